Source: an optimization exercise on an open RTL-to-GDS flow (aim: small area). Production flows keep margins and buffers that such runs may drop.
RTL that was checked went through simulation tests only; none was proved equivalent to the original.
Order is by start time. A run may have started before the one above it ended, and the first run may already hold edits.
Not every run is shown, and edits may drop behaviour that the tests do not exercise.
For run 7, only the layout was checked, not whether the RTL still works.
Power figures rest on the tool's default switching activity, not on a simulated workload.

==> design.v <==
module cclu_multi_entry #(
  parameter int AW           = 32,
  parameter int TW           = 32,
  parameter int CW           = 32,
  parameter int DEPTH        = 16,
  parameter int REPLACE_MODE = 0
) (
  input  logic                         clk,
  input  logic                         reset,
  input  logic                         cmd_valid,
  output logic                         cmd_ready,
  input  logic [1:0]                   command,
  input  logic [AW-1:0]                addres_in,
  input  logic [TW-1:0]                target_in,
  input  logic [CW-1:0]                counter_in,
  output logic                         valid,
  output logic                         hit,
  output logic                         error,
  output logic [TW-1:0]                target_out,
  output logic                         isFull,
  output logic                         isEmpty,
  output logic [$clog2(DEPTH+1)-1:0]   occupancy
);
  localparam int OW = $clog2(DEPTH+1);
  localparam int IW = $clog2(DEPTH);
  logic [AW-1:0]    addr_r [DEPTH];
  logic [TW-1:0]    tgt_r  [DEPTH];
  logic [CW-1:0]    cnt_r  [DEPTH];
  logic [DEPTH-1:0] vld_r;
  logic [IW-1:0]    ord_r  [DEPTH];
  logic [OW-1:0]    occ_r;
  logic             flush_r;
  logic idle, acc, pop, fls;
  assign idle = !flush_r;
  assign acc  = idle && cmd_valid && (command == 2'b01);
  assign pop  = idle && cmd_valid && (command == 2'b10);
  assign fls  = idle && cmd_valid && (command == 2'b11);
  logic occ_zero, occ_one, occ_full;
  assign occ_zero = (occ_r == {OW{1'b0}});
  assign occ_one  = (occ_r == OW'(1));
  assign occ_full = (occ_r == OW'(DEPTH));
  assign cmd_ready = idle && !reset;
  assign occupancy = occ_r;
  assign isFull    = occ_full;
  assign isEmpty   = occ_zero;
  logic [DEPTH-1:0] m;
  logic             hit_any;
  logic [IW-1:0]    hidx;
  always_comb begin
    hidx = {IW{1'b0}};
    for (int i = 0; i < DEPTH; i++) begin
      m[i] = vld_r[i] && (addr_r[i] == addres_in);
      if (m[i]) hidx = hidx | IW'(i);
    end
  end
  assign hit_any = |m;
  logic [DEPTH-1:0] old_oh;
  always_comb begin
    for (int i = 0; i < DEPTH; i++) old_oh[i] = (ord_r[0] == IW'(i));
  end
  logic [DEPTH-1:0] rsel;
  logic [TW-1:0]    rd_tgt;
  logic [CW-1:0]    rd_cnt;
  assign rsel = command[1] ? old_oh : m;
  always_comb begin
    rd_tgt = {TW{1'b0}};
    rd_cnt = {CW{1'b0}};
    for (int i = 0; i < DEPTH; i++) begin
      rd_tgt = rd_tgt | ({TW{rsel[i]}} & tgt_r[i]);
      rd_cnt = rd_cnt | ({CW{m[i]}} & cnt_r[i]);
    end
  end
  logic last;
  assign last = (rd_cnt == CW'(1));
  logic cnt_zero, cnt_one;
  assign cnt_zero = (counter_in == {CW{1'b0}});
  assign cnt_one  = (counter_in == CW'(1));
  logic acc_hit, acc_miss, miss_store, ins, rem, hit_rem, pop_ok, repl;
  assign acc_hit    = acc && hit_any;
  assign acc_miss   = acc && !hit_any;
  assign miss_store = acc_miss && !cnt_zero && !cnt_one;
  assign repl       = (REPLACE_MODE != 0) && miss_store && occ_full;
  assign ins        = miss_store && (!occ_full || (REPLACE_MODE != 0));
  assign hit_rem    = acc_hit && last;
  assign pop_ok     = pop && !occ_zero;
  assign rem        = hit_rem || pop_ok || repl;
  logic [IW-1:0] ins_phys;
  assign ins_phys = occ_full ? ord_r[0] : ord_r[occ_r[IW-1:0]];
  logic [DEPTH-1:0] ins_oh;
  always_comb begin
    for (int i = 0; i < DEPTH; i++) ins_oh[i] = ins && (ins_phys == IW'(i));
  end
  logic [CW-1:0] wcnt;
  assign wcnt = (acc_hit ? rd_cnt : counter_in) - CW'(1);
  logic [DEPTH-1:0] q, s;
  logic [IW-1:0]    rem_phys;
  always_comb begin
    for (int j = 0; j < DEPTH; j++) begin
      q[j] = hit_rem ? (ord_r[j] == hidx) : (j == 0);
    end
    s[0] = q[0];
    for (int j = 1; j < DEPTH; j++) s[j] = s[j-1] || q[j];
  end
  assign rem_phys = hit_rem ? hidx : ord_r[0];
  always_ff @(posedge clk) begin
    for (int i = 0; i < DEPTH; i++) begin
      if (ins_oh[i]) begin
        addr_r[i] <= addres_in;
        tgt_r[i]  <= target_in;
      end
      if (ins_oh[i] || (acc_hit && m[i])) begin
        cnt_r[i] <= wcnt;
      end
    end
  end
  logic [OW-1:0] occ_s;
  logic          flush_s;
  always_comb begin
    occ_s   = occ_r;
    flush_s = flush_r;
    if (flush_r) begin
      occ_s   = occ_r - OW'(1);
      flush_s = !occ_one;
    end else if (ins && !rem) begin
      occ_s = occ_r + OW'(1);
    end else if (rem && !ins) begin
      occ_s = occ_r - OW'(1);
    end else if (fls && !occ_zero) begin
      flush_s = 1'b1;
    end
  end
  logic          valid_s, hit_s, error_s, tout_en;
  logic [TW-1:0] tout_s;
  assign hit_s   = acc_hit;
  assign error_s = (acc_miss && (cnt_zero || (miss_store && !ins))) ||
                   (pop && occ_zero);
  assign tout_en = acc_hit || (acc_miss && cnt_one) || ins || pop_ok;
  assign valid_s = tout_en || (fls && occ_zero) || (flush_r && occ_one);
  assign tout_s  = acc_miss ? target_in : rd_tgt;
  always_ff @(posedge clk or posedge reset) begin
    if (reset) begin
      for (int j = 0; j < DEPTH; j++) ord_r[j] <= IW'(j);
      vld_r      <= {DEPTH{1'b0}};
      occ_r      <= {OW{1'b0}};
      flush_r    <= 1'b0;
      valid      <= 1'b0;
      hit        <= 1'b0;
      error      <= 1'b0;
      target_out <= {TW{1'b0}};
    end else begin
      if (rem) begin
        for (int j = 0; j < DEPTH - 1; j++) begin
          if (s[j]) ord_r[j] <= ord_r[j+1];
        end
        ord_r[DEPTH-1] <= rem_phys;
      end
      if (fls && !occ_zero) begin
        vld_r <= {DEPTH{1'b0}};
      end else begin
        for (int i = 0; i < DEPTH; i++) begin
          if (ins_oh[i]) vld_r[i] <= 1'b1;
          else if (rem && (rem_phys == IW'(i))) vld_r[i] <= 1'b0;
        end
      end
      occ_r   <= occ_s;
      flush_r <= flush_s;
      valid   <= valid_s;
      hit     <= hit_s;
      error   <= error_s;
      if (tout_en) target_out <= tout_s;
    end
  end
endmodule
==> run.sh <==
#!/bin/bash
# synth_recipe.tcl (not shown) runs the flow's synth.tcl, then flattens the netlist and writes it again
# the make line also repeats each setting of config.mk as NAME=value (left out here)
make -C /OpenROAD-flow-scripts/flow DESIGN_CONFIG=/design/flow/config.mk WORK_HOME=/design/flow/orfs CLKGATE_MAP_FILE= SYNTH_SCRIPT=/design/flow/synth_recipe.tcl finish
==> config.mk <==
export PLATFORM = sky130hd
export DESIGN_NAME = cclu_multi_entry
export DESIGN_NICKNAME = cclu_multi_entry
export VERILOG_FILES = /design/flow/design.v
export SDC_FILE = /design/flow/constraint.sdc
export NUM_CORES = 4
export LEC_CHECK = 0
export ABC_CLOCK_PERIOD_IN_PS = 6000
export CAP_MARGIN = 20
export CORE_MARGIN = 2
export CORE_UTILIZATION = 40
export PLACE_DENSITY = 0.6
export SETUP_SLACK_MARGIN = 0.5
export SLEW_MARGIN = 20
==> constraint.sdc <==
create_clock -name core_clock -period 8.5 [get_ports {clk}]
set_input_delay 1.7000 -clock core_clock [delete_from_list [all_inputs] [get_ports {clk}]]
set_output_delay 1.7000 -clock core_clock [all_outputs]
set_load 0.01 [all_outputs]
==> results.toml, run 1 <==
[grt]
grtUsageTotal_pct = 26.3
grt_max_degree = 74
grt_pass1_wl_mm = 329
grt_pass1_vias = 42700
overflow = 0
grt_antenna_before_repair = 9

[outcome]
status = "no timing/DRC/antenna violations"

[logic_synthesis]
synth_fa_ha_area_share_pct = 0.108
yosys_most_used_dff = "edfxtp_1"
synth-simple-area-share_pct = 8.62
synth_top_area_cell = "edfxtp_1"
synth_fp_nets = 4667
synth_cell_type_count = 85
synth_mux_area_share_pct = 1.67
ys_warn_count = 5
ys_seq_area_share_pct = 70.9
ys_seq_elements = 1657
syn_area_um2 = 69400
synth_comb_area_leader = "compound AO/OA/AOI/OAI gates"
synth-xor-area-share_pct = 6.64
synth_top_cell_area_share_pct = 66.5
synth_compound_gate_area_share_pct = 9.68
syn_inst = 4560
synth_edf_count = 1536
synth_area_per_cell_um2 = 15.2
synth_area_leaders = "edfxtp_1 (66%), xnor2_1 (5.2%), dfrtp_1 (3.2%)"
async_flop_share_pct = 7.30

[place]
dp.cells = 7014
place.gp.congestion = 1.00
portBuffers = 143
hpwl_mm = 147
dpl_cell_area_um2 = 75000

[sta]
hold_viol_final = 0
fin_crit_ns = 7.30
finalSetupTns_ns = 0
slew_headroom_pct = 17.8
worst-slew-pin-transition_ns = 1.22
slew_viol_final = 0
skew_ns = 0.0354
final-setup-viol-count = 0
fin_crit_sh_pct = 85.9
rsz0062_at_grt = "no"
fmax_ghz = 0.137

[critical_path]
rrSetupSlack_ns = 2.53
worstPathArrival_ns = 7.77
critPathKind = "input pin to flop"
critical_path_required_ns = 8.97
start_kind = "input pin"
r2r-start = "addr_r[11][7]$_DFFE_PP_"
reg2reg_depth = 14
crit_path_end_kind = "flop"
reg2reg_to = "cnt_r[3][15]$_DFFE_PP_"
critPathMaxFanout = 33

[clocking]
cts_buffers = 171
cts_setup_buffers = 0
root_buffer = "clkbuf_16"
cts.sinks = 1657
cts_hold_buf = 0
clk_pin_slew_ns = 0.06
insertion_delay_ns = 0.82
cts_resized = 0
h-tree-depth = 4
cts_tree = "built"
ctsLongestPathBuffers = 3

[floorplan]
die_h_um = 421
initial_core_util_pct = 40.4
row_count = 152
die_x_um = 421
core_area_um2 = 172000
dieArea_um2 = 177000
io_pins = 144

[final_layout]
area_delta_synth_final_pct = 16.0
stdcell_area_um2 = 80500
drive_above_1_share_pct = 15.4
fin_util_pct = 46.8
nets = 4984
instances_no_fill = 7337

[detailed_routing]
drtPass1Iterations = 6
wl_mm = 234
vias = 44700
drc = 0
wl_met1_mm = 94.7
dr.first_iter.drc_count = 6452
post_drt_wl_per_cell_um = 31.9
ant_nets = 0
dr_wl_met3_mm = 22.8
top_layer = "met5"
dr_wl_met2_mm = 107
routed_via_density = 6.09

[power]
power.leakage_nw = 25.8
p_per_area_nw_per_um2 = 230
worst_ir_drop_vdd_mv = 0.214

[min_path]
hold_end = "target_out[21]$_DFFE_PP0P_"
whs_path_depth = 2
hp-start = "target_out[21]$_DFFE_PP0P_"
hold_class = "flop to flop"

[run]
cap_violations = 0
==> worst max-delay path by stage <==
stage	from	endpoint	slack [ns]	cells after the start
final	addres_in[31]	cnt_r[3][15]$_DFFE_PP_	1.20	15
after CTS	addres_in[31]	cnt_r[12][27]$_DFFE_PP_	1.43	16
after global placement	addres_in[31]	cnt_r[3][17]$_DFFE_PP_	0.63	15
after global routing	addres_in[6]	cnt_r[6][27]$_DFFE_PP_	1.13	16
after floorplan	addres_in[17]	cnt_r[8][0]$_DFFE_PP_	0.91	15
after detailed placement	addres_in[31]	cnt_r[8][27]$_DFFE_PP_	0.55	16
==> metal layers <==
layer,vias up,GRT usage [%]
met5,-,1.22
met2,2587,40.9
met4,12,9.75
li1,18700,-
met3,499,6.02
met1,22900,35.9
==> sequential cells by signal (all words and copies together) (netlist names), 5 cells and up <==
name and count:
target_out 32, vld_r 16, tgt_r 512, addr_r 512, occ_r 5, ord_r 64, cnt_r 512
==> cell usage after synthesis, drive strengths merged (32+ instances only) <==
cell type	number
a21oi	47
a221oi	166
a22o	172
a22oi	169
and2	60
and3	36
and4	33
buf	113
clkbuf	151
dfrtp	89
dfstp	32
edfxtp	1536
inv	86
mux2	72
mux2i	35
nand2	241
nand2b	45
nand3	118
nand4	234
nor2	90
nor3	63
nor4	74
o2111ai	34
o21ai	108
o22ai	43
xnor2	413
xor2	113
==> metrics by stage <==
| step | power, mW | hold WS [ns] | setup WS (ns) |
|---|---|---|---|
| after floorplan | 10.4 | 0.496 | 0.908 |
| after global placement | 11.3 | 0.466 | 0.633 |
| after detailed placement | 11.3 | 0.474 | 0.553 |
| after CTS | 18.6 | 0.487 | 1.43 |
| after global routing | 19.1 | 0.511 | 1.13 |
| final | 18.5 | 0.481 | 1.20 |
==> placed cells by master (no fill, tap or decap), types with 25 or more instances in the layout <==
master	instances
nand2b_1	45
nor4_1	43
buf_2	33
nand4_1	234
buf_4	235
clkdlybuf4s50_1	110
o221ai_1	25
nand2_1	227
o21ai_0	89
edfxtp_1	1536
o2111ai_1	33
nor3_1	56
inv_1	72
a22o_1	172
clkbuf_16	176
clkbuf_1	42
o22ai_1	43
nor2_1	80
and4_1	30
a221oi_1	166
mux2_2	72
and3_1	34
a21oi_1	41
a22oi_1	169
and2_1	51
clkinv_1	31
xor2_1	113
nand3_1	118
nor4_2	25
dfstp_2	32
dfrtp_1	89
buf_12	29
clkinv_2	36
xnor2_1	409
mux2i_1	34
==> power breakdown <==
group / switching (mW) / leakage (nW) / internal (mW)
logic: 1.08 / 7.82 / 0.552
clock network: 3.17 / 2.68 / 4.23
registers: 0.201 / 15.3 / 9.30
==> logic make-up after synthesis <==
family	Yosys count
buffers and inverters	350
XOR/XNOR	526
adder cells (fa/ha/maj)	6
multiplexers	107
AO/OA/AOI/OAI	853
AND/OR/NAND/NOR	1061
flip-flops	1657
==> area by class of cell <==
cell class              count  area (um^2)
inverters                  86          345
clock buffers             230         4730
fillers                 15000        91400
well taps                2310         2890
clock inverters            84          724
multi-input cells        2553        19000
flip-flops and latches   1657        49200
diodes                      9         22.5
repair buffers            408         3640
==> critical path, cell delays in order <==
cell	delay [ns]
buf_2	0.69
inv_1	0.20
o2111ai_1	0.39
nor3_1	0.09
buf_4	0.22
and4_1	0.29
nor4_1	0.72
nand4_1	0.42
or2_2	0.43
nor3_1	0.80
nand2_1	0.25
nor2_1	0.23
nand2_1	0.31
o21ai_4	0.49
buf_4	0.44
==> inputs of run 2 (changes only) <==
--- a/config.mk
+++ b/config.mk
@@ -10,5 +10,6 @@
 export CORE_MARGIN = 2
-export CORE_UTILIZATION = 40
-export PLACE_DENSITY = 0.6
-export SETUP_SLACK_MARGIN = 0.5
+export CORE_UTILIZATION = 60
+export CTS_BUF_LIST = sky130_fd_sc_hd__clkbuf_4 sky130_fd_sc_hd__clkbuf_8
+export PLACE_DENSITY = 0.7
+export SETUP_SLACK_MARGIN = 0
 export SLEW_MARGIN = 20
==> run 2 against run 1 <==
  * Still clean on timing, DRC and antenna
  * Final cell count decreased by 8.7%
  * Combinational power about the same
  * Global-route usage increased by 11 points
  * Synthesized area unchanged
  * Count of clock-buffer cells in the layout increased by 167
  * Largest cell class unchanged
  * Largest power group unchanged
==> results.toml, run 2 <==
[floorplan]
die_h_um = 344
die_x_um = 344
initial_core_util_pct = 60.6
core_area_um2 = 115000
dieArea_um2 = 118000
io_pins = 144
row_count = 124

[detailed_routing]
drtPass1Iterations = 7
dr.first_iter.drc_count = 7198
routed_via_density = 6.88
wl_mm = 223
ant_nets = 0
vias = 46100
drc = 0
post_drt_wl_per_cell_um = 33.4

[sta]
hold_viol_final = 0
fmax_ghz = 0.140
finalSetupTns_ns = 0
fin_crit_ns = 7.16
final-setup-viol-count = 0
rsz0062_at_grt = "no"
worst-slew-pin-transition_ns = 1.21
slew_headroom_pct = 19.3
slew_viol_final = 0
fin_crit_sh_pct = 84.2
worst_slack_ns = 1.34
skew_ns = 0.0841

[logic_synthesis]
synth_area_per_cell_um2 = 15.2
synth_top_cell_area_share_pct = 66.5
ys_warn_count = 5
syn_area_um2 = 69400
synth_edf_count = 1536
synthTopCellsByCount = "edfxtp_1 (1536), xnor2_1 (413), nand2_1 (241)"
synth_cell_type_count = 85
async_flop_share_pct = 7.30
synth_fp_nets = 4667
yosys_most_used_dff = "edfxtp_1"
synth_area_leaders = "edfxtp_1 (66%), xnor2_1 (5.2%), dfrtp_1 (3.2%)"
syn_inst = 4560
ys_seq_elements = 1657
synth_top_area_cell = "edfxtp_1"
synth_most_common_cell = "edfxtp_1"
ys_seq_area_share_pct = 70.9

[critical_path]
reg2reg_depth = 16
max_stage_delay_ns = 0.84
r2r-start = "addr_r[4][2]$_DFFE_PP_"
start_kind = "input pin"
path_cells = "buf_2 -> buf_4 -> xnor2_1 -> nand4_1 -> nor4_2 -> buf_4 -> and4_2 -> nor4_1 -> a41oi_2 -> buf_4 -> or4_1 -> nand2_1 -> nand3b_2 -> or3_1 -> or2_1 -> nor4_2 -> xor2_1"
slowest_stage = "xor2_1"
cp_common_cell = "buf_4"
critPathKind = "input pin to flop"
rrSetupSlack_ns = 2.35
critical_path_required_ns = 9.06
reg2reg_to = "cnt_r[7][26]$_DFFE_PP_"
critPathMaxFanout = 25
worstPathArrival_ns = 7.72
crit_path_end_kind = "flop"

[clocking]
root_buffer = "clkbuf_8"
cts_tree = "built"
insertion_delay_ns = 1.00
clk_pin_slew_ns = 0.05
cts.sinks = 1657
cts_hold_buf = 0
cts_buffers = 287
h-tree-depth = 5
cts_resized = 0
cts_setup_buffers = 0
ctsLongestPathBuffers = 4

[final_layout]
layout_commonest_cell = "edfxtp_1"
nets = 5096
drive_above_1_share_pct = 18.5
area_delta_synth_final_pct = 14.5
fillers = 7713
instances_no_fill = 6697
stdcell_area_um2 = 79500
reg_top3 = "addr_r x512, cnt_r x512, tgt_r x512"
final_cell_mix = "edfxtp_1 (1536), xnor2_1 (409), clkbuf_8 (299), nand4_1 (234)"
ff_latch_area_um2 = 49200
multi_input_area_um2 = 19000

[grt]
met3_usage_pct = 11.9
grtUsageTotal_pct = 37.7
grt_util_met1_pct = 50.6
grt_antenna_before_repair = 5
overflow = 0
grt_pass1_vias = 45000
grt_pass1_wl_mm = 317
grt_most_used_layer = "met2"
grt_max_degree = 78
grt_util_met2_pct = 57.1

[power]
p_per_area_nw_per_um2 = 228
seqPwrFrac_pct = 52.2
worst_ir_drop_vdd_mv = 0.183
pwr-share-clk_pct = 38.6
power.leakage_nw = 26.0
p_sw_mw = 4.43
intPower_mw = 13.7
combinationalPowerShare_pct = 9.1
p_sw_share_pct = 24.4
p_total_mw = 18.1

[place]
hpwl_mm = 136
place.gp.congestion = 1.04
dp.cells = 6212
dp_slack_ns = 0.770
dpl_cell_area_um2 = 74000
portBuffers = 143

[run]
cap_violations = 0

[outcome]
status = "no timing/DRC/antenna violations"

[min_path]
hold_class = "flop to flop"
whs_path_depth = 2
hp-start = "target_out[1]$_DFFE_PP0P_"
hold_end = "target_out[1]$_DFFE_PP0P_"
-- run 2: cell types whose count changed in the layout (fill, tap and decap cells not counted), moves of 5 or more --
cell and change:
clkbuf_1 -42, clkbuf_8 +287, diode_2 -5, clkinvlp_4 +5, clkbuf_4 +98, buf_4 -8, clkinv_1 +19, clkbuf_16 -176
clkinv_4 -7, bufinv_16 -6, clkinv_2 -8
-- run 2: logic make-up after synthesis --
group | count (synthesis) | share of synthesized area [%]
DFF | 1657 | 70.9
and+or+nand+nor | 1061 | 8.62
adders and majority gates | 6 | 0.108
muxes | 107 | 1.67
xor gates and xnor gates | 526 | 6.64
buffers and inverters | 350 | 2.41
AOI/OAI and AO/OA | 853 | 9.68
-- run 2: worst max-delay path, delay by kind of cell --
kind / cells / cell delay, ns
AO/OA/AOI/OAI: 1 / 0.34
buffers and inverters: 4 / 1.46
XOR/XNOR: 2 / 0.94
AND/OR/NAND/NOR: 10 / 3.25
-- run 2: area by class of cell --
cell class              count  share of cell area (%)
well taps                1512                    2.38
flip-flops and latches   1657                    61.9
repair buffers            404                    4.62
clock buffers             397                    6.10
diodes                      4                  0.0126
multi-input cells        2553                    23.9
inverters                  86                   0.431
clock inverters            84                   0.674
-- run 2: how the worst max path moves through the flow --
stage	startpoint	endpoint	slack, ns	cells after the start
floorplan	addres_in[17]	cnt_r[11][0]$_DFFE_PP_	0.08	16
global route	addres_in[0]	cnt_r[12][27]$_DFFE_PP_	1.25	16
global placement	addres_in[12]	cnt_r[4][26]$_DFFE_PP_	0.74	19
CTS	addres_in[22]	cnt_r[12][27]$_DFFE_PP_	1.72	17
detailed placement	addres_in[22]	cnt_r[9][27]$_DFFE_PP_	0.77	17
finish	addres_in[22]	cnt_r[6][27]$_DFFE_PP_	1.34	17
-- run 2: power by group through the flow --
| stage | Sequential (mW) | Combinational [mW] | Clock (mW) |
|---|---|---|---|
| 2_1_floorplan | 9.63 | 0.804 | 0 |
| 3_3_place_gp | 9.62 | 1.59 | 0 |
| 3_5_place_dp | 9.63 | 1.62 | 0 |
| 4_1_cts | 9.47 | 1.63 | 7.05 |
| 5_1_grt | 9.49 | 1.75 | 7.40 |
| 6_report | 9.47 | 1.65 | 7.00 |
-- run 2: stage by stage --
| stage | utilization, % | hold slack [ns] |
|---|---|---|
| after floorplan | - | 0.496 |
| final | 69.4 | 0.478 |
| after global routing | 69.4 | 0.511 |
| after global placement | 64.5 | 0.462 |
| after detailed placement | 64.6 | 0.472 |
| after CTS | 69.3 | 0.484 |
-- run 2: routing by layer --
layer	wire, um	share of wire (%)
met1	82200	37
met2	101000	45
met3	29800	13
met4	10700	4.8
met5	13	0.0058
==> inputs of run 3 (changes only) <==
--- a/design.v
+++ b/design.v
@@ -55,3 +55,3 @@
   end
-  assign hit_any = |m;
+  assign hit_any = |m && !command[1];
   logic [DEPTH-1:0] old_oh;
@@ -65,4 +65,4 @@
   always_comb begin
-    rd_tgt = {TW{1'b0}};
-    rd_cnt = {CW{1'b0}};
+    rd_tgt = target_in  & {TW{!hit_any && !command[1]}};
+    rd_cnt = counter_in & {CW{!hit_any}};
     for (int i = 0; i < DEPTH; i++) begin
@@ -73,3 +73,3 @@
   logic last;
-  assign last = (rd_cnt == CW'(1));
+  assign last = (rd_cnt == CW'(1));    
   logic cnt_zero, cnt_one;
@@ -93,3 +93,3 @@
   logic [CW-1:0] wcnt;
-  assign wcnt = (acc_hit ? rd_cnt : counter_in) - CW'(1);
+  assign wcnt = rd_cnt - CW'(1);
   logic [DEPTH-1:0] q, s;
@@ -104,11 +104,26 @@
   assign rem_phys = hit_rem ? hidx : ord_r[0];
+  logic [DEPTH-1:0] nf, keep_c, wr_c;
+  always_comb begin
+    for (int i = 0; i < DEPTH; i++) begin
+      nf[i]     = !occ_full && (ord_r[occ_r[IW-1:0]] == IW'(i));
+      keep_c[i] = vld_r[i] && !(acc_hit && m[i]);
+      wr_c[i]   = nf[i] || (acc_hit && m[i]);
+    end
+    if (REPLACE_MODE != 0) begin
+      for (int i = 0; i < DEPTH; i++) begin
+        if (repl && old_oh[i]) begin
+          nf[i]     = 1'b1;
+          keep_c[i] = 1'b0;
+          wr_c[i]   = 1'b1;
+        end
+      end
+    end
+  end
   always_ff @(posedge clk) begin
     for (int i = 0; i < DEPTH; i++) begin
-      if (ins_oh[i]) begin
-        addr_r[i] <= addres_in;
-        tgt_r[i]  <= target_in;
-      end
-      if (ins_oh[i] || (acc_hit && m[i])) begin
-        cnt_r[i] <= wcnt;
-      end
+      addr_r[i] <= (addr_r[i] & {AW{vld_r[i] && !(repl && old_oh[i])}}) |
+                   (addres_in & {AW{nf[i]}});
+      tgt_r[i]  <= (tgt_r[i]  & {TW{vld_r[i] && !(repl && old_oh[i])}}) |
+                   (target_in & {TW{nf[i]}});
+      cnt_r[i]  <= (cnt_r[i]  & {CW{keep_c[i]}}) | (wcnt & {CW{wr_c[i]}});
     end
@@ -138,3 +153,3 @@
   assign valid_s = tout_en || (fls && occ_zero) || (flush_r && occ_one);
-  assign tout_s  = acc_miss ? target_in : rd_tgt;
+  assign tout_s  = rd_tgt;
   always_ff @(posedge clk or posedge reset) begin
==> run 3 against run 2 <==
  * Count of clock-buffer cells in the layout rose by 50
  * Highest routed layer unchanged
  * Die area rose by 0.34%
  * First-iteration DRC count rose by 30%
  * Utilization fell by 0.86 points
  * Non-clock buffer count rose by 19
  * Still clean
  * Total power rose by 65%
  * Register-to-register slack got worse by 0.32 ns
  * Largest power group unchanged
  * Combinational power rose to 5.7 times the previous value
  * Worst setup slack got worse by 0.084 ns
  * Critical endpoint is now vld_r[2]$_DFFE_PP0P_
==> results.toml, run 3 <==
[outcome]
status = "no timing/DRC/antenna violations"

[clocking]
ctsLongestPathBuffers = 4
cts_hold_buf = 0
cts_setup_buffers = 0
insertion_delay_ns = 1.03
cts.sinks = 1657
h-tree-depth = 5
root_buffer = "clkbuf_8"
cts_resized = 0
cts_tree = "built"
cts_buffers = 286
clk_pin_slew_ns = 0.06

[logic_synthesis]
ys_seq_area_share_pct = 48.6
ys_warn_count = 5
synthTopCellsByCount = "dfxtp_1 (1536), a22o_1 (1389), clkbuf_1 (467)"
synth_top_cell_area_share_pct = 44.2
synth_cell_type_count = 101
synth_area_per_cell_um2 = 10.1
synth_most_common_cell = "dfxtp_1"
synth_fp_nets = 6979
synth_edf_count = 0
syn_inst = 6871
yosys_most_used_dff = "dfxtp_1"
synth_area_leaders = "dfxtp_1 (44%), a22o_1 (17%), xnor2_1 (4.6%)"
async_flop_share_pct = 7.30
syn_area_um2 = 69600
ys_seq_elements = 1657
synth_top_area_cell = "dfxtp_1"

[final_layout]
fin_util_pct = 68.5
reg_top3 = "addr_r x512, cnt_r x512, tgt_r x512"
final_cell_mix = "dfxtp_1 (1536), a22o_1 (1389), xnor2_1 (361), nand2_1 (360), clkbuf_8 (360)"
layout_commonest_cell = "dfxtp_1"
area_delta_synth_final_pct = 12.8
drive_above_1_share_pct = 14.8
nets = 6968

[power]
combinationalPowerShare_pct = 31.6
power.leakage_nw = 31.1
worst_ir_drop_vdd_mv = 0.553
p_total_mw = 30.0
intPower_mw = 19.2
pwr-share-clk_pct = 25.3
p_per_area_nw_per_um2 = 382
p_sw_share_pct = 36.1
p_sw_mw = 10.8
seqPwrFrac_pct = 43.1

[grt]
grt_pass1_wl_mm = 403
grtUsageTotal_pct = 45.9
grt_pass1_vias = 58600
grt_max_degree = 76
overflow = 0
grt_antenna_before_repair = 16

[critical_path]
critPathKind = "input pin to flop"
start_kind = "input pin"
critPathMaxFanout = 21
worstPathArrival_ns = 8.11
critical_path_required_ns = 9.37
crit_path_end_kind = "flop"

[sta]
worst-slew-pin-transition_ns = 1.23
slew_viol_final = 0
fin_hold_ws_ns = 0.453
slew_headroom_pct = 18.2
fin_crit_sh_pct = 85.2
finalSetupTns_ns = 0
final-setup-viol-count = 0
rsz0062_at_grt = "no"
fmax_ghz = 0.138
fin_crit_ns = 7.24
hold_viol_final = 0
skew_ns = 0.0648

[detailed_routing]
ant_nets = 0
post_drt_wl_per_cell_um = 32.7
routed_via_density = 7.28
drtPass1Iterations = 9
drc = 0
wl_mm = 281
dr.first_iter.drc_count = 9353
vias = 62400

[floorplan]
initial_core_util_pct = 60.7
row_count = 124
die_h_um = 345
die_x_um = 345
dieArea_um2 = 119000
core_area_um2 = 115000
io_pins = 144

[place]
hpwl_mm = 174
place.gp.congestion = 1.06
portBuffers = 143

[min_path]
hold_class = "flop to flop"

[run]
cap_violations = 0
[run 3: cell count changes after synthesis, sizes merged, moves of 54 or more]
cell	delta
dfxtp	+1536
edfxtp	-1536
a22o	+1217
clkbuf	+317
o21ai	+175
a22oi	+165
buf	+141
nand2	+123
a221oi	-111
nand2b	+67
xor2	+54
[run 3: final cells by class]
cell class,instances,area (um^2)
Clock buffer,447,5610
Fill cell,9049,36100
Inverter,79,302
Multi-Input combinational cell,4413,33100
Clock inverter,30,269
Sequential cell,1657,33900
Timing Repair Buffer,423,3520
Antenna cell,12,30.0
Tap cell,1512,1890
[run 3: worst max-delay path, cell delays in order]
cell and delay (ns):
buf_2 0.67, xor2_1 0.14, nor4_1 0.65, nor4bb_1 0.88
and4_1 0.90, or4_1 0.21, nor4b_1 0.06, a21oi_1 0.16
buf_4 0.17, o21ai_0 0.15, or4_4 0.63, nor4_4 0.57
a21boi_1 0.30, buf_4 0.22, nor3b_1 0.48, o211ai_1 0.17
[run 3: cells by family after synthesis]
family / synth area share (%)
buf+inv: 4.86
xor+xnor: 6.68
flops: 48.6
mux: 1.24
compound gates: 27.4
simple gates: 11.1
fa+ha+maj: 0.126
[run 3: path summary, 6_finish.rpt]
kind,slack [ns],cells past startpoint,end,startpoint
setup / recovery,1.26,16,vld_r[2]$_DFFE_PP0P_,addres_in[26]
hold / removal,0.45,2,cnt_r[3][16]$_DFF_P_,cnt_r[3][16]$_DFF_P_
setup reg to reg,2.03,16,vld_r[2]$_DFFE_PP0P_,addr_r[0][13]$_DFF_P_
hold reg to reg,0.45,2,cnt_r[3][16]$_DFF_P_,cnt_r[3][16]$_DFF_P_
max in group asynchronous,6.05,3,vld_r[9]$_DFFE_PP0P_,reset
min in group asynchronous,1.25,2,target_out[24]$_DFFE_PP0P_,reset
[run 3: through the flow]
step                      instance area, um^2  setup WS (ns)  std cells
after detailed placement                72500          0.544       8081
final                                   78600           1.26       8573
after global routing                    78600           1.18       8566
after floorplan                         69600           1.40       6871
after global placement                  72500          0.519       8080
after CTS                               78400           1.60       8558
[run 3: power groups by stage]
stage          Combinational [mW]  Clock [mW]  Sequential, mW
6_report                     9.47        7.58            12.9
3_3_place_gp                 8.90           0            12.9
3_5_place_dp                 9.09           0            12.9
2_1_floorplan                6.29           0            12.3
5_1_grt                      9.94        7.92            13.2
4_1_cts                      9.13        7.57            12.8
[run 3: metal layers]
| metal | part of all wire, % | up-vias | global-route usage, % |
|---|---|---|---|
| li1 | - | 26000 | - |
| met1 | 38 | 30500 | 60.8 |
| met2 | 42 | 4755 | 66.7 |
| met3 | 13 | 1144 | 13.4 |
| met4 | 6.7 | 18 | 26.9 |
| met5 | 0.044 | - | 0 |
==> inputs of run 4 (changes only) <==
==> flow/run.sh (new file) <==
#!/bin/bash
set -o pipefail
cp standard.sh standard_sh_copy.log
export CTS_ARGS="-sink_clustering_enable -repair_clock_nets -dont_use_dummy_load -buf_list {sky130_fd_sc_hd__clkbuf_4 sky130_fd_sc_hd__clkbuf_8}"
export BUFFER_PORTS_ARGS="-buffer_cell sky130_fd_sc_hd__buf_1"
bash standard.sh > standard.log 2>&1
==> standard.sh (new file) <==
#!/bin/bash
# synth_recipe.tcl (not shown) runs the flow's synth.tcl, then flattens the netlist and writes it again
# the make line also repeats each setting of config.mk as NAME=value (left out here)
make -C /OpenROAD-flow-scripts/flow DESIGN_CONFIG=/design/flow/config.mk WORK_HOME=/design/flow/orfs CLKGATE_MAP_FILE= SYNTH_SCRIPT=/design/flow/synth_recipe.tcl "${@:-finish}"
removed: run.sh
==> run 4 against run 3 <==
  * Count of clock-buffer cells in the layout fell by 162
  * Worst setup slack got worse by 0.32 ns
  * First-iteration DRC count fell by 0.71%
  * Fmax fell by 4.2%
  * Flip-flop and latch count did not move
  * Sequential power barely moved
  * Total power fell by 5.6%
  * Via count fell by 0.45%
  * Critical path type unchanged
  * Highest routed layer unchanged
==> results.toml, run 4 <==
[detailed_routing]
dr_wl_met3_mm = 38.7
post_drt_wl_per_cell_um = 33.7
drc = 0
top_layer = "met5"
ant_nets = 0
vias = 62100
drtPass1Iterations = 6
routed_via_density = 7.41
dr.first_iter.drc_count = 9287
dr_wl_met2_mm = 117
wl_mm = 282
wl_met1_mm = 108

[floorplan]
dieArea_um2 = 119000
die_x_um = 345
row_count = 124
core_area_um2 = 115000
die_h_um = 345
initial_core_util_pct = 60.7
io_pins = 144

[sta]
finalSetupTns_ns = 0
slew_viol_final = 0
fin_crit_ns = 7.56
worst_slack_ns = 0.940
fmax_ghz = 0.132
skew_ns = 0.122
rsz0062_at_grt = "no"
worst-slew-pin-transition_ns = 1.30
slew_headroom_pct = 13.2
hold_viol_final = 0
final-setup-viol-count = 0
fin_crit_sh_pct = 88.9

[final_layout]
layout_commonest_cell = "dfxtp_1"
drive_above_1_share_pct = 12.5
final_cell_mix = "dfxtp_1 (1536), a22o_1 (1389), xnor2_1 (362), nand2_1 (360), a22oi_1 (334)"
area_delta_synth_final_pct = 9.14
fillers = 9311
instances_no_fill = 8381
reg_top3 = "addr_r x512, cnt_r x512, tgt_r x512"
nets = 6971

[logic_synthesis]
synth_edf_count = 0
ys_warn_count = 5
synthTopCellsByCount = "dfxtp_1 (1536), a22o_1 (1389), clkbuf_1 (467)"
synth_top_area_cell = "dfxtp_1"
synth_most_common_cell = "dfxtp_1"
syn_inst = 6871
syn_area_um2 = 69600
async_flop_share_pct = 7.30
ys_seq_area_share_pct = 48.6
ys_seq_elements = 1657
synth_cell_type_count = 101
synth_fp_nets = 6979
synth_area_leaders = "dfxtp_1 (44%), a22o_1 (17%), xnor2_1 (4.6%)"
yosys_most_used_dff = "dfxtp_1"
synth_area_per_cell_um2 = 10.1
synth_top_cell_area_share_pct = 44.2

[clocking]
cts_tree = "built"
root_buffer = "clkbuf_8"
cts_hold_buf = 0
insertion_delay_ns = 1.06
ctsLongestPathBuffers = 4
cts_buffers = 285
cts_resized = 0
h-tree-depth = 5
clk_pin_slew_ns = 0.06
cts.sinks = 1657
cts_setup_buffers = 0

[critical_path]
reg2reg_to = "ord_r[11][2]$_DFFE_PP0P_"
critical_path_required_ns = 9.34
r2r-start = "addr_r[10][28]$_DFF_P_"
reg2reg_depth = 20
crit_path_end_kind = "flop"
startpoint = "addres_in[1]"
cp_common_cell = "buf_4"
slowest_stage = "nor4_4"
crit_path_end = "vld_r[1]$_DFFE_PP0P_"
start_kind = "input pin"
path_cells = "clkbuf_2 -> buf_4 -> xor2_1 -> or4_1 -> nor4_4 -> and3_1 -> buf_4 -> buf_4 -> or4_1 -> nor2_1 -> a21oi_1 -> o21ai_0 -> or4_4 -> nor4_4 -> a21boi_1 -> nor3b_1 -> o21ai_0"
worstPathArrival_ns = 8.40
rrSetupSlack_ns = 1.97
critPathMaxFanout = 18
max_stage_delay_ns = 0.63
critPathKind = "input pin to flop"

[place]
portBuffers = 143
place.gp.congestion = 1.03
dp_slack_ns = 0.144
hpwl_mm = 175
dp.cells = 8087

[run]
cap_violations = 0

[outcome]
status = "no timing/DRC/antenna violations"

[grt]
grtUsageTotal_pct = 46.1
overflow = 0
grt_pass1_wl_mm = 403
grt_antenna_before_repair = 18
grt_pass1_vias = 58300
grt_max_degree = 71

[min_path]
hold_class = "flop to flop"

[power]
power.leakage_nw = 29.7
worst_ir_drop_vdd_mv = 0.328
p_per_area_nw_per_um2 = 372
run 4: changes by cell type in the layout (fill, tap and decap cells not counted), moves of 5 or more:
| cell | change |
|---|---|
| buf_12 | +5 |
| buf_2 | -32 |
| buf_1 | +110 |
| a21oi_2 | +6 |
| clkbuf_4 | -86 |
| clkbuf_2 | +32 |
| clkbuf_8 | -75 |
| clkinv_2 | -20 |
| clkdlybuf4s50_1 | -110 |
run 4: layer usage:
metal | global-route usage [%] | vias up
met5 | 0 | -
met4 | 26.7 | 18
met3 | 13.4 | 1111
met2 | 66.2 | 4930
met1 | 61.7 | 30300
li1 | - | 25800
run 4: area by class of cell:
class / instances / area (um^2) / area share (%)
well taps: 1512 / 1890 / 2.49
clock buffers: 285 / 3920 / 5.16
repair buffers: 427 / 2920 / 3.85
flip-flops and latches: 1657 / 33900 / 44.6
diodes: 8 / 20.0 / 0.0263
multi-input cells: 4413 / 33100 / 43.5
inverters: 79 / 302 / 0.397
run 4: cells by family (layout without fill, tap and decap cells):
logic type / Yosys count / count (layout) / share of synthesized area [%]
AO/OA/AOI/OAI: 2388 / 2388 / 27.4
XOR/XNOR: 531 / 531 / 6.68
adder cells (fa/ha/maj): 7 / 7 / 0.126
buffers and inverters: 801 / 791 / 4.86
flip-flops: 1657 / 1657 / 48.6
multiplexers: 77 / 77 / 1.24
other: 0 / 8 / 0
AND/OR/NAND/NOR: 1410 / 1410 / 11.1
run 4: worst min-delay path by stage:
stage | startpoint | end | slack [ns] | depth (start not counted)
after detailed placement | cnt_r[2][3]$_DFF_P_ | cnt_r[2][3]$_DFF_P_ | 0.44 | 2
final | cnt_r[13][10]$_DFF_P_ | cnt_r[13][10]$_DFF_P_ | 0.45 | 2
after floorplan | cnt_r[1][16]$_DFF_P_ | cnt_r[1][16]$_DFF_P_ | 0.42 | 2
after CTS | cnt_r[13][10]$_DFF_P_ | cnt_r[13][10]$_DFF_P_ | 0.45 | 2
after global routing | cnt_r[1][16]$_DFF_P_ | cnt_r[1][16]$_DFF_P_ | 0.47 | 2
after global placement | cnt_r[1][16]$_DFF_P_ | cnt_r[1][16]$_DFF_P_ | 0.43 | 2
run 4: worst max-delay path, delay by kind of cell:
family	cells	cell delay, ns
AO/OA/AOI/OAI	4	1.25
XOR/XNOR	1	0.17
buffers and inverters	4	1.60
AND/OR/NAND/NOR	8	3.61
run 4: per-stage QoR:
stage	total power, mW	area, um^2	util (%)	hold WS (ns)
2_1_floorplan	18.6	69600	-	0.417
3_3_place_gp	21.7	72000	62.8	0.426
3_5_place_dp	22.0	72000	62.8	0.443
4_1_cts	27.8	75900	66.2	0.454
5_1_grt	29.3	76000	66.3	0.472
6_report	28.3	76000	66.3	0.452
run 4: report_power, final:
part	switching [mW]	internal (mW)	total, mW
sequential	2.15	10.9	13.0
combinational	5.43	3.88	9.31
clock	3.00	2.96	5.96
total	10.6	17.7	28.3
==> inputs of run 5 (changes only) <==
==> flow/run.sh (replaced) <==
#!/bin/bash
set -o pipefail
export CTS_ARGS="-sink_clustering_enable -repair_clock_nets -dont_use_dummy_load -sink_clustering_size 25 -sink_clustering_max_diameter 80 -buf_list {sky130_fd_sc_hd__clkbuf_8 sky130_fd_sc_hd__clkbuf_16}"
export BUFFER_PORTS_ARGS="-buffer_cell sky130_fd_sc_hd__buf_1"
export RECOVER_POWER=100
bash standard.sh > standard.log 2>&1
==> run 5 against run 4 <==
  * Now fails the layout checks on capacitance limit, slew limit
  * Via count fell by 2.2%
  * Final cell count shrank 2.5%
  * Sequential power about the same
  * Global-route usage is 0.78 points lower
  * Die area unchanged
  * Wire length down 1.5%
  * Non-clock buffer count did not move
  * Flip-flop and latch count unchanged
  * Clock skew down 0.045 ns
  * Sequential share of layout area grew 1.4 points
  * Highest routed layer unchanged
==> results.toml, run 5 <==
[critical_path]
worstPathArrival_ns = 8.83
max_stage_delay_ns = 1.58
crit_path_end_kind = "flop"
critPathKind = "input pin to flop"
start_kind = "input pin"
critical_path_required_ns = 9.08
slowest_stage = "and2_0"
path_cells = "clkbuf_2 -> clkbuf_1 -> xor2_1 -> or4_1 -> nor4_4 -> and3_1 -> buf_4 -> buf_4 -> or4_1 -> nor2_1 -> a21oi_1 -> and2_0 -> a21boi_4 -> clkbuf_2 -> a22o_1"
critPathMaxFanout = 20

[clocking]
cts_tree = "built"
cts_setup_buffers = 0
insertion_delay_ns = 0.73
cts_buffers = 80
cts_hold_buf = 0
cts.sinks = 1657
cts_resized = 0
ctsLongestPathBuffers = 3
clk_pin_slew_ns = 0.08
root_buffer = "clkbuf_16"
h-tree-depth = 3

[logic_synthesis]
async_flop_share_pct = 7.30
synth_edf_count = 0
synth_fp_nets = 6979
ys_seq_area_share_pct = 48.6
yosys_most_used_dff = "dfxtp_1"
synth_top_cell_area_share_pct = 44.2
syn_inst = 6871
synth_area_per_cell_um2 = 10.1
ys_seq_elements = 1657
synth_top_area_cell = "dfxtp_1"
synth_cell_type_count = 101
synth_most_common_cell = "dfxtp_1"
ys_warn_count = 5
syn_area_um2 = 69600
synthTopCellsByCount = "dfxtp_1 (1536), a22o_1 (1389), clkbuf_1 (467)"
synth_area_leaders = "dfxtp_1 (44%), a22o_1 (17%), xnor2_1 (4.6%)"

[detailed_routing]
drtPass1Iterations = 6
wl_mm = 278
vias = 60800
post_drt_wl_per_cell_um = 34.0
ant_nets = 0
drc = 0
routed_via_density = 7.43
dr.first_iter.drc_count = 8420

[power]
p_per_area_nw_per_um2 = 360
pwr-share-clk_pct = 15.9
worst_ir_drop_vdd_mv = 0.310
combinationalPowerShare_pct = 35.3
intPower_mw = 16.5
p_sw_mw = 10.0
p_sw_share_pct = 37.8
power.leakage_nw = 28.4
seqPwrFrac_pct = 48.9

[final_layout]
multi_input_area_um2 = 32900
layout_commonest_cell = "dfxtp_1"
final_cell_mix = "dfxtp_1 (1536), a22o_1 (1389), xnor2_1 (362), nand2_1 (360), a22oi_1 (334)"
reg_top3 = "addr_r x512, cnt_r x512, tgt_r x512"
drive_above_1_share_pct = 8.92
stdcell_area_um2 = 73700
nets = 6766
ff_latch_area_um2 = 33900
area_delta_synth_final_pct = 5.86
fillers = 9557

[grt]
grtUsageTotal_pct = 45.3
overflow = 0
grt_pass1_vias = 56700
grt_antenna_before_repair = 12
grt_max_degree = 71
grt_pass1_wl_mm = 398

[sta]
hold_viol_final = 0
slew_viol_final = 1275
finalSetupTns_ns = 0
worst-slew-pin-transition_ns = 4.84
final-setup-viol-count = 0
fin_crit_sh_pct = 97.2
rsz0062_at_grt = "no"
skew_ns = 0.0775
worst_slack_ns = 0.240
fin_crit_ns = 8.26
fmax_ghz = 0.121
slew_headroom_pct = -223

[place]
place.gp.congestion = 1.03
dp_slack_ns = 0.144
hpwl_mm = 175
dpl_cell_area_um2 = 72000
portBuffers = 143

[floorplan]
dieArea_um2 = 119000
row_count = 124
io_pins = 144
die_h_um = 345
die_x_um = 345
initial_core_util_pct = 60.7
core_area_um2 = 115000

[run]
cap_violations = 30

[outcome]
status = "failed layout checks"
violatedChecks = "capacitance limit, slew limit"

[min_path]
hold_class = "flop to flop"
## run 5: cell counts after synthesis
Identical to the previous run, type by type.
## run 5: final cells by class
class / count / area share, %
Inverter: 79 / 0.404
Antenna cell: 6 / 0.0204
Clock buffer: 80 / 2.72
Multi-Input combinational cell: 4413 / 44.6
Timing Repair Buffer: 427 / 3.80
Sequential cell: 1657 / 45.9
Tap cell: 1512 / 2.57
## run 5: layer usage
metal | global-route usage, % | vias to the layer above | part of all wire (%)
met5 | 0 | - | 0.053
met4 | 24.6 | 16 | 6.8
met3 | 12.1 | 1038 | 13
met2 | 65.4 | 4499 | 41
met1 | 61.7 | 29800 | 39
li1 | - | 25400 | -
## run 5: critical path, delay by kind of cell
kind	cells	cell delay, ns
simple gates	6	3.33
buf+inv	5	2.24
compound gates	3	1.35
xor+xnor	1	0.13
## run 5: worst paths after layout
check                      slack, ns                         end                  start  cells past startpoint
setup / recovery                0.24       cnt_r[13][31]$_DFF_P_           addres_in[1]                     15
hold / removal                  0.45       cnt_r[13][10]$_DFF_P_  cnt_r[13][10]$_DFF_P_                      2
setup reg to reg                0.54      addr_r[13][24]$_DFF_P_   occ_r[2]$_DFFE_PP0P_                     10
hold reg to reg                 0.45       cnt_r[13][10]$_DFF_P_  cnt_r[13][10]$_DFF_P_                      2
max in group asynchronous       2.19       vld_r[14]$_DFFE_PP0P_                  reset                      3
min in group asynchronous       2.07  target_out[29]$_DFFE_PP0P_                  reset                      2
## run 5: kinds of logic (layout without fill, tap and decap cells)
family          after synthesis  after routing  share of synthesized area [%]
compound gates             2388           2388                           27.4
flops                      1657           1657                           48.6
simple gates               1410           1410                           11.1
buf+inv                     801            586                           4.86
xor+xnor                    531            531                           6.68
mux                          77             77                           1.24
fa+ha+maj                     7              7                          0.126
other cells                   0              6                              0
## run 5: power by group through the flow
stage	registers, mW	clock network, mW	logic [mW]
finish	13.0	4.21	9.37
CTS	12.9	4.19	8.98
floorplan	12.3	0	6.29
global placement	13.0	0	8.76
global route	13.2	4.43	9.79
detailed placement	13.0	0	8.95
## run 5: per-stage QoR
step	power, mW	hold WS (ns)	utilization (%)	std cells
floorplan	18.6	0.417	-	6871
global placement	21.7	0.426	62.8	8086
detailed placement	22.0	0.443	62.8	8087
CTS	26.0	0.456	64.5	8167
global route	27.5	0.482	64.3	8171
finish	26.6	0.454	64.3	8174
==> inputs of run 6 (changes only) <==
--- a/flow/run.sh
+++ b/flow/run.sh
@@ -4,3 +4,2 @@
 export BUFFER_PORTS_ARGS="-buffer_cell sky130_fd_sc_hd__buf_1"
-export RECOVER_POWER=100
 bash standard.sh > standard.log 2>&1
--- a/config.mk
+++ b/config.mk
@@ -10,5 +10,5 @@
 export CORE_MARGIN = 2
-export CORE_UTILIZATION = 60
-export CTS_BUF_LIST = sky130_fd_sc_hd__clkbuf_4 sky130_fd_sc_hd__clkbuf_8
-export PLACE_DENSITY = 0.7
+export CORE_UTILIZATION = 70
+export CTS_BUF_LIST = sky130_fd_sc_hd__clkbuf_8 sky130_fd_sc_hd__clkbuf_16
+export PLACE_DENSITY = 0.8
 export SETUP_SLACK_MARGIN = 0
==> run 6 against run 5 <==
  * Now clean on timing, DRC and antenna
  * Via count is 1.8% higher
  * Critical path depth is 6 higher
  * Design area is 0.11% lower
  * Synthesized area stayed put
  * Die area is 14% lower
  * Clock skew is 0.0077 ns higher
  * Largest power group unchanged
  * Sequential power hardly changed
  * Register-to-register slack better by 1.7 ns
  * Worst setup slack better by 0.78 ns
  * Synthesized cell count stayed put
==> results.toml, run 6 <==
[outcome]
status = "no timing/DRC/antenna violations"

[clocking]
cts_setup_buffers = 0
ctsLongestPathBuffers = 3
h-tree-depth = 3
cts.sinks = 1657
clk_pin_slew_ns = 0.10
insertion_delay_ns = 0.72
root_buffer = "clkbuf_16"
cts_buffers = 78
cts_hold_buf = 0
cts_resized = 0
cts_tree = "built"

[floorplan]
row_count = 115
dieArea_um2 = 102000
core_area_um2 = 98600
io_pins = 144
die_h_um = 319
die_x_um = 319
initial_core_util_pct = 70.7

[final_layout]
area_delta_synth_final_pct = 5.75
drive_above_1_share_pct = 9.58
layout_commonest_cell = "dfxtp_1"
reg_top3 = "addr_r x512, cnt_r x512, tgt_r x512"
fin_util_pct = 74.7
nets = 6759
final_cell_mix = "dfxtp_1 (1536), a22o_1 (1389), xnor2_1 (362), nand2_1 (360), a22oi_1 (334)"
instances_no_fill = 7943

[power]
p_sw_mw = 9.93
seqPwrFrac_pct = 49.5
p_per_area_nw_per_um2 = 358
intPower_mw = 16.4
worst_ir_drop_vdd_mv = 0.296
p_sw_share_pct = 37.7
combinationalPowerShare_pct = 34.8
pwr-share-clk_pct = 15.7
power.leakage_nw = 28.6

[grt]
grt_util_met2_pct = 72.1
grt_antenna_before_repair = 14
grt_pass1_vias = 58600
grt_most_used_layer = "met2"
grt_pass1_wl_mm = 386
grtUsageTotal_pct = 50.2
overflow = 0
grt_util_met1_pct = 65.6
met3_usage_pct = 16.2
grt_max_degree = 67

[critical_path]
critical_path_required_ns = 9.08
start_kind = "input pin"
critPathMaxFanout = 19
reg2reg_depth = 21
reg2reg_to = "ord_r[11][2]$_DFFE_PP0P_"
startpoint = "addres_in[12]"
r2r-start = "addr_r[10][11]$_DFF_P_"
critPathKind = "input pin to flop"
crit_path_end_kind = "flop"
worstPathArrival_ns = 8.05
rrSetupSlack_ns = 2.21

[detailed_routing]
drc = 0
routed_via_density = 7.79
post_drt_wl_per_cell_um = 33.3
dr.first_iter.drc_count = 10600
wl_mm = 265
vias = 61800
drtPass1Iterations = 9
ant_nets = 0

[min_path]
hold_class = "flop to flop"
hp-start = "cnt_r[12][16]$_DFF_P_"
hold_end = "cnt_r[12][16]$_DFF_P_"
whs_path_depth = 2

[logic_synthesis]
ys_warn_count = 5
synthTopCellsByCount = "dfxtp_1 (1536), a22o_1 (1389), clkbuf_1 (467)"
synth_area_per_cell_um2 = 10.1
ys_seq_area_share_pct = 48.6
async_flop_share_pct = 7.30
syn_inst = 6871
yosys_most_used_dff = "dfxtp_1"
syn_area_um2 = 69600
synth_cell_type_count = 101
synth_most_common_cell = "dfxtp_1"
synth_fp_nets = 6979
synth_area_leaders = "dfxtp_1 (44%), a22o_1 (17%), xnor2_1 (4.6%)"
synth_edf_count = 0
ys_seq_elements = 1657
synth_top_cell_area_share_pct = 44.2
synth_top_area_cell = "dfxtp_1"

[sta]
final-setup-viol-count = 0
worst-slew-pin-transition_ns = 1.27
fmax_ghz = 0.134
slew_headroom_pct = 14.8
skew_ns = 0.0852
fin_crit_ns = 7.48
rsz0062_at_grt = "no"
slew_viol_final = 0
hold_viol_final = 0
fin_crit_sh_pct = 88.0
finalSetupTns_ns = 0

[place]
portBuffers = 143
dp.cells = 7857
hpwl_mm = 166
place.gp.congestion = 1.06

[run]
cap_violations = 0
## run 6: cell counts after synthesis
Identical to the previous run, type by type.
## run 6: how the worst max path moves through the flow
| stage | endpoint | slack, ns | cells past startpoint |
|---|---|---|---|
| floorplan | ord_r[13][1]$_DFFE_PP0P_ | 1.40 | 26 |
| global placement | vld_r[4]$_DFFE_PP0P_ | 0.48 | 16 |
| detailed placement | ord_r[13][1]$_DFFE_PP0P_ | 0.37 | 17 |
| CTS | ord_r[11][2]$_DFFE_PP0P_ | 1.09 | 17 |
| global route | vld_r[1]$_DFFE_PP0P_ | 0.92 | 16 |
| finish | ord_r[11][2]$_DFFE_PP0P_ | 1.02 | 21 |
## run 6: power by group through the flow
stage               Combinational, mW  Clock [mW]  Sequential, mW
floorplan                        6.29           0            12.3
detailed placement               8.72           0            13.1
CTS                              8.76        4.08            12.9
global placement                 8.44           0            12.9
global route                     9.60        4.33            13.3
finish                           9.16        4.13            13.0
## run 6: through the flow
stage / total power [mW] / setup WS, ns / cell area (um^2) / hold WS [ns]
after floorplan: 18.6 / 1.40 / 69600 / 0.417
after global placement: 21.4 / 0.478 / 71500 / 0.433
after detailed placement: 21.8 / 0.374 / 71600 / 0.442
after CTS: 25.8 / 1.09 / 73600 / 0.461
after global routing: 27.2 / 0.919 / 73600 / 0.485
final: 26.3 / 1.02 / 73600 / 0.461
## run 6: routing by layer
| metal | part of all wire [%] | wire length (um) | vias to the layer above |
|---|---|---|---|
| li1 | - | - | 25400 |
| met1 | 36 | 95400 | 29800 |
| met2 | 41 | 108000 | 5362 |
| met3 | 15 | 40300 | 1324 |
| met4 | 7.8 | 20500 | 16 |
| met5 | 0.038 | 101 | - |
## run 6: logic make-up (layout without fill, tap and decap cells)
logic type | count (synthesis) | after routing | share of synthesized area [%]
muxes | 77 | 77 | 1.24
adders and majority gates | 7 | 7 | 0.126
AOI/OAI and AO/OA | 2388 | 2388 | 27.4
other | 0 | 7 | 0
xor gates and xnor gates | 531 | 531 | 6.68
DFF | 1657 | 1657 | 48.6
buffers and inverters | 801 | 579 | 4.86
and+or+nand+nor | 1410 | 1410 | 11.1
## run 6: worst max-delay path: stages
cell,delay (ns)
clkbuf_2,0.56
buf_4,0.31
xor2_1,0.08
or4_1,0.48
nor4_2,0.85
and4_2,0.51
nor4_1,0.11
nand2_4,0.19
nor2_4,0.06
a21oi_1,0.29
ha_1,0.21
nand2_1,0.05
nor4_1,0.26
and4_1,0.25
o2111a_1,0.20
nand4_1,0.13
or3_1,0.51
nor2_4,0.37
mux2i_4,0.50
o21ai_4,0.13
mux2_2,0.30
## run 6: cell type report
class | count | area (um^2)
fillers | 6982 | 24900
inverters | 79 | 299
well taps | 1287 | 1610
flip-flops and latches | 1657 | 33900
multi-input cells | 4413 | 33000
clock buffers | 78 | 1950
repair buffers | 422 | 2870
diodes | 7 | 17.5
==> inputs of run 7 (changes only) <==
--- a/design.v
+++ b/design.v
@@ -123,7 +123,5 @@
     for (int i = 0; i < DEPTH; i++) begin
-      addr_r[i] <= (addr_r[i] & {AW{vld_r[i] && !(repl && old_oh[i])}}) |
-                   (addres_in & {AW{nf[i]}});
-      tgt_r[i]  <= (tgt_r[i]  & {TW{vld_r[i] && !(repl && old_oh[i])}}) |
-                   (target_in & {TW{nf[i]}});
-      cnt_r[i]  <= (cnt_r[i]  & {CW{keep_c[i]}}) | (wcnt & {CW{wr_c[i]}});
+      addr_r[i] <= (addr_r[i] & {AW{keep_c[i]}}) | (addres_in & {AW{wr_c[i]}});
+      tgt_r[i]  <= (tgt_r[i]  & {TW{keep_c[i]}}) | (rd_tgt    & {TW{wr_c[i]}});
+      cnt_r[i]  <= (cnt_r[i]  & {CW{keep_c[i]}}) | (wcnt      & {CW{wr_c[i]}});
     end
==> run 7 against run 6 <==
  * Hold slack got worse by 0.0023 ns
  * Wire length grew 15%
  * Non-clock buffer count increased by 38
  * Clock skew shrank 0.014 ns
  * Sequential share of layout area decreased by 0.75 points
  * Still clean
  * Count of clock-buffer cells in the layout stayed put
  * First-iteration DRC count up 29%
  * Worst setup slack worse by 0.24 ns
  * Design area up 1.5%
  * Combinational power is 34% lower
  * Largest cell class unchanged
==> results.toml, run 7 <==
[outcome]
status = "no timing/DRC/antenna violations"

[logic_synthesis]
ys_seq_area_share_pct = 48.5
async_flop_share_pct = 7.30
syn_inst = 7254
synth_top_cell_area_share_pct = 44.1
ys_warn_count = 5
ys_seq_elements = 1657
synth_most_common_cell = "dfxtp_1"
synth_edf_count = 0
yosys_most_used_dff = "dfxtp_1"
synth_cell_type_count = 97
synthTopCellsByCount = "dfxtp_1 (1536), a22o_1 (1050), nand2_1 (802)"
synth_fp_nets = 7362
syn_area_um2 = 69800
synth_area_leaders = "dfxtp_1 (44%), a22o_1 (13%), xnor2_1 (5.2%)"
synth_area_per_cell_um2 = 9.62
synth_top_area_cell = "dfxtp_1"

[floorplan]
dieArea_um2 = 102000
die_h_um = 320
io_pins = 144
initial_core_util_pct = 70.8
row_count = 115
core_area_um2 = 98600
die_x_um = 320

[clocking]
root_buffer = "clkbuf_16"
cts_resized = 0
cts_buffers = 78
cts_tree = "built"
ctsLongestPathBuffers = 3
cts_setup_buffers = 0
insertion_delay_ns = 0.74
cts.sinks = 1657
clk_pin_slew_ns = 0.10
cts_hold_buf = 0
h-tree-depth = 3

[sta]
rsz0062_at_grt = "no"
worst-slew-pin-transition_ns = 1.31
slew_viol_final = 0
fin_crit_ns = 7.72
skew_ns = 0.0715
slew_headroom_pct = 13.0
final-setup-viol-count = 0
fin_crit_sh_pct = 90.8
hold_viol_final = 0
finalSetupTns_ns = 0
worst_slack_ns = 0.784
fmax_ghz = 0.130
fin_hold_ws_ns = 0.458

[final_layout]
fin_util_pct = 75.9
reg_top3 = "addr_r x512, cnt_r x512, tgt_r x512"
stdcell_area_um2 = 74800
area_delta_synth_final_pct = 7.14
layout_commonest_cell = "dfxtp_1"
nets = 7236
final_cell_mix = "dfxtp_1 (1536), a22o_1 (1045), nand2_1 (792), o21ai_0 (572), xnor2_1 (411)"
instances_no_fill = 8426
drive_above_1_share_pct = 9.14

[critical_path]
critPathMaxFanout = 9
worstPathArrival_ns = 8.30
start_kind = "input pin"
crit_path_end_kind = "flop"
critical_path_required_ns = 9.08
critPathKind = "input pin to flop"

[grt]
grt_max_degree = 77
grt_pass1_wl_mm = 433
grt_pass1_vias = 64200
grt_antenna_before_repair = 21
overflow = 0
grtUsageTotal_pct = 57.4

[run]
cap_violations = 0

[power]
p_per_area_nw_per_um2 = 267
p_total_mw = 20.0
worst_ir_drop_vdd_mv = 0.363
power.leakage_nw = 27.1

[detailed_routing]
vias = 67100
post_drt_wl_per_cell_um = 36.0
dr.first_iter.drc_count = 13600
routed_via_density = 7.96
wl_mm = 303
drtPass1Iterations = 12
drc = 0
ant_nets = 0

[place]
dpl_cell_area_um2 = 72500
dp_slack_ns = 0.462
place.gp.congestion = 1.08
dp.cells = 8326
hpwl_mm = 191
portBuffers = 143

[min_path]
hold_class = "flop to flop"
-- run 7: worst paths after layout --
| check | startpoint | to | slack, ns | depth (start not counted) |
|---|---|---|---|---|
| max | addres_in[15] | ord_r[4][3]$_DFFE_PP0P_ | 0.78 | 18 |
| min | cnt_r[5][31]$_DFF_P_ | cnt_r[5][31]$_DFF_P_ | 0.46 | 2 |
| min in group asynchronous | reset | error$_DFF_PP0_ | 1.14 | 2 |
| min reg2reg | cnt_r[5][31]$_DFF_P_ | cnt_r[5][31]$_DFF_P_ | 0.46 | 2 |
| max reg2reg | addr_r[11][5]$_DFF_P_ | vld_r[14]$_DFFE_PP0P_ | 2.08 | 15 |
| max in group asynchronous | reset | vld_r[2]$_DFFE_PP0P_ | 6.07 | 3 |
-- run 7: final cells by class --
cell class	count	area (um^2)
Sequential cell	1657	33800
Multi-Input combinational cell	4846	33500
Fill cell	6606	23800
Timing Repair Buffer	460	3520
Clock buffer	78	1950
Tap cell	1287	1610
Inverter	85	324
Antenna cell	13	32.5
-- run 7: cell families (layout without fill, tap and decap cells) --
logic type,after synthesis,count (layout),share of synthesized area [%]
AO/OA/AOI/OAI,2294,2294,24.8
AND/OR/NAND/NOR,1945,1945,14.3
flip-flops,1657,1657,48.5
buffers and inverters,751,623,4.43
XOR/XNOR,497,497,6.24
multiplexers,103,103,1.64
adder cells (fa/ha/maj),7,7,0.125
other,0,13,0
-- run 7: report_power, final --
| group | internal, mW | total [mW] | switching (mW) |
|---|---|---|---|
| clock network | 1.65 | 4.16 | 2.51 |
| registers | 8.92 | 9.74 | 0.826 |
| logic | 1.73 | 6.09 | 4.36 |
-- run 7: worst max-delay path, cell delays in order --
cell and delay (ns):
buf_1 0.89, buf_4 0.40, xnor2_1 0.18, nand2_1 0.06
or4_1 0.56, nor4_2 0.92, a2111o_1 0.20, nor2_1 0.18
nand3_1 0.31, o2111a_1 0.29, nand4_1 0.26, buf_4 0.29
nor4_1 0.57, buf_4 0.27, nand3_1 0.23, buf_4 0.30
o21ai_2 0.26, mux2_1 0.37
-- run 7: layer usage --
layer / global-route usage [%] / wire, um / vias to the layer above
met5: 0 / 104 / -
met4: 47.9 / 32200 / 14
met3: 23.5 / 53100 / 2244
met2: 79.5 / 118000 / 7017
met1: 69.4 / 100000 / 31300
li1: - / - / 26500
==> inputs of run 8 (changes only) <==
--- a/design.v
+++ b/design.v
@@ -93,3 +93,10 @@
   logic [CW-1:0] wcnt;
-  assign wcnt = rd_cnt - CW'(1);
+  logic [CW:0]   borrow;
+  always_comb begin
+    borrow[0] = 1'b1;
+    for (int k = 0; k < CW; k++) begin
+      wcnt[k]     = rd_cnt[k] ^ borrow[k];
+      borrow[k+1] = borrow[k] && !rd_cnt[k];
+    end
+  end
   logic [DEPTH-1:0] q, s;
@@ -123,5 +130,7 @@
     for (int i = 0; i < DEPTH; i++) begin
-      addr_r[i] <= (addr_r[i] & {AW{keep_c[i]}}) | (addres_in & {AW{wr_c[i]}});
-      tgt_r[i]  <= (tgt_r[i]  & {TW{keep_c[i]}}) | (rd_tgt    & {TW{wr_c[i]}});
-      cnt_r[i]  <= (cnt_r[i]  & {CW{keep_c[i]}}) | (wcnt      & {CW{wr_c[i]}});
+      addr_r[i] <= (addr_r[i] & {AW{vld_r[i] && !(repl && old_oh[i])}}) |
+                   (addres_in & {AW{nf[i]}});
+      tgt_r[i]  <= (tgt_r[i]  & {TW{vld_r[i] && !(repl && old_oh[i])}}) |
+                   (target_in & {TW{nf[i]}});
+      cnt_r[i]  <= (cnt_r[i]  & {CW{keep_c[i]}}) | (wcnt & {CW{wr_c[i]}});
     end
==> run 8 against run 7 <==
  * The layout now fails its checks (setup timing)
  * Die area is 2.9% lower
  * Global-route usage shrank 6.0 points
  * Hold slack worse by 0.0033 ns
  * Count of clock-buffer cells in the layout is 1 lower
  * Non-clock buffer count up 267
  * Flip-flop and latch count unchanged
  * Largest cell class unchanged
==> results.toml, run 8 <==
[min_path]
hold_end = "cnt_r[5][29]$_DFF_P_"
hold_class = "flop to flop"
hp-start = "cnt_r[5][29]$_DFF_P_"
whs_path_depth = 2

[clocking]
clk_pin_slew_ns = 0.10
ctsLongestPathBuffers = 3
cts.sinks = 1657
cts_hold_buf = 0
cts_buffers = 77
insertion_delay_ns = 0.74
h-tree-depth = 3
cts_tree = "built"
root_buffer = "clkbuf_16"

[sta]
skew_ns = 0.0735
fmax_ghz = 0.114
fin_crit_sh_pct = 104
rsz0062_at_grt = "yes"
fin_crit_ns = 8.80
slew_headroom_pct = 14.1
worst-slew-pin-transition_ns = 1.29
finalSetupTns_ns = -6.64
final-setup-viol-count = 35
hold_viol_final = 0
fin_hold_ws_ns = 0.455
worst_slack_ns = -0.300
slew_viol_final = 0

[logic_synthesis]
ys_seq_area_share_pct = 49.9
yosys_most_used_dff = "dfxtp_1"
ys_seq_elements = 1657
synth_top_cell_area_share_pct = 45.4
synth_area_leaders = "dfxtp_1 (45%), a22o_1 (17%), xnor2_1 (4.4%)"
synth_area_per_cell_um2 = 10.0
synthTopCellsByCount = "dfxtp_1 (1536), a22o_1 (1278), nand2_1 (585)"
async_flop_share_pct = 7.30
synth_fp_nets = 6885
syn_inst = 6748
synth_top_area_cell = "dfxtp_1"
synth_edf_count = 0
synth_most_common_cell = "dfxtp_1"
ys_warn_count = 5
synth_cell_type_count = 84
syn_area_um2 = 67700

[place]
dp.cells = 7961
place.gp.congestion = 1.05
hpwl_mm = 158
dpl_cell_area_um2 = 72600
portBuffers = 143

[final_layout]
layout_commonest_cell = "dfxtp_1"
nets = 6968
area_delta_synth_final_pct = 12.2
final_cell_mix = "dfxtp_1 (1536), a22o_1 (1278), nand2_1 (580), buf_4 (501), o21ai_0 (452)"
drive_above_1_share_pct = 15.3
reg_top3 = "addr_r x512, cnt_r x512, tgt_r x512"
instances_no_fill = 8113
stdcell_area_um2 = 76000

[critical_path]
reg2reg_to = "cnt_r[7][31]$_DFF_P_"
max_stage_delay_ns = 0.52
crit_path_end_kind = "flop"
reg2reg_depth = 43
r2r-start = "addr_r[8][26]$_DFF_P_"
critical_path_required_ns = 9.11
worstPathArrival_ns = 9.41
rrSetupSlack_ns = 0.61
start_kind = "input pin"
slowest_stage = "nor4_1"
cp_common_cell = "ha_4"
critPathMaxFanout = 16
critPathKind = "input pin to flop"

[floorplan]
core_area_um2 = 96300
row_count = 114
initial_core_util_pct = 70.3
io_pins = 144
die_x_um = 315
die_h_um = 315
dieArea_um2 = 99300

[power]
worst_ir_drop_vdd_mv = 0.318
p_per_area_nw_per_um2 = 266
power.leakage_nw = 28.6

[grt]
grt_pass1_wl_mm = 383
grt_max_degree = 78
grt_antenna_before_repair = 15
grt_pass1_vias = 59000
grtUsageTotal_pct = 51.5
overflow = 0

[detailed_routing]
vias = 61700
wl_mm = 264
ant_nets = 0
dr.first_iter.drc_count = 10300
post_drt_wl_per_cell_um = 32.6
drc = 0
drtPass1Iterations = 9
routed_via_density = 7.61

[outcome]
status = "failed layout checks"
violatedChecks = "setup timing"

[run]
cap_violations = 0
[run 8: kinds of logic (layout without fill, tap and decap cells)]
kind of cell               count (synthesis)  in the layout  synth area share [%]
and+or+nand+nor                         1264           1264                  9.19
AOI/OAI and AO/OA                       2434           2434                  27.7
adders and majority gates                 36             36                 0.665
DFF                                     1657           1657                  49.9
other                                      0              8                     0
xor gates and xnor gates                 486            486                  6.29
buffers and inverters                    797            878                  4.91
muxes                                     74             74                  1.33
[run 8: worst max path at each step]
stage / startpoint / endpoint
global placement: addres_in[13] / cnt_r[8][31]$_DFF_P_
finish: addres_in[8] / cnt_r[7][31]$_DFF_P_
CTS: addres_in[30] / cnt_r[1][31]$_DFF_P_
global route: addres_in[18] / cnt_r[1][31]$_DFF_P_
floorplan: addres_in[15] / cnt_r[2][31]$_DFF_P_
detailed placement: addres_in[13] / cnt_r[12][31]$_DFF_P_
[run 8: layout make-up]
type | instances | area, um^2
clock buffer | 77 | 1930
sequential | 1657 | 33900
tap | 1276 | 1600
antenna | 8 | 20.0
timing repair buffer | 727 | 6040
inverter | 74 | 287
fill | 6355 | 20300
multi-input combinational | 4294 | 32200
[run 8: per-stage QoR]
step	setup slack (ns)	power (mW)	utilization, %
6_report	-0.300	20.2	78.9
5_1_grt	-0.323	20.6	78.9
4_1_cts	-0.190	19.7	78.2
3_5_place_dp	-1.23	15.7	75.4
3_3_place_gp	-1.13	15.5	75.4
2_1_floorplan	-0.757	13.3	-
[run 8: worst max-delay path, delay by kind of cell]
kind | cells | cell delay [ns]
adders and majority gates | 28 | 4.52
buffers and inverters | 8 | 1.24
and+or+nand+nor | 4 | 1.04
AOI/OAI and AO/OA | 3 | 0.51
xor gates and xnor gates | 2 | 0.36
[run 8: power by group]
group          internal [mW]  total (mW)  switching, mW
clock                   1.63        4.12           2.49
combinational           1.87        5.94           4.07
sequential              9.20        10.2          0.973
total                   12.7        20.2           7.54
[run 8: layer usage]
| metal | GRT usage (%) | vias to the layer above | routed length (um) |
|---|---|---|---|
| li1 | - | 25100 | - |
| met3 | 17.6 | 1710 | 40600 |
| met4 | 33.9 | 12 | 22200 |
| met5 | 0 | - | 88 |
| met1 | 65.4 | 29400 | 93500 |
| met2 | 74.2 | 5438 | 108000 |
[run 8: timing repair]
item,4_1_cts,5_1_grt
resized for setup,61,89
pin swaps,21,34
setup endpoints to repair,48,50
setup buffers,34,30
cloned,5,1
==> inputs of run 9 (changes only) <==
--- a/design.v
+++ b/design.v
@@ -183,3 +183,3 @@
           if (ins_oh[i]) vld_r[i] <= 1'b1;
-          else if (rem && (rem_phys == IW'(i))) vld_r[i] <= 1'b0;
+          else if ((hit_rem && m[i]) || ((pop_ok || repl) && old_oh[i])) vld_r[i] <= 1'b0;
         end
==> run 9 against run 8 <==
  * The layout still fails its checks (setup timing)
  * Non-clock buffer count shrank 79
  * Die area shrank 1.9%
  * Clock power shrank 1%
  * Largest power group unchanged
  * Sequential share of layout area grew 1.2 points
  * Largest cell class unchanged
  * Global-route usage shrank 4.5 points
  * Fmax grew 0.24%
  * Synthesized cell count shrank 2.6%
  * Final cell count shrank 3.2%
  * Critical endpoint is now cnt_r[9][31]$_DFF_P_
  * Wire length shrank 9.9%
==> results.toml, run 9 <==
[final_layout]
drive_above_1_share_pct = 13.9
reg_top3 = "addr_r x512, cnt_r x512, tgt_r x512"
area_delta_synth_final_pct = 11.4
layout_commonest_cell = "dfxtp_1"
final_cell_mix = "dfxtp_1 (1536), a22o_1 (1229), nand2_1 (582), o21ai_0 (472), buf_4 (407)"
instances_no_fill = 7857
fillers = 6213
nets = 6736
fin_util_pct = 79.0
stdcell_area_um2 = 74000

[grt]
overflow = 0
grt_pass1_wl_mm = 350
grt_max_degree = 74
grt_pass1_vias = 55300
grtUsageTotal_pct = 47.0
grt_antenna_before_repair = 14

[critical_path]
crit_path_end_kind = "flop"
start_kind = "input pin"
cp_common_cell = "ha_4"
worstPathArrival_ns = 9.33
slowest_stage = "and4b_2"
critPathMaxFanout = 15
critical_path_required_ns = 9.05
max_stage_delay_ns = 0.40
critPathKind = "input pin to flop"

[clocking]
insertion_delay_ns = 0.71
clk_pin_slew_ns = 0.10
root_buffer = "clkbuf_16"
cts_tree = "built"
cts_buffers = 77
h-tree-depth = 3
ctsLongestPathBuffers = 3
cts.sinks = 1657

[floorplan]
row_count = 112
dieArea_um2 = 97300
die_x_um = 312
die_h_um = 312
core_area_um2 = 93600
initial_core_util_pct = 70.9
io_pins = 144

[detailed_routing]
wl_mm = 238
dr.first_iter.drc_count = 9416
vias = 58300
routed_via_density = 7.42
ant_nets = 0
drc = 0
post_drt_wl_per_cell_um = 30.3
drtPass1Iterations = 7

[sta]
fmax_ghz = 0.114
rsz0062_at_grt = "yes"
worst-slew-pin-transition_ns = 1.25
slew_headroom_pct = 15.8
skew_ns = 0.0624
worst_slack_ns = -0.279
fin_hold_ws_ns = 0.455
finalSetupTns_ns = -6.32
hold_viol_final = 0
fin_crit_sh_pct = 103
slew_viol_final = 0
final-setup-viol-count = 32
fin_crit_ns = 8.78

[min_path]
hold_class = "flop to flop"

[logic_synthesis]
synth_area_per_cell_um2 = 10.1
synth_fp_nets = 6710
async_flop_share_pct = 7.30
synth_top_cell_area_share_pct = 46.3
synthTopCellsByCount = "dfxtp_1 (1536), a22o_1 (1229), nand2_1 (586)"
syn_inst = 6573
synth_top_area_cell = "dfxtp_1"
synth_most_common_cell = "dfxtp_1"
ys_seq_elements = 1657
synth_area_leaders = "dfxtp_1 (46%), a22o_1 (16%), o21ai_0 (4.2%)"
ys_seq_area_share_pct = 50.9
syn_area_um2 = 66400
yosys_most_used_dff = "dfxtp_1"
synth_edf_count = 0
ys_warn_count = 5
synth_cell_type_count = 90

[power]
power.leakage_nw = 28.1
combinationalPowerShare_pct = 19.9
worst_ir_drop_vdd_mv = 0.290
p_sw_share_pct = 31.0
p_per_area_nw_per_um2 = 223
p_sw_mw = 5.13
pwr-share-clk_pct = 24.7
seqPwrFrac_pct = 55.4
intPower_mw = 11.4

[place]
dpl_cell_area_um2 = 70800
place.gp.congestion = 0.963
dp.cells = 7717
portBuffers = 143
hpwl_mm = 140

[run]
cap_violations = 0

[outcome]
violatedChecks = "setup timing"
status = "failed layout checks"
[run 9: cell count changes in the layout (fill, tap and decap cells not counted), sizes merged, moves of 13 or more]
cell	previous run	this run
xnor2	338	214
nand3	86	66
o21ai	531	568
xor2	148	269
a22o	1278	1229
inv	72	59
buf	696	615
nand4	148	105
a21oi	118	145
[run 9: path summary, 6_finish.rpt]
| path | end | slack [ns] | cells past startpoint | from |
|---|---|---|---|---|
| setup / recovery | cnt_r[9][31]$_DFF_P_ | -0.28 | 46 | addres_in[1] |
| hold / removal | cnt_r[12][28]$_DFF_P_ | 0.46 | 2 | cnt_r[12][28]$_DFF_P_ |
| setup reg to reg | cnt_r[9][31]$_DFF_P_ | 0.58 | 44 | addr_r[13][20]$_DFF_P_ |
| hold reg to reg | cnt_r[12][28]$_DFF_P_ | 0.46 | 2 | cnt_r[12][28]$_DFF_P_ |
| max in group asynchronous | ord_r[4][0]$_DFFE_PP0P_ | 6.05 | 3 | reset |
| min in group asynchronous | target_out[10]$_DFFE_PP0P_ | 1.08 | 2 | reset |
[run 9: cell families after synthesis]
group	synth area share [%]
flops	50.9
simple gates	8.59
mux	1.21
buf+inv	4.78
fa+ha+maj	0.678
compound gates	27.4
xor+xnor	6.37
[run 9: cell type report]
type,count,area [um^2],share of cell area [%]
multi-input cells,4155,30900,41.7
well taps,1254,1570,2.12
flip-flops and latches,1657,33800,45.7
inverters,60,230,0.311
repair buffers,648,5550,7.50
diodes,6,15.0,0.0203
clock buffers,77,1930,2.60
[run 9: worst max-delay path, delay by kind of cell]
| family | cells | cell delay, ns |
|---|---|---|
| buf+inv | 8 | 1.34 |
| xor+xnor | 2 | 0.29 |
| simple gates | 5 | 1.21 |
| compound gates | 4 | 0.37 |
| fa+ha+maj | 27 | 4.41 |
[run 9: power by group through the flow]
| stage | clock [mW] | combinational [mW] | sequential, mW |
|---|---|---|---|
| after detailed placement | 0 | 3.07 | 9.31 |
| final | 4.08 | 3.29 | 9.17 |
| after global placement | 0 | 3.00 | 9.27 |
| after floorplan | 0 | 1.92 | 9.17 |
| after CTS | 4.05 | 3.11 | 9.14 |
| after global routing | 4.31 | 3.42 | 9.25 |
[run 9: repair_timing]
action                     4_1_cts  5_1_grt
setup buffers                   21       26
hold buffers                     0        0
gates resized for setup         49       85
pin swaps                       16       18
setup endpoints to repair       38       63
gates cloned                     2        4
[run 9: metrics by stage]
step           worst slack [ns]  power [mW]
2_1_floorplan            -0.717        11.1
3_3_place_gp             -0.939        12.3
3_5_place_dp              -1.08        12.4
4_1_cts                  -0.150        16.3
5_1_grt                  -0.395        17.0
6_report                 -0.279        16.5
[run 9: routing by layer]
layer / part of all wire [%] / wire (um) / GRT usage, % / vias up
met2: 42 / 101000 / 70.7 / 4681
met1: 36 / 85900 / 61.6 / 28100
li1: - / - / - / 24300
met4: 7.3 / 17400 / 27.6 / 20
met3: 14 / 33700 / 11.5 / 1194
met5: 0.065 / 156 / 0 / -
==> inputs of run 10 (changes only) <==
--- a/design.v
+++ b/design.v
@@ -93,8 +93,18 @@
   logic [CW-1:0] wcnt;
-  logic [CW:0]   borrow;
-  always_comb begin
-    borrow[0] = 1'b1;
+  localparam int NB = (CW + 3) / 4;
+  logic [NB-1:0] blk_zero, blk_borrow;
+  always_comb begin
+    for (int b = 0; b < NB; b++) begin
+      blk_zero[b] = 1'b1;
+      for (int k = 4*b; k < 4*b + 4; k++) begin
+        if (k < CW) blk_zero[b] = blk_zero[b] && !rd_cnt[k];
+      end
+    end
+    blk_borrow[0] = 1'b1;
+    for (int b = 1; b < NB; b++) blk_borrow[b] = blk_borrow[b-1] && blk_zero[b-1];
     for (int k = 0; k < CW; k++) begin
-      wcnt[k]     = rd_cnt[k] ^ borrow[k];
-      borrow[k+1] = borrow[k] && !rd_cnt[k];
+      logic low_zero;
+      low_zero = blk_borrow[k/4];
+      for (int j = 4*(k/4); j < k; j++) low_zero = low_zero && !rd_cnt[j];
+      wcnt[k] = rd_cnt[k] ^ low_zero;
     end
==> run 10 against run 9 <==
  * The run now finishes clean
  * Wire length rose by 3.7%
  * Design area shrank 2.5%
  * Die area grew 2.4%
  * Via count is 2.5% higher
  * Critical endpoint is now cnt_r[13][19]$_DFF_P_
  * Clock power about the same
  * Global-route usage grew 1.1 points
  * Final cell count shrank 0.36%
  * Largest cell class unchanged
  * Sequential power is essentially flat
==> results.toml, run 10 <==
[grt]
grtUsageTotal_pct = 48.0
grt_pass1_vias = 56600
grt_pass1_wl_mm = 362
grt_max_degree = 75
grt_antenna_before_repair = 14
overflow = 0

[detailed_routing]
ant_nets = 0
post_drt_wl_per_cell_um = 31.6
drtPass1Iterations = 9
vias = 59700
drc = 0
wl_mm = 247
routed_via_density = 7.63
dr.first_iter.drc_count = 9754

[logic_synthesis]
synth_area_leaders = "dfxtp_1 (45%), a22o_1 (17%), dfrtp_1 (3.3%)"
synth_compound_gate_area_share_pct = 27.2
ys_seq_elements = 1657
synth_edf_count = 0
syn_area_um2 = 68000
ys_seq_area_share_pct = 49.7
synth_fp_nets = 6890
synth_top_cell_area_share_pct = 45.2
synth_fa_ha_area_share_pct = 0.552
syn_inst = 6759
synth_comb_area_leader = "compound AO/OA/AOI/OAI gates"
yosys_most_used_dff = "dfxtp_1"
async_flop_share_pct = 7.30
ys_warn_count = 5
synth-xor-area-share_pct = 6.32
synth_area_per_cell_um2 = 10.1
synthTopCellsByCount = "dfxtp_1 (1536), a22o_1 (1310), nand2_1 (490)"
synth_most_common_cell = "dfxtp_1"
synth_top_area_cell = "dfxtp_1"
synth_cell_type_count = 86
synth-simple-area-share_pct = 10.5
synth_mux_area_share_pct = 1.23

[sta]
hold_viol_final = 0
rsz0062_at_grt = "no"
worst-slew-pin-transition_ns = 1.19
slew_headroom_pct = 18.7
skew_ns = 0.0547
fin_crit_ns = 7.32
final-setup-viol-count = 0
slew_viol_final = 0
fin_crit_sh_pct = 86.1
finalSetupTns_ns = 0
fmax_ghz = 0.137

[final_layout]
area_delta_synth_final_pct = 6.09
multi_input_area_um2 = 31800
instances_no_fill = 7829
layout_commonest_cell = "dfxtp_1"
reg_top3 = "addr_r x512, cnt_r x512, tgt_r x512"
final_cell_mix = "dfxtp_1 (1536), a22o_1 (1310), nand2_1 (489), o21ai_0 (415), xnor2_1 (251)"
ff_latch_area_um2 = 33800
nets = 6673
fillers = 7018
drive_above_1_share_pct = 8.98
fin_util_pct = 74.8

[critical_path]
critical_path_required_ns = 9.08
start_kind = "input pin"
rrSetupSlack_ns = 2.43
r2r-start = "addr_r[8][1]$_DFF_P_"
crit_path_end_kind = "flop"
critPathMaxFanout = 16
reg2reg_depth = 22
reg2reg_to = "cnt_r[13][19]$_DFF_P_"
critPathKind = "input pin to flop"
worstPathArrival_ns = 7.90

[power]
power.leakage_nw = 27.0
p_per_area_nw_per_um2 = 231
worst_ir_drop_vdd_mv = 0.239

[floorplan]
die_x_um = 316
row_count = 114
io_pins = 144
core_area_um2 = 96400
die_h_um = 316
initial_core_util_pct = 70.5
dieArea_um2 = 99700

[outcome]
status = "no timing/DRC/antenna violations"

[clocking]
ctsLongestPathBuffers = 3
cts_buffers = 77
clk_pin_slew_ns = 0.09
h-tree-depth = 3
insertion_delay_ns = 0.71
cts_resized = 0
root_buffer = "clkbuf_16"
cts_tree = "built"
cts_hold_buf = 0
cts.sinks = 1657
cts_setup_buffers = 0

[place]
portBuffers = 143
dp.cells = 7738
place.gp.congestion = 1.00
hpwl_mm = 150

[min_path]
hold_class = "flop to flop"
hold_end = "cnt_r[4][0]$_DFF_P_"
hp-start = "cnt_r[4][0]$_DFF_P_"
whs_path_depth = 2

[run]
cap_violations = 0
==> run 10: cell count changes in the layout (fill, tap and decap cells not counted), moves of 30 or more <==
| cell | before | now |
|---|---|---|
| xnor2_1 | 211 | 251 |
| o21ai_1 | 81 | 2 |
| nand3_1 | 65 | 99 |
| nor4_1 | 63 | 115 |
| ha_4 | 30 | 0 |
| nand2_1 | 582 | 489 |
| a22oi_1 | 113 | 182 |
| a221oi_1 | 204 | 169 |
| a22o_1 | 1229 | 1310 |
| o21ai_0 | 472 | 415 |
| buf_4 | 407 | 239 |
| buf_12 | 66 | 14 |
| nand2b_1 | 36 | 104 |
| nand4_1 | 105 | 156 |
==> run 10: where the power goes <==
part           internal, mW  switching [mW]  leakage [nW]  total (mW)
Sequential             8.62           0.579          13.9        9.20
Clock                  1.63            2.43         0.949        4.06
Combinational          1.12            2.31          12.2        3.42
Total                  11.4            5.32          27.0        16.7
==> run 10: area by class of cell <==
cell class	instances	area share, %
Antenna cell	13	0.0451
Clock buffer	77	2.67
Inverter	61	0.321
Multi-Input combinational cell	4346	44.0
Sequential cell	1657	46.9
Tap cell	1276	2.21
Timing Repair Buffer	399	3.79
==> run 10: routing by layer <==
layer  vias to the layer above  wire (um)  GRT usage, %  share of wire (%)
li1                      24800          -             -                  -
met1                     28800      90400          63.2                 37
met2                      4920     102000          69.5                 41
met3                      1293      35700          13.8                 14
met4                         8      18900          30.5                7.6
met5                         -         57             0              0.023
==> run 10: logic make-up after synthesis <==
| kind of cell | count (synthesis) |
|---|---|
| adders and majority gates | 30 |
| AOI/OAI and AO/OA | 2385 |
| DFF | 1657 |
| and+or+nand+nor | 1371 |
| xor gates and xnor gates | 491 |
| muxes | 69 |
| buffers and inverters | 756 |
==> run 10: per-stage QoR <==
stage | hold slack, ns | cell area, um^2 | power, mW | worst slack [ns]
finish | 0.461 | 72100 | 16.7 | 1.18
global route | 0.484 | 72100 | 17.1 | 1.14
CTS | 0.459 | 72100 | 16.4 | 1.43
detailed placement | 0.441 | 70200 | 12.6 | 0.741
global placement | 0.433 | 70100 | 12.5 | 0.845
floorplan | 0.421 | 68000 | 11.2 | 1.70
==> run 10: how the worst max path moves through the flow <==
stage / startpoint / end / cells after the start
after detailed placement: addres_in[28] / cnt_r[3][27]$_DFF_P_ / 23
after global routing: addres_in[30] / ord_r[8][1]$_DFFE_PP0P_ / 22
after CTS: addres_in[28] / cnt_r[4][27]$_DFF_P_ / 23
after floorplan: addres_in[8] / cnt_r[11][27]$_DFF_P_ / 27
after global placement: addres_in[30] / ord_r[7][3]$_DFFE_PP0P_ / 21
final: addres_in[30] / cnt_r[13][19]$_DFF_P_ / 24
==> run 10: worst max-delay path, stage by stage <==
cell      delay (ns)
clkbuf_2        0.38
buf_4           0.31
xnor2_1         0.36
nand3_1         0.13
or4_1           0.48
nor4_4          0.69
or4_1           0.26
nor2_1          0.07
and3_1          0.18
o21a_1          0.18
nor3_1          0.27
ha_1            0.24
ha_1            0.17
ha_1            0.20
and2_1          0.16
buf_4           0.13
and2_1          0.22
nor4b_1         0.57
ha_1            0.27
ha_1            0.15
ha_1            0.22
xnor2_1         0.10
buf_4           0.20
a22o_1          0.22
==> inputs of run 11 (changes only) <==
--- a/design.v
+++ b/design.v
@@ -93,20 +93,3 @@
   logic [CW-1:0] wcnt;
-  localparam int NB = (CW + 3) / 4;
-  logic [NB-1:0] blk_zero, blk_borrow;
-  always_comb begin
-    for (int b = 0; b < NB; b++) begin
-      blk_zero[b] = 1'b1;
-      for (int k = 4*b; k < 4*b + 4; k++) begin
-        if (k < CW) blk_zero[b] = blk_zero[b] && !rd_cnt[k];
-      end
-    end
-    blk_borrow[0] = 1'b1;
-    for (int b = 1; b < NB; b++) blk_borrow[b] = blk_borrow[b-1] && blk_zero[b-1];
-    for (int k = 0; k < CW; k++) begin
-      logic low_zero;
-      low_zero = blk_borrow[k/4];
-      for (int j = 4*(k/4); j < k; j++) low_zero = low_zero && !rd_cnt[j];
-      wcnt[k] = rd_cnt[k] ^ low_zero;
-    end
-  end
+  assign wcnt = rd_cnt - CW'(1);
   logic [DEPTH-1:0] q, s;
==> run 11 against run 10 <==
  * Wire length rose by 11%
  * Worst setup slack lost 0.25 ns
  * Die area rose by 2.1%
  * Via count up 3.8%
  * Largest cell class unchanged
  * Sequential power up 12%
  * Global-route usage increased by 3.8 points
  * Synthesized area is 2.1% higher
  * Design area up 1.3%
  * Final cell count decreased by 0.32%
  * First-iteration DRC count is 19% higher
  * Synthesized cell count shrank 0.59%
  * Total power up 21%
==> results.toml, run 11 <==
[outcome]
status = "no timing/DRC/antenna violations"

[critical_path]
slowest_stage = "nand4_1"
path_cells = "clkbuf_2 -> buf_4 -> nand2b_1 -> nand4_1 -> nor3_1 -> nand4_1 -> nand2b_1 -> nor4_1 -> and3_1 -> buf_4 -> a211oi_2 -> nand4_4 -> nor4_2 -> and3_1 -> mux2i_2 -> o21ai_2 -> mux2_2"
critPathMaxFanout = 19
crit_path_end_kind = "flop"
critical_path_required_ns = 9.08
critPathKind = "input pin to flop"
max_stage_delay_ns = 0.76
worstPathArrival_ns = 8.15
start_kind = "input pin"

[logic_synthesis]
synth_edf_count = 0
synth_cell_type_count = 100
ys_seq_area_share_pct = 48.7
synth_fp_nets = 6827
yosys_most_used_dff = "dfxtp_1"
synth_area_leaders = "dfxtp_1 (44%), a22o_1 (20%), xnor2_1 (5.2%)"
ys_seq_elements = 1657
synth_top_area_cell = "dfxtp_1"
ys_warn_count = 5
syn_inst = 6719
async_flop_share_pct = 7.30
synth_area_per_cell_um2 = 10.3
synthTopCellsByCount = "a22o_1 (1586), dfxtp_1 (1536), clkbuf_1 (446)"
synth_top_cell_area_share_pct = 44.3
synth_most_common_cell = "a22o_1"
syn_area_um2 = 69500

[floorplan]
die_h_um = 319
row_count = 115
initial_core_util_pct = 70.6
die_x_um = 319
io_pins = 144
core_area_um2 = 98400
dieArea_um2 = 102000

[final_layout]
instances_no_fill = 7804
reg_top3 = "addr_r x512, cnt_r x512, tgt_r x512"
nets = 6618
final_cell_mix = "a22o_1 (1586), dfxtp_1 (1536), xnor2_1 (410), nand2_1 (307), buf_4 (261)"
stdcell_area_um2 = 73100
fillers = 7038
drive_above_1_share_pct = 9.54
layout_commonest_cell = "a22o_1"
area_delta_synth_final_pct = 5.20
ff_latch_area_um2 = 33800
multi_input_area_um2 = 32800

[clocking]
root_buffer = "clkbuf_16"
cts_tree = "built"
cts_setup_buffers = 0
clk_pin_slew_ns = 0.09
cts_resized = 0
insertion_delay_ns = 0.73
cts_buffers = 77
h-tree-depth = 3
ctsLongestPathBuffers = 3
cts_hold_buf = 0
cts.sinks = 1657

[sta]
finalSetupTns_ns = 0
skew_ns = 0.0651
hold_viol_final = 0
fmax_ghz = 0.132
slew_viol_final = 0
worst-slew-pin-transition_ns = 1.31
slew_headroom_pct = 12.6
final-setup-viol-count = 0
fin_crit_ns = 7.57
fin_crit_sh_pct = 89.0
worst_slack_ns = 0.933
rsz0062_at_grt = "no"

[place]
dpl_cell_area_um2 = 71100
dp_slack_ns = 0.431
place.gp.congestion = 1.06
hpwl_mm = 171
portBuffers = 143
dp.cells = 7717

[grt]
grt_max_degree = 73
overflow = 0
grt_antenna_before_repair = 17
grt_pass1_vias = 58600
grtUsageTotal_pct = 51.8
grt_pass1_wl_mm = 395

[run]
cap_violations = 0

[detailed_routing]
routed_via_density = 7.95
drtPass1Iterations = 8
vias = 62000
post_drt_wl_per_cell_um = 35.0
dr.first_iter.drc_count = 11600
ant_nets = 0
drc = 0
wl_mm = 273

[power]
worst_ir_drop_vdd_mv = 0.340
p_total_mw = 20.1
power.leakage_nw = 26.7
p_per_area_nw_per_um2 = 275

[min_path]
hold_class = "flop to flop"
[run 11: metal layers]
layer	wire length (um)	part of all wire [%]	up-vias	global-route usage, %
li1	-	-	25000	-
met1	96800	35	29700	67.5
met2	109000	40	5773	72.3
met3	43800	16	1528	18.1
met4	23500	8.6	10	35.0
met5	66	0.024	-	0.0946
[run 11: where the power goes]
group	internal (mW)	switching [mW]	total, mW	leakage [nW]
clock network	1.63	2.48	4.11	0.949
logic	1.89	3.84	5.73	11.9
registers	9.17	1.11	10.3	13.9
total	12.7	7.43	20.1	26.7
[run 11: final cells by class]
type | instances | area share (%)
diodes | 9 | 0.0308
clock buffers | 77 | 2.64
inverters | 85 | 0.440
multi-input cells | 4281 | 44.8
flip-flops and latches | 1657 | 46.3
well taps | 1287 | 2.20
repair buffers | 408 | 3.55
[run 11: path summary, 6_finish.rpt]
check / from / end / slack [ns] / cells past startpoint
setup / recovery: addres_in[9] / ord_r[13][1]$_DFFE_PP0P_ / 0.93 / 17
hold / removal: cnt_r[0][26]$_DFF_P_ / cnt_r[0][26]$_DFF_P_ / 0.46 / 2
setup reg to reg: vld_r[5]$_DFFE_PP0P_ / ord_r[13][1]$_DFFE_PP0P_ / 2.07 / 17
hold reg to reg: cnt_r[0][26]$_DFF_P_ / cnt_r[0][26]$_DFF_P_ / 0.46 / 2
max in group asynchronous: reset / vld_r[0]$_DFFE_PP0P_ / 5.83 / 3
min in group asynchronous: reset / ord_r[5][3]$_DFFE_PP0P_ / 1.23 / 2
[run 11: kinds of logic (layout without fill, tap and decap cells)]
group / Yosys count / count (layout) / synth area share, %
and+or+nand+nor: 1307 / 1307 / 10.4
DFF: 1657 / 1657 / 48.7
xor gates and xnor gates: 513 / 513 / 6.51
adders and majority gates: 7 / 7 / 0.126
muxes: 69 / 69 / 1.17
AOI/OAI and AO/OA: 2385 / 2385 / 28.2
buffers and inverters: 781 / 570 / 4.90
other: 0 / 9 / 0
[run 11: worst max-delay path: cells and delay by family]
family                 cells  cell delay (ns)
and+or+nand+nor           10             3.68
buffers and inverters      3             1.17
AOI/OAI and AO/OA          2             0.66
muxes                      2             0.88
[run 11: through the flow]
step	utilization, %	hold WS (ns)
after floorplan	-	0.417
after global placement	72.2	0.434
after detailed placement	72.2	0.441
after CTS	74.2	0.462
after global routing	74.2	0.482
final	74.2	0.461
==> inputs of run 12 (changes only) <==
--- a/design.v
+++ b/design.v
@@ -69,3 +69,3 @@
       rd_tgt = rd_tgt | ({TW{rsel[i]}} & tgt_r[i]);
-      rd_cnt = rd_cnt | ({CW{m[i]}} & cnt_r[i]);
+      rd_cnt = rd_cnt | ({CW{rsel[i]}} & cnt_r[i]);
     end
@@ -93,3 +93,20 @@
   logic [CW-1:0] wcnt;
-  assign wcnt = rd_cnt - CW'(1);
+  localparam int NB = (CW + 3) / 4;
+  logic [NB-1:0] blk_zero, blk_borrow;
+  always_comb begin
+    for (int b = 0; b < NB; b++) begin
+      blk_zero[b] = 1'b1;
+      for (int k = 4*b; k < 4*b + 4; k++) begin
+        if (k < CW) blk_zero[b] = blk_zero[b] && !rd_cnt[k];
+      end
+    end
+    blk_borrow[0] = 1'b1;
+    for (int b = 1; b < NB; b++) blk_borrow[b] = blk_borrow[b-1] && blk_zero[b-1];
+    for (int k = 0; k < CW; k++) begin
+      logic low_zero;
+      low_zero = blk_borrow[k/4];
+      for (int j = 4*(k/4); j < k; j++) low_zero = low_zero && !rd_cnt[j];
+      wcnt[k] = rd_cnt[k] ^ low_zero;
+    end
+  end
   logic [DEPTH-1:0] q, s;
==> run 12 against run 11 <==
  * Still clean on timing, DRC and antenna
  * Combinational power is 11% lower
  * Design area is 1.4% lower
  * Fmax is 0.74% higher
  * Global-route usage is 3.5 points lower
  * First-iteration DRC count is 13% lower
  * Critical path depth is 1 higher
  * Critical path type unchanged
==> results.toml, run 12 <==
[critical_path]
worstPathArrival_ns = 8.05
start_kind = "input pin"
critPathKind = "input pin to flop"
startpoint = "addres_in[3]"
critPathMaxFanout = 21
critical_path_required_ns = 9.04
r2r-start = "addr_r[2][0]$_DFF_P_"
crit_path_end_kind = "flop"

[final_layout]
stdcell_area_um2 = 72000
final_cell_mix = "dfxtp_1 (1536), a22o_1 (1311), nand2_1 (498), o21ai_0 (457), xor2_1 (323)"
area_delta_synth_final_pct = 5.74
fillers = 6974
layout_commonest_cell = "dfxtp_1"
nets = 6684
drive_above_1_share_pct = 8.38
fin_util_pct = 74.6
reg_top3 = "addr_r x512, cnt_r x512, tgt_r x512"

[detailed_routing]
routed_via_density = 7.66
wl_mm = 250
post_drt_wl_per_cell_um = 31.9
ant_nets = 0
drc = 0
drtPass1Iterations = 12
dr.first_iter.drc_count = 10100
vias = 60000

[clocking]
cts.sinks = 1657
cts_hold_buf = 0
h-tree-depth = 3
cts_resized = 0
insertion_delay_ns = 0.72
cts_tree = "built"
cts_setup_buffers = 0
ctsLongestPathBuffers = 3
root_buffer = "clkbuf_16"
clk_pin_slew_ns = 0.09
cts_buffers = 77

[run]
cap_violations = 0

[logic_synthesis]
syn_inst = 6807
ys_seq_area_share_pct = 49.7
yosys_most_used_dff = "dfxtp_1"
synth_area_per_cell_um2 = 10.0
ys_seq_elements = 1657
synth_most_common_cell = "dfxtp_1"
synth_top_area_cell = "dfxtp_1"
synth_area_leaders = "dfxtp_1 (45%), a22o_1 (17%), xor2_1 (4.2%)"
ys_warn_count = 5
synth_fp_nets = 6938
syn_area_um2 = 68100
async_flop_share_pct = 7.30
synth_edf_count = 0
synth_top_cell_area_share_pct = 45.1
synth_cell_type_count = 81
synthTopCellsByCount = "dfxtp_1 (1536), a22o_1 (1311), clkbuf_1 (518)"

[power]
p_per_area_nw_per_um2 = 263
p_sw_mw = 6.84
intPower_mw = 12.1
p_sw_share_pct = 36.2
worst_ir_drop_vdd_mv = 0.271
seqPwrFrac_pct = 51.2
power.leakage_nw = 27.1
pwr-share-clk_pct = 21.7
combinationalPowerShare_pct = 27.1

[sta]
slew_headroom_pct = 16.4
rsz0062_at_grt = "no"
fin_crit_ns = 7.51
fmax_ghz = 0.133
skew_ns = 0.0627
finalSetupTns_ns = 0
hold_viol_final = 0
slew_viol_final = 0
worst_slack_ns = 0.989
worst-slew-pin-transition_ns = 1.25
fin_crit_sh_pct = 88.4
final-setup-viol-count = 0

[min_path]
hp-start = "cnt_r[11][8]$_DFF_P_"
hold_class = "flop to flop"

[floorplan]
dieArea_um2 = 99800
row_count = 114
initial_core_util_pct = 70.5
core_area_um2 = 96600
die_x_um = 316
die_h_um = 316
io_pins = 144

[place]
portBuffers = 143
dpl_cell_area_um2 = 70000
dp_slack_ns = 0.411
hpwl_mm = 151
place.gp.congestion = 1.04

[grt]
grt_antenna_before_repair = 6
grt_max_degree = 80
grt_pass1_vias = 56100
grt_pass1_wl_mm = 364
grtUsageTotal_pct = 48.3
overflow = 0

[outcome]
status = "no timing/DRC/antenna violations"
-- run 12: changes by cell type after synthesis, moves of 89 or more --
cell     previous run  this run
a22o_1           1586      1311
nand3_1           156        67
xor2_1             98       326
xnor2_1           411       172
nand2_1           307       498
o21ai_0           152       458
-- run 12: area by class of cell --
type                    instances  area, um^2  area share, %
diodes                          6        15.0         0.0208
clock buffers                  77        1930           2.68
inverters                      71         272          0.377
multi-input cells            4361       31700           44.1
flip-flops and latches       1657       33900           47.0
well taps                    1276        1600           2.22
repair buffers                385        2610           3.62
-- run 12: layer usage --
metal	vias to the layer above	wire, um	global-route usage [%]
li1	24800	-	-
met1	28900	90600	63.7
met2	4934	104000	70.6
met3	1289	36600	13.3
met4	2	18700	29.8
met5	-	18	0
-- run 12: cell families (layout without fill, tap and decap cells) --
family,count (synthesis),in the layout,share of synthesized area (%)
AOI/OAI and AO/OA,2394,2394,27.3
other,0,6,0
adders and majority gates,30,30,0.551
xor gates and xnor gates,498,498,6.40
buffers and inverters,789,533,4.53
DFF,1657,1657,49.7
muxes,73,73,1.24
and+or+nand+nor,1366,1366,10.3
-- run 12: path summary, 6_finish.rpt --
kind / endpoint / slack, ns / depth (start not counted)
setup / recovery: ord_r[6][3]$_DFFE_PP0P_ / 0.99 / 18
hold / removal: cnt_r[11][8]$_DFF_P_ / 0.46 / 2
setup reg to reg: ord_r[6][3]$_DFFE_PP0P_ / 1.97 / 17
hold reg to reg: cnt_r[11][8]$_DFF_P_ / 0.46 / 2
max in group asynchronous: target_out[1]$_DFFE_PP0P_ / 6.06 / 3
min in group asynchronous: ord_r[0][3]$_DFFE_PP0P_ / 1.19 / 2
-- run 12: power groups by stage --
stage	logic (mW)	registers [mW]	clock network (mW)
6_report	5.12	9.69	4.11
5_1_grt	5.25	9.78	4.31
4_1_cts	4.86	9.63	4.06
3_5_place_dp	4.84	9.80	0
3_3_place_gp	4.75	9.77	0
2_1_floorplan	3.12	9.53	0
-- run 12: critical path, cell delays in order --
cell,delay [ns]
clkbuf_2,0.26
xor2_1,0.28
or4b_1,0.56
or4b_1,0.54
or4b_1,0.83
o2111ai_4,0.36
o41ai_4,0.18
buf_4,0.28
buf_4,0.24
nand2_1,0.10
nand3_1,0.11
a2111oi_0,0.64
nand4_1,0.27
buf_4,0.27
nor3_4,0.18
buf_4,0.36
mux2i_1,0.47
mux2_1,0.37
-- run 12: stage by stage --
stage / power (mW) / std cells / hold slack, ns
finish: 18.9 / 7833 / 0.462
floorplan: 12.6 / 6807 / 0.419
detailed placement: 14.6 / 7747 / 0.439
global placement: 14.5 / 7746 / 0.427
CTS: 18.6 / 7824 / 0.461
global route: 19.3 / 7830 / 0.480
==> inputs of run 13 (changes only) <==
--- a/design.v
+++ b/design.v
@@ -69,3 +69,3 @@
       rd_tgt = rd_tgt | ({TW{rsel[i]}} & tgt_r[i]);
-      rd_cnt = rd_cnt | ({CW{rsel[i]}} & cnt_r[i]);
+      rd_cnt = rd_cnt | ({CW{m[i]}} & cnt_r[i]);
     end
==> flow/run.sh (replaced) <==
#!/bin/bash
set -o pipefail
export CTS_ARGS="-sink_clustering_enable -repair_clock_nets -dont_use_dummy_load -sink_clustering_size 30 -sink_clustering_max_diameter 80 -buf_list {sky130_fd_sc_hd__clkbuf_8 sky130_fd_sc_hd__clkbuf_16}"
export BUFFER_PORTS_ARGS="-buffer_cell sky130_fd_sc_hd__buf_1"
bash standard.sh > standard.log 2>&1
==> run 13 against run 12 <==
  * Count of clock-buffer cells in the layout down 10
  * Clock power decreased by 6.8%
  * Flip-flop and latch count unchanged
  * Wire length fell by 1.5%
==> results.toml, run 13 <==
[sta]
rsz0062_at_grt = "no"
hold_viol_final = 0
fmax_ghz = 0.136
final-setup-viol-count = 0
slew_viol_final = 0
worst-slew-pin-transition_ns = 1.23
finalSetupTns_ns = 0
fin_crit_sh_pct = 86.3
skew_ns = 0.0577
slew_headroom_pct = 18.2
fin_crit_ns = 7.34

[floorplan]
row_count = 114
die_h_um = 316
die_x_um = 316
dieArea_um2 = 99700
io_pins = 144
core_area_um2 = 96400
initial_core_util_pct = 70.5

[grt]
grt_pass1_vias = 56300
grt_antenna_before_repair = 16
overflow = 0
grt_max_degree = 75
grt_pass1_wl_mm = 362
grtUsageTotal_pct = 47.9

[power]
combinationalPowerShare_pct = 20.8
p_sw_mw = 5.28
seqPwrFrac_pct = 55.9
p_sw_share_pct = 32.1
worst_ir_drop_vdd_mv = 0.235
pwr-share-clk_pct = 23.3
p_per_area_nw_per_um2 = 229
p_total_mw = 16.5
power.leakage_nw = 26.9
intPower_mw = 11.2

[logic_synthesis]
synth_compound_gate_area_share_pct = 27.2
synthTopCellsByCount = "dfxtp_1 (1536), a22o_1 (1310), nand2_1 (490)"
yosys_most_used_dff = "dfxtp_1"
synth_top_area_cell = "dfxtp_1"
syn_inst = 6759
synth_area_leaders = "dfxtp_1 (45%), a22o_1 (17%), dfrtp_1 (3.3%)"
synth_top_cell_area_share_pct = 45.2
synth_comb_area_leader = "compound AO/OA/AOI/OAI gates"
ys_warn_count = 5
syn_area_um2 = 68000
synth-xor-area-share_pct = 6.32
synth_fa_ha_area_share_pct = 0.552
ys_seq_area_share_pct = 49.7
synth_cell_type_count = 86
synth-simple-area-share_pct = 10.5
async_flop_share_pct = 7.30
synth_edf_count = 0
synth_most_common_cell = "dfxtp_1"
synth_mux_area_share_pct = 1.23
ys_seq_elements = 1657
synth_area_per_cell_um2 = 10.1
synth_fp_nets = 6890

[detailed_routing]
dr.first_iter.drc_count = 10100
wl_mm = 246
post_drt_wl_per_cell_um = 31.5
ant_nets = 0
routed_via_density = 7.64
drc = 0
drtPass1Iterations = 7
vias = 59700

[clocking]
insertion_delay_ns = 0.72
clk_pin_slew_ns = 0.11
root_buffer = "clkbuf_16"
ctsLongestPathBuffers = 3
cts_setup_buffers = 0
cts_resized = 0
cts_tree = "built"
cts.sinks = 1657
cts_hold_buf = 0
h-tree-depth = 3
cts_buffers = 67

[outcome]
status = "no timing/DRC/antenna violations"

[critical_path]
critPathKind = "input pin to flop"
reg2reg_depth = 19
rrSetupSlack_ns = 2.38
critical_path_required_ns = 9.06
startpoint = "addres_in[30]"
crit_path_end_kind = "flop"
critPathMaxFanout = 13
start_kind = "input pin"
reg2reg_to = "ord_r[7][3]$_DFFE_PP0P_"
worstPathArrival_ns = 7.89
r2r-start = "addr_r[8][1]$_DFF_P_"

[min_path]
hp-start = "cnt_r[2][18]$_DFF_P_"
hold_class = "flop to flop"
whs_path_depth = 2
hold_end = "cnt_r[2][18]$_DFF_P_"

[run]
cap_violations = 0

[place]
dp.cells = 7738
hpwl_mm = 150
place.gp.congestion = 1.00
portBuffers = 143

[final_layout]
drive_above_1_share_pct = 8.84
instances_no_fill = 7815
nets = 6663
reg_top3 = "addr_r x512, cnt_r x512, tgt_r x512"
final_cell_mix = "dfxtp_1 (1536), a22o_1 (1310), nand2_1 (489), o21ai_0 (415), xnor2_1 (251)"
area_delta_synth_final_pct = 5.70
layout_commonest_cell = "dfxtp_1"
-- run 13: metal layers --
| metal | up-vias | global-route usage [%] | part of all wire, % |
|---|---|---|---|
| li1 | 24700 | - | - |
| met1 | 28600 | 63.6 | 37 |
| met2 | 4997 | 69.3 | 41 |
| met3 | 1339 | 13.7 | 15 |
| met4 | 17 | 29.7 | 7.7 |
| met5 | - | 0 | 0.071 |
-- run 13: area by class of cell --
class,count,area (um^2)
Multi-Input combinational cell,4346,31800
Inverter,61,231
Fill cell,7059,24500
Tap cell,1276,1600
Clock buffer,67,1680
Antenna cell,9,22.5
Timing Repair Buffer,399,2740
Sequential cell,1657,33800
-- run 13: power by group through the flow --
stage               clock network, mW  logic [mW]  registers, mW
CTS                              3.79        3.23           9.18
detailed placement                  0        3.22           9.34
floorplan                           0        2.04           9.21
finish                           3.83        3.42           9.20
global route                     4.07        3.53           9.28
global placement                    0        3.15           9.31
-- run 13: metrics by stage --
stage                     util (%)  hold WS [ns]  area, um^2  setup slack, ns
final                         74.6         0.465       71900             1.16
after floorplan                  -         0.421       68000             1.70
after global placement        72.7         0.433       70100            0.845
after detailed placement      72.8         0.441       70200            0.741
after global routing          74.5         0.487       71900             1.13
after CTS                     74.5         0.465       71800             1.42
-- run 13: worst max-delay path by stage --
stage	to	slack (ns)	depth (start not counted)
6_report	ord_r[7][3]$_DFFE_PP0P_	1.16	21
5_1_grt	ord_r[8][1]$_DFFE_PP0P_	1.13	22
4_1_cts	cnt_r[0][27]$_DFF_P_	1.42	23
3_5_place_dp	cnt_r[3][27]$_DFF_P_	0.74	23
3_3_place_gp	ord_r[7][3]$_DFFE_PP0P_	0.84	21
2_1_floorplan	cnt_r[11][27]$_DFF_P_	1.70	27
-- run 13: cell families after synthesis --
group,count (synthesis)
buffers and inverters,756
multiplexers,69
AO/OA/AOI/OAI,2385
AND/OR/NAND/NOR,1371
flip-flops,1657
XOR/XNOR,491
adder cells (fa/ha/maj),30
-- run 13: critical path, cell delays in order --
cell and delay (ns):
clkbuf_2 0.37, buf_4 0.30, xnor2_1 0.38, nand3_1 0.14, or4_1 0.48, nor4_4 0.65
or4_1 0.26, nor2_1 0.07, and3_1 0.18, o21a_1 0.18, nor3_1 0.27, ha_1 0.23
nand2_1 0.09, a41o_1 0.31, nor2_1 0.13, nor4bb_1 0.48, and4_2 0.45, buf_4 0.24
and2_1 0.42, a21o_4 0.23, mux2_4 0.30

==> afterwards: timing with drivers on the ports <==
How much do the figures lean on ideal ports? The routed layouts below were timed once more, with nothing changed but the port constraints. Step 1, drivers: a clkbuf_16 drives clk and a buf_2 each remaining input, both assumed. Step 2 times the ports against the registers' clock, not the clock port: input delays grow and output delays shrink by t, the midpoint of the rising clock arrivals with the driver on. Slacks: ideal ports / drivers / drivers and shift; pairs: ideal ports / drivers.
run | t (ns) | setup WS [ns] | slew at the worst register clock pin (ns) | worst slew at a driven data input, ns
run 1 | 0.889 | 1.195 / 1.253 / 0.364 | 0.07 / 0.07 | 0.17
run 2 | 1.018 | 1.341 / 1.378 / 0.360 | 0.07 / 0.07 | 0.08
run 3 | 1.083 | 1.257 / 1.318 / 0.235 | 0.08 / 0.08 | 0.16
run 4 | 1.083 | 0.940 / 1.008 / -0.075 | 0.07 / 0.07 | 0.16
run 5 | 0.779 | 0.240 / 0.307 / -0.472 | 0.11 / 0.11 | 0.16
run 6 | 0.768 | 1.024 / 1.088 / 0.320 | 0.11 / 0.11 | 0.14
run 7 | 0.781 | 0.784 / 0.833 / 0.052 | 0.11 / 0.11 | 0.11
run 8 | 0.787 | -0.300 / -0.242 / -1.030 | 0.11 / 0.11 | 0.16
run 9 | 0.762 | -0.279 / -0.231 / -0.992 | 0.10 / 0.10 | 0.16
run 10 | 0.768 | 1.185 / 1.244 / 0.475 | 0.10 / 0.10 | 0.12
run 11 | 0.783 | 0.933 / 0.993 / 0.210 | 0.11 / 0.11 | 0.12
run 12 | 0.764 | 0.989 / 1.045 / 0.281 | 0.11 / 0.11 | 0.15
run 13 | 0.773 | 1.164 / 1.222 / 0.449 | 0.12 / 0.12 | 0.12
For run 3, which loses most, drivers alone change the setup slack by +0.061 ns; drivers and shift together by -1.022 ns.
